From an optimization exercise on the open Yosys and OpenROAD flow, aimed at small area, a short achievable clock period and few clock cycles per item; shortcuts taken in it are not production practice.
Function was checked by simulation only, so behaviour that the tests miss may differ from the original.
Order is by start time. A run may have started before the one above it ended, and the first run may already hold edits.
Some runs may be left out. An edit can pass the tests and still lose a function that they never use.
Power is estimated from default activity; no workload was simulated.

$ cat run.sh
#!/bin/bash
# synth_recipe.tcl (not shown) runs the flow's synth.tcl, then flattens the netlist and writes it again
# the make line also repeats each setting of config.mk as NAME=value (left out here)
make -C /OpenROAD-flow-scripts/flow DESIGN_CONFIG=/design/flow/config.mk WORK_HOME=/design/flow/orfs CLKGATE_MAP_FILE= SYNTH_SCRIPT=/design/flow/synth_recipe.tcl finish
$ cat config.mk
export PLATFORM = sky130hd
export DESIGN_NAME = sorted_table_quadratic_interpolator
export DESIGN_NICKNAME = sorted_table_quadratic_interpolator
export VERILOG_FILES = /design/flow/design.v
export SDC_FILE = /design/flow/constraint.sdc
export NUM_CORES = 4
export LEC_CHECK = 0
export CAP_MARGIN = 20
export CORE_MARGIN = 2
export CORE_UTILIZATION = 40
export SLEW_MARGIN = 20
$ cat constraint.sdc
create_clock -name core_clock -period 13.0 [get_ports {clk_i}]
set_input_delay 2.6000 -clock core_clock [delete_from_list [all_inputs] [get_ports {clk_i}]]
set_output_delay 2.6000 -clock core_clock [all_outputs]
set_load 0.01 [all_outputs]
$ cat design.v
package stqi_pkg;
  localparam int unsigned TABLE_DEPTH = 64;
  localparam int unsigned NUM_W = 96;
  localparam int unsigned QR_W = NUM_W + 1;
  localparam int unsigned ACC_W = NUM_W + 3;
  localparam int unsigned DIV_CNT_W = 7;
  localparam logic [1:0] OP_QUERY = 2'd0;
  localparam logic [1:0] OP_APPEND = 2'd1;
  localparam logic [1:0] OP_PREPEND = 2'd2;
  localparam logic [1:0] OP_NONE = 2'd3;
  typedef enum logic [2:0] {
    ST_OK    = 3'd0,
    ST_RANGE = 3'd1,
    ST_FULL  = 3'd2,
    ST_ORDER = 3'd3,
    ST_FEW   = 3'd4
  } status_e;
  typedef enum logic [1:0] {
    RD_FIRST = 2'd0,
    RD_LAST  = 2'd1,
    RD_NEXT  = 2'd2
  } rd_sel_e;
  typedef enum logic [1:0] {
    RES_ZERO = 2'd0,
    RES_RD   = 2'd1,
    RES_HIT  = 2'd2,
    RES_LAG  = 2'd3
  } res_sel_e;
  typedef struct packed {
    logic     latch;
    logic     rd_en;
    rd_sel_e  rd_sel;
    logic     scan_clr;
    logic     scan_inc;
    logic     wr_en;
    logic     lag_start;
    logic     res_load;
    res_sel_e res_sel;
    status_e  res_st;
  } dp_cmd_t;
  typedef struct packed {
    logic is_load;
    logic is_append;
    logic query_act;
    logic full;
    logic empty;
    logic few;
    logic x_lt;
    logic x_eq;
    logic x_gt;
    logic ord_bad;
    logic found;
    logic hit;
    logic scan_ge2;
    logic scan_last;
    logic lag_done;
  } dp_stat_t;
  function automatic logic [31:0] mag33(input logic [32:0] v);
    logic [32:0] n;
    n = ~v + 33'd1;
    mag33 = v[32] ? n[31:0] : v[31:0];
  endfunction
endpackage
module stqi_lag (
  input  logic               clk_i,
  input  logic               rst_ni,
  input  logic               start_i,
  input  logic [31:0]        x_i,
  input  logic [31:0]        x0_i,
  input  logic [31:0]        x1_i,
  input  logic [31:0]        x2_i,
  input  logic signed [31:0] y0_i,
  input  logic signed [31:0] y1_i,
  input  logic signed [31:0] y2_i,
  output logic               done_o,
  output logic signed [31:0] result_o
);
  localparam int unsigned NW = stqi_pkg::NUM_W;
  localparam int unsigned QW = stqi_pkg::QR_W;
  localparam int unsigned AW = stqi_pkg::ACC_W;
  localparam int unsigned KW = stqi_pkg::DIV_CNT_W;
  typedef enum logic [9:0] {
    PH_IDLE = 10'b0000000001,
    PH_PQ   = 10'b0000000010,
    PH_DEN  = 10'b0000000100,
    PH_ML   = 10'b0000001000,
    PH_MH   = 10'b0000010000,
    PH_NUM  = 10'b0000100000,
    PH_DIV  = 10'b0001000000,
    PH_RND  = 10'b0010000000,
    PH_ACC  = 10'b0100000000,
    PH_SAT  = 10'b1000000000
  } phase_e;
  phase_e phase_q, phase_d;
  logic [1:0] term_q, term_d;
  logic [KW-1:0] cnt_q, cnt_d;
  logic done_q;
  logic [31:0] x_q, x0_q, x1_q, x2_q;
  logic [31:0] y0_q, y1_q, y2_q;
  logic [63:0] pq_q, den_q, lo_q, hi_q;
  logic [NW-1:0] dq_q;
  logic [63:0] rem_q;
  logic [QW-1:0] qr_q;
  logic neg_q;
  logic signed [AW-1:0] acc_q;
  logic signed [31:0] res_q;
  logic [32:0] da, db, dc;
  logic [31:0] d01, d02, d12;
  logic [32:0] p_s, q_s;
  logic flip;
  logic [31:0] ysel, ymag, den_a, den_b;
  logic neg;
  logic [31:0] mul_a, mul_b;
  logic [63:0] mul_p;
  logic [64:0] r_sh, r_sub;
  logic q_bit, rnd;
  logic signed [AW-1:0] qext;
  logic fits;
  assign da = {1'b0, x_q} - {1'b0, x0_q};
  assign db = {1'b0, x_q} - {1'b0, x1_q};
  assign dc = {1'b0, x_q} - {1'b0, x2_q};
  assign d01 = x1_q - x0_q;
  assign d02 = x2_q - x0_q;
  assign d12 = x2_q - x1_q;
  always_comb begin
    unique case (term_q)
      2'd0: begin
        p_s = db; q_s = dc; flip = 1'b0; ysel = y0_q; den_a = d01; den_b = d02;
      end
      2'd1: begin
        p_s = da; q_s = dc; flip = 1'b1; ysel = y1_q; den_a = d01; den_b = d12;
      end
      default: begin
        p_s = da; q_s = db; flip = 1'b0; ysel = y2_q; den_a = d02; den_b = d12;
      end
    endcase
  end
  assign ymag = ysel[31] ? (~ysel + 32'd1) : ysel;
  assign neg = ysel[31] ^ p_s[32] ^ q_s[32] ^ flip;
  always_comb begin
    mul_a = stqi_pkg::mag33(p_s);
    mul_b = stqi_pkg::mag33(q_s);
    unique case (phase_q)
      PH_DEN: begin
        mul_a = den_a;
        mul_b = den_b;
      end
      PH_ML: begin
        mul_a = pq_q[31:0];
        mul_b = ymag;
      end
      PH_MH: begin
        mul_a = pq_q[63:32];
        mul_b = ymag;
      end
      default: begin
        mul_a = stqi_pkg::mag33(p_s);
        mul_b = stqi_pkg::mag33(q_s);
      end
    endcase
  end
  assign mul_p = 64'(mul_a) * 64'(mul_b);
  assign r_sh = {rem_q, dq_q[NW-1]};
  assign q_bit = r_sh >= {1'b0, den_q};
  assign r_sub = r_sh - {1'b0, den_q};
  assign rnd = {rem_q, 1'b0} >= {1'b0, den_q};
  assign qext = $signed({{(AW-QW){1'b0}}, qr_q});
  assign fits = (acc_q[AW-1:31] == '0) || (acc_q[AW-1:31] == '1);
  always_comb begin
    phase_d = phase_q;
    term_d = term_q;
    cnt_d = cnt_q;
    unique case (phase_q)
      PH_IDLE: if (start_i) begin
        phase_d = PH_PQ;
        term_d = 2'd0;
      end
      PH_PQ:  phase_d = PH_DEN;
      PH_DEN: phase_d = PH_ML;
      PH_ML:  phase_d = PH_MH;
      PH_MH:  phase_d = PH_NUM;
      PH_NUM: begin
        phase_d = PH_DIV;
        cnt_d = '0;
      end
      PH_DIV: begin
        cnt_d = cnt_q + KW'(1);
        if (cnt_q == KW'(NW - 1)) phase_d = PH_RND;
      end
      PH_RND: phase_d = PH_ACC;
      PH_ACC: begin
        if (term_q == 2'd2) begin
          phase_d = PH_SAT;
        end else begin
          phase_d = PH_PQ;
          term_d = term_q + 2'd1;
        end
      end
      PH_SAT: phase_d = PH_IDLE;
      default: phase_d = PH_IDLE;
    endcase
  end
  always_ff @(posedge clk_i or negedge rst_ni) begin
    if (!rst_ni) begin
      phase_q <= PH_IDLE;
      term_q <= 2'd0;
      cnt_q <= '0;
      done_q <= 1'b0;
    end else begin
      phase_q <= phase_d;
      term_q <= term_d;
      cnt_q <= cnt_d;
      done_q <= (phase_q == PH_SAT);
    end
  end
  always_ff @(posedge clk_i) begin
    if (phase_q == PH_IDLE && start_i) begin
      x_q <= x_i;
      x0_q <= x0_i;
      x1_q <= x1_i;
      x2_q <= x2_i;
      y0_q <= y0_i;
      y1_q <= y1_i;
      y2_q <= y2_i;
      acc_q <= '0;
    end
    if (phase_q == PH_PQ) begin
      pq_q <= mul_p;
      neg_q <= neg;
    end
    if (phase_q == PH_DEN) den_q <= mul_p;
    if (phase_q == PH_ML) lo_q <= mul_p;
    if (phase_q == PH_MH) hi_q <= mul_p;
    if (phase_q == PH_NUM) begin
      dq_q <= {32'd0, lo_q} + {hi_q, 32'd0};
      rem_q <= '0;
    end
    if (phase_q == PH_DIV) begin
      dq_q <= {dq_q[NW-2:0], q_bit};
      rem_q <= q_bit ? r_sub[63:0] : r_sh[63:0];
    end
    if (phase_q == PH_RND) qr_q <= {1'b0, dq_q} + QW'(rnd);
    if (phase_q == PH_ACC) acc_q <= neg_q ? acc_q - qext : acc_q + qext;
    if (phase_q == PH_SAT) begin
      if (fits) res_q <= acc_q[31:0];
      else res_q <= acc_q[AW-1] ? 32'sh8000_0000 : 32'sh7FFF_FFFF;
    end
  end
  assign done_o = done_q;
  assign result_o = res_q;
endmodule
module stqi_dp #(
  parameter int unsigned DEPTH = stqi_pkg::TABLE_DEPTH
) (
  input  logic                clk_i,
  input  logic                rst_ni,
  input  logic                cfg_we_i,
  input  logic [31:0]         cfg_data_i,
  input  logic [1:0]          operation_i,
  input  logic [31:0]         abscissa_i,
  input  logic signed [31:0]  ordinate_i,
  input  stqi_pkg::dp_cmd_t   cmd_i,
  output stqi_pkg::dp_stat_t  stat_o,
  output logic                done_o,
  output logic signed [31:0]  value_o,
  output logic [2:0]          status_o
);
  localparam int unsigned AW = $clog2(DEPTH);
  localparam int unsigned CW = $clog2(DEPTH + 1);
  localparam int unsigned SW = CW + 1;
  logic [31:0] thr_q;
  logic [1:0] op_q;
  logic [31:0] ax_q, oy_q, x_q;
  logic below_q;
  logic [AW-1:0] head_q;
  logic [CW-1:0] cnt_q, scan_q;
  logic [63:0] mem_q [DEPTH];
  logic [63:0] rd_q, w1_q, w2_q;
  logic done_q;
  logic [31:0] val_q;
  stqi_pkg::status_e st_q;
  logic [AW-1:0] head_dec, ra, wa;
  logic [CW-1:0] ridx;
  logic [31:0] rd_x, w1_x;
  logic is_append;
  function automatic logic [AW-1:0] slot_of(input logic [AW-1:0] head,
                                             input logic [CW-1:0] idx);
    logic [SW-1:0] s;
    s = SW'(head) + SW'(idx);
    if (s >= SW'(DEPTH)) s = s - SW'(DEPTH);
    slot_of = s[AW-1:0];
  endfunction
  assign rd_x = rd_q[63:32];
  assign w1_x = w1_q[63:32];
  assign is_append = (op_q == stqi_pkg::OP_APPEND);
  assign head_dec = (head_q == '0) ? AW'(DEPTH - 1) : head_q - AW'(1);
  always_comb begin
    unique case (cmd_i.rd_sel)
      stqi_pkg::RD_FIRST: ridx = '0;
      stqi_pkg::RD_LAST:  ridx = cnt_q - CW'(1);
      stqi_pkg::RD_NEXT:  ridx = scan_q + CW'(1);
      default:            ridx = '0;
    endcase
  end
  assign ra = slot_of(head_q, ridx);
  assign wa = is_append ? slot_of(head_q, cnt_q) : head_dec;
  always_ff @(posedge clk_i) begin
    if (cmd_i.wr_en) mem_q[wa] <= {ax_q, oy_q};
    if (cmd_i.rd_en) rd_q <= mem_q[ra];
  end
  always_ff @(posedge clk_i or negedge rst_ni) begin
    if (!rst_ni) begin
      thr_q <= '0;
      head_q <= '0;
      cnt_q <= '0;
      scan_q <= '0;
      done_q <= 1'b0;
    end else begin
      if (cfg_we_i) thr_q <= cfg_data_i;
      if (cmd_i.wr_en) begin
        cnt_q <= cnt_q + CW'(1);
        if (!is_append) head_q <= head_dec;
      end
      if (cmd_i.scan_clr) scan_q <= '0;
      else if (cmd_i.scan_inc) scan_q <= scan_q + CW'(1);
      done_q <= cmd_i.res_load;
    end
  end
  logic signed [31:0] lag_res;
  logic lag_done;
  always_ff @(posedge clk_i) begin
    if (cmd_i.latch) begin
      op_q <= operation_i;
      ax_q <= abscissa_i;
      oy_q <= ordinate_i;
      x_q <= abscissa_i - thr_q;
      below_q <= abscissa_i <= thr_q;
    end
    if (cmd_i.scan_inc || cmd_i.scan_clr) begin
      w1_q <= w2_q;
      w2_q <= rd_q;
    end
    if (cmd_i.res_load) begin
      st_q <= cmd_i.res_st;
      unique case (cmd_i.res_sel)
        stqi_pkg::RES_ZERO: val_q <= '0;
        stqi_pkg::RES_RD:   val_q <= rd_q[31:0];
        stqi_pkg::RES_HIT:  val_q <= w1_q[31:0];
        stqi_pkg::RES_LAG:  val_q <= lag_res;
        default:            val_q <= '0;
      endcase
    end
  end
  stqi_lag u_lag (
    .clk_i    (clk_i),
    .rst_ni   (rst_ni),
    .start_i  (cmd_i.lag_start),
    .x_i      (x_q),
    .x0_i     (w1_q[63:32]),
    .x1_i     (w2_q[63:32]),
    .x2_i     (rd_x),
    .y0_i     (w1_q[31:0]),
    .y1_i     (w2_q[31:0]),
    .y2_i     (rd_q[31:0]),
    .done_o   (lag_done),
    .result_o (lag_res)
  );
  always_comb begin
    stat_o.is_load = (op_q == stqi_pkg::OP_APPEND) || (op_q == stqi_pkg::OP_PREPEND);
    stat_o.is_append = is_append;
    stat_o.query_act = (op_q == stqi_pkg::OP_QUERY) && !below_q;
    stat_o.full = (cnt_q == CW'(DEPTH));
    stat_o.empty = (cnt_q == '0);
    stat_o.few = (cnt_q < CW'(3));
    stat_o.x_lt = x_q < rd_x;
    stat_o.x_eq = x_q == rd_x;
    stat_o.x_gt = x_q > rd_x;
    stat_o.ord_bad = is_append ? (ax_q <= rd_x) : (ax_q >= rd_x);
    stat_o.found = (x_q > w1_x) && (x_q < rd_x);
    stat_o.hit = (x_q == w1_x);
    stat_o.scan_ge2 = (scan_q >= CW'(2));
    stat_o.scan_last = (scan_q == cnt_q - CW'(1));
    stat_o.lag_done = lag_done;
  end
  assign done_o = done_q;
  assign value_o = val_q;
  assign status_o = st_q;
endmodule
module stqi_ctrl (
  input  logic               clk_i,
  input  logic               rst_ni,
  input  logic               start,
  output logic               busy,
  input  stqi_pkg::dp_stat_t stat_i,
  output stqi_pkg::dp_cmd_t  cmd_o
);
  typedef enum logic [6:0] {
    S_IDLE   = 7'b0000001,
    S_DISP   = 7'b0000010,
    S_LCHK   = 7'b0000100,
    S_QFIRST = 7'b0001000,
    S_QLAST  = 7'b0010000,
    S_SCAN   = 7'b0100000,
    S_LAG    = 7'b1000000
  } state_e;
  state_e state_q, state_d;
  always_comb begin
    state_d = state_q;
    cmd_o = '0;
    cmd_o.rd_sel = stqi_pkg::RD_FIRST;
    cmd_o.res_sel = stqi_pkg::RES_ZERO;
    cmd_o.res_st = stqi_pkg::ST_OK;
    unique case (state_q)
      S_IDLE: begin
        if (start) begin
          cmd_o.latch = 1'b1;
          state_d = S_DISP;
        end
      end
      S_DISP: begin
        priority if (stat_i.is_load && stat_i.full) begin
          cmd_o.res_load = 1'b1;
          cmd_o.res_st = stqi_pkg::ST_FULL;
        end else if (stat_i.is_load && stat_i.empty) begin
          cmd_o.wr_en = 1'b1;
          cmd_o.res_load = 1'b1;
        end else if (stat_i.is_load) begin
          cmd_o.rd_en = 1'b1;
          cmd_o.rd_sel = stat_i.is_append ? stqi_pkg::RD_LAST : stqi_pkg::RD_FIRST;
          state_d = S_LCHK;
        end else if (stat_i.query_act && stat_i.few) begin
          cmd_o.res_load = 1'b1;
          cmd_o.res_st = stqi_pkg::ST_FEW;
        end else if (stat_i.query_act) begin
          cmd_o.rd_en = 1'b1;
          state_d = S_QFIRST;
        end else begin
          cmd_o.res_load = 1'b1;
        end
      end
      S_LCHK: begin
        cmd_o.res_load = 1'b1;
        if (stat_i.ord_bad) cmd_o.res_st = stqi_pkg::ST_ORDER;
        else cmd_o.wr_en = 1'b1;
      end
      S_QFIRST: begin
        priority if (stat_i.x_lt) begin
          cmd_o.res_load = 1'b1;
          cmd_o.res_st = stqi_pkg::ST_RANGE;
        end else if (stat_i.x_eq) begin
          cmd_o.res_load = 1'b1;
          cmd_o.res_sel = stqi_pkg::RES_RD;
        end else begin
          cmd_o.rd_en = 1'b1;
          cmd_o.rd_sel = stqi_pkg::RD_LAST;
          state_d = S_QLAST;
        end
      end
      S_QLAST: begin
        priority if (stat_i.x_gt) begin
          cmd_o.res_load = 1'b1;
          cmd_o.res_st = stqi_pkg::ST_RANGE;
        end else if (stat_i.x_eq) begin
          cmd_o.res_load = 1'b1;
          cmd_o.res_sel = stqi_pkg::RES_RD;
        end else begin
          cmd_o.rd_en = 1'b1;
          cmd_o.rd_sel = stqi_pkg::RD_FIRST;
          cmd_o.scan_clr = 1'b1;
          state_d = S_SCAN;
        end
      end
      S_SCAN: begin
        priority if (stat_i.scan_ge2 && stat_i.found) begin
          cmd_o.lag_start = 1'b1;
          state_d = S_LAG;
        end else if (stat_i.scan_ge2 && stat_i.hit) begin
          cmd_o.res_load = 1'b1;
          cmd_o.res_sel = stqi_pkg::RES_HIT;
        end else if (stat_i.scan_last) begin
          cmd_o.lag_start = 1'b1;
          state_d = S_LAG;
        end else begin
          cmd_o.scan_inc = 1'b1;
          cmd_o.rd_en = 1'b1;
          cmd_o.rd_sel = stqi_pkg::RD_NEXT;
        end
      end
      S_LAG: begin
        if (stat_i.lag_done) begin
          cmd_o.res_load = 1'b1;
          cmd_o.res_sel = stqi_pkg::RES_LAG;
        end
      end
      default: state_d = S_IDLE;
    endcase
    if (cmd_o.res_load) state_d = S_IDLE;
  end
  always_ff @(posedge clk_i or negedge rst_ni) begin
    if (!rst_ni) begin
      state_q <= S_IDLE;
    end else begin
      state_q <= state_d;
    end
  end
  assign busy = (state_q != S_IDLE);
endmodule
module sorted_table_quadratic_interpolator #(
  parameter int unsigned TABLE_DEPTH = stqi_pkg::TABLE_DEPTH
) (
  input  logic               clk_i,
  input  logic               rst_ni,
  input  logic               start,
  output logic               busy,
  input  logic [1:0]         operation_i,
  input  logic [31:0]        abscissa_i,
  input  logic signed [31:0] ordinate_i,
  output logic               done_o,
  output logic signed [31:0] value_o,
  output logic [2:0]         status_o,
  input  logic               cfg_valid_i,
  output logic               cfg_ready_o,
  input  logic [31:0]        cfg_data_i
);
  stqi_pkg::dp_cmd_t cmd;
  stqi_pkg::dp_stat_t stat;
  assign cfg_ready_o = 1'b1;
  stqi_ctrl u_ctrl (
    .clk_i  (clk_i),
    .rst_ni (rst_ni),
    .start  (start),
    .busy   (busy),
    .stat_i (stat),
    .cmd_o  (cmd)
  );
  stqi_dp #(
    .DEPTH (TABLE_DEPTH)
  ) u_dp (
    .clk_i       (clk_i),
    .rst_ni      (rst_ni),
    .cfg_we_i    (cfg_valid_i & cfg_ready_o),
    .cfg_data_i  (cfg_data_i),
    .operation_i (operation_i),
    .abscissa_i  (abscissa_i),
    .ordinate_i  (ordinate_i),
    .cmd_i       (cmd),
    .stat_o      (stat),
    .done_o      (done_o),
    .value_o     (value_o),
    .status_o    (status_o)
  );
endmodule
==> results of run 1 <==
final timing paths:
kind / end / start / cells after the start
max in group asynchronous: u_dp.u_lag.phase_q[5] / rst_ni / 2
min: u_dp.w1_q[54] / u_dp.w2_q[54] / 0
max reg2reg: u_dp.u_lag.hi_q[61] / u_dp.u_lag.x0_q[1] / 42
min in group asynchronous: u_dp.thr_q[29] / rst_ni / 1
max: u_dp.u_lag.hi_q[61] / u_dp.u_lag.x0_q[1] / 42
min reg2reg: u_dp.w1_q[54] / u_dp.w2_q[54] / 0
flip-flops by register name, indices dropped and copies added (netlist names), 64 cells and up:
register,count
u_dp.mem_q,4096
u_dp.rd_q,64
u_dp.u_lag.acc_q,99
u_dp.u_lag.den_q,64
u_dp.u_lag.dq_q,96
u_dp.u_lag.hi_q,64
u_dp.u_lag.lo_q,64
u_dp.u_lag.pq_q,64
u_dp.u_lag.qr_q,97
u_dp.u_lag.rem_q,64
u_dp.w1_q,64
u_dp.w2_q,64
cells in the mapped netlist (64+ instances only):
master    instances  share of area
nor4_1           64         0.0015
nor3_1          155         0.0029
xor2_1          265         0.0087
nor2b_1         183         0.0043
nand2_1        1157          0.016
mux2i_1         151         0.0057
a21o_1          317         0.0089
and3_1           70         0.0016
o21ai_0         463         0.0087
nand3_1         207         0.0039
mux4_2         1280           0.11
a31oi_1          73         0.0017
nand2b_1        182         0.0043
clkbuf_1        611         0.0086
buf_1           118         0.0017
a21oi_1         690          0.013
o21bai_1         67         0.0019
o21a_1           77         0.0022
ha_1            804          0.038
nand4_1         144         0.0034
fa_1            908          0.068
inv_1          1493          0.021
and2_1          146         0.0034
a211oi_1        142         0.0040
dfrtp_1          78         0.0073
edfxtp_1       5291           0.60
xnor2_1         499          0.016
nor2_1         1083          0.015
layer usage:
layer  up-vias  part of all wire
met5         -          0.000029
met4         4             0.046
met3      1282             0.071
met2      6130              0.49
met1     81440              0.40
li1      66630                 -
area by class of cell:
cell class / count / area, µm² / share of cell area
clock buffers: 695 / 15030 / 0.04991
inverters: 1497 / 5633 / 0.01870
multi-input cells: 9793 / 97940 / 0.3252
well taps: 8879 / 11110 / 0.03689
repair buffers: 798 / 7262 / 0.02411
flip-flops and latches: 5371 / 160900 / 0.5342
diodes: 40 / 100.1 / 0.0003324
clock inverters: 334 / 3199 / 0.01062
power by group through the flow:
stage	Sequential [mW]	Clock [mW]	Combinational, mW
final	20.3	16.0	11.3
after global routing	20.3	16.9	12.0
after CTS	20.3	16.3	11.4
after detailed placement	20.7	0	11.4
after global placement	20.7	0	11.3
after floorplan	20.9	0	7.08
repair_timing:
item                                    in CTS  in global routing
resized for setup                            0                 26
setup buffers                                0                  1
endpoints found under the setup margin       0                 58
cells by family after synthesis:
kind of cell | Yosys count
flops | 5371
simple gates | 3556
compound gates | 2314
buf+inv | 2250
fa+ha+maj | 1712
mux | 1446
xor+xnor | 764
other cells | 1
per-stage QoR:
step | TNS, ns | power, mW
after floorplan | 0 | 28.03
after global placement | 0 | 31.94
after detailed placement | 0 | 32.02
after CTS | 0 | 47.95
after global routing | -0.01623 | 49.23
final | 0 | 47.60
==> reports/results.ini, run 1 <==
[detailed_routing]
dr_total_vias=155500
routed_wirelength_um=783000
drc=0
drtIter0Drc=17920
via_per_inst=5.673
wl_per_cell_um=28.57
ant_nets=0
dr.pass1.iters=7

[cts]
clk_pin_slew_ns=0.06
cts.sinks=5371
cts-root-buf=clkbuf_16
h-tree-depth=6
cts_hold_buffers=0
cts_tree=done
insertion_delay_ns=1.10
cts_buffers=573
cts_buffer_depth=4

[critical_path]
slowest_delay_ns=0.79
path_delay_family=adder cells
crit_fanout=11
crit_top_cell=fa_1
rrSetupSlack_ns=0.37
cp-start-kind=flip-flop
criticalPathCategory=flip-flop to flip-flop
critPathBufInv=7
worstPathArrival_ns=13.44
required_ns=13.81
cp_slowest_cell=nand3_1
end_kind=flip-flop

[synth]
synth-simple-area-share=0.06159
synthesis.area_mm2=0.2662
synthXorXnorAreaFrac=0.02514
yosysSeqAreaShare=0.6044
ys.flop_type=edfxtp_1
yosysWarnings=3
synth_compound_area_frac=0.05627
synth_edf_count=5291
synth_comb_area_leader=multiplexers
muxShareOfSynthArea=0.1146
synthArstFlopShare=0.01489
synthCells=17410
avgSynthCellArea_um2=15.29
ys_ff_latch=5371
yosysUniqueCellTypes=98
synthAdderAreaFrac=0.1061

[job]
maxCapViolations=0

[die]
core-area_mm2=0.6629
fp.dieH_um=819.8
dieArea_mm2=0.6720
rows=299
initial_core_util=0.4015
fp.dieW_um=819.8
io_pins=140

[finish]
final_common_cell=edfxtp_1
fillers=57780
final_cell_area_mm2=0.3012
layout.cells.non_filler=27410
nets=19850
synthToLayoutAreaGrowth_pct=13.14
drive_above_1_share=0.1605
layout_common_cells=edfxtp_1, inv_1, mux4_2
fin_util=0.4543

[sta]
setup_slack_ns=0.3681
hold_ws_ns=0.4408
period_share=0.9717
hold_viol=0
worstMarginPinSlew_ns=1.245
relSlewSlack=0.1697
fmax_mhz=79.16
setup_viol=0
slew_viol_final=0
finClkSkew_ns=0.09159
fin_crit_ns=12.63

[global_route]
grt_max_degree=118
antenna_found_initial=53
gr-total-overflow=0
grt_usage=0.2284
grt_pass1_wl_um=1118000
grtUsageMet2=0.3821
busiest_layer=met2
gr-usage-met1=0.3013
use_met3=0.03377
first_global_vias=156200

[worst_hold_path]
hold_path.class=flip-flop to flip-flop

[place]
io_buffers=138
pre_cts_ws_ns=0.2563
postPlaceCellArea_mm2=0.2827
gp_congestion=0.9436
dp_cells=26330
dp_hpwl_um=519200

[pwr]
power_density_mw_per_mm2=158.0
switching_share=0.2825
clkPwrFrac=0.337
peakVddDrop_v=0.0002268
p_leak_nw=105.8
p_int_mw=34.15
switchingPower_mw=13.45
seqPwrFrac=0.427
power_frac_comb=0.237

[run_status]
outcome=finished clean

Testbench counts, summed over its fixed seeds: cycles 320,975, items 1,318.
==> run 2, diff against run 1 <==
==> design.v (replaced) <==
package stqi_pkg;
  localparam int unsigned TABLE_DEPTH = 64;
  localparam logic [1:0] OP_QUERY = 2'd0;
  localparam logic [1:0] OP_APPEND = 2'd1;
  localparam logic [1:0] OP_PREPEND = 2'd2;
  localparam logic [1:0] OP_NONE = 2'd3;
  localparam logic [2:0] ST_OK    = 3'd0;
  localparam logic [2:0] ST_RANGE = 3'd1;
  localparam logic [2:0] ST_FULL  = 3'd2;
  localparam logic [2:0] ST_ORDER = 3'd3;
  localparam logic [2:0] ST_FEW   = 3'd4;
endpackage
module stqi_div (
  input  logic        clk_i,
  input  logic        rst_ni,
  input  logic [63:0] bus_i,
  input  logic        ld_d_i,     
  input  logic        ld_tmp_i,   
  input  logic        ld_lo_i,    
  input  logic        ld_hi_i,    
  input  logic        go_i,       
  input  logic signed [7:0] steps_i,
  output logic [63:0] rem_o,
  output logic [63:0] q_o,
  output logic        busy_o
);
  logic [63:0] d_q, rem_q, q_q;
  logic [33:0] feed_q;
  logic [6:0] left_q;
  logic run_q;
  logic [65:0] t1, t2;
  logic [63:0] r1, r2;
  logic q1, q2;
  always_comb begin
    t1 = {1'b0, rem_q, feed_q[33]} - {2'b0, d_q};
    q1 = ~t1[65];
    r1 = q1 ? t1[63:0] : {rem_q[62:0], feed_q[33]};
    t2 = {1'b0, r1, feed_q[32]} - {2'b0, d_q};
    q2 = ~t2[65];
    r2 = q2 ? t2[63:0] : {r1[62:0], feed_q[32]};
  end
  always_ff @(posedge clk_i or negedge rst_ni) begin
    if (!rst_ni) begin
      run_q <= 1'b0;
      left_q <= '0;
    end else begin
      if (go_i) begin
        run_q <= (steps_i > 8'sd0);
        left_q <= (steps_i > 8'sd0) ? steps_i[6:0] : 7'd0;
      end else if (run_q) begin
        if (left_q <= 7'd2) begin
          run_q <= 1'b0;
          left_q <= '0;
        end else begin
          left_q <= left_q - 7'd2;
        end
      end
    end
  end
  always_ff @(posedge clk_i) begin
    if (ld_d_i) d_q <= bus_i;
    if (ld_tmp_i) rem_q <= bus_i;
    if (ld_lo_i) feed_q[31:0] <= bus_i[31:0];
    if (ld_hi_i) begin
      rem_q <= {2'b00, bus_i[63:2]};
      feed_q[33:32] <= bus_i[1:0];
    end
    if (go_i) q_q <= '0;
    else if (run_q) begin
      if (left_q == 7'd1) begin
        q_q <= {q_q[62:0], q1};
      end else begin
        q_q <= {q_q[61:0], q1, q2};
        rem_q <= r2;
        feed_q <= {feed_q[31:0], 2'b00};
      end
    end
  end
  assign rem_o = rem_q;
  assign q_o = q_q;
  assign busy_o = run_q;
endmodule
module stqi_tab (
  input  logic        clk_i,
  input  logic        rst_ni,
  input  logic        we_i,
  input  logic [5:0]  wa_i,
  input  logic [31:0] wx_i,
  input  logic [31:0] wy_i,
  input  logic [5:0]  ra_i,
  output logic [31:0] rx_o,
  output logic [31:0] ry_o,
  input  logic [31:0] x_i,
  output logic [6:0]  le_cnt_o
);
  logic [63:0][31:0] mx_q, my_q;
  logic [63:0] valid_q;
  logic [63:0] le;
  always_ff @(posedge clk_i or negedge rst_ni) begin
    if (!rst_ni) valid_q <= '0;
    else if (we_i) valid_q[wa_i] <= 1'b1;
  end
  always_ff @(posedge clk_i) begin
    for (int k = 0; k < 64; k++) begin
      if (we_i && wa_i == 6'(k)) begin
        mx_q[k] <= wx_i;
        my_q[k] <= wy_i;
      end
    end
  end
  assign rx_o = mx_q[ra_i];
  assign ry_o = my_q[ra_i];
  always_comb begin
    for (int k = 0; k < 64; k++) le[k] = valid_q[k] & (mx_q[k] <= x_i);
  end
  logic [1:0] c1 [32];
  logic [2:0] c2 [16];
  logic [3:0] c3 [8];
  logic [4:0] c4 [4];
  logic [5:0] c5 [2];
  always_comb begin
    for (int k = 0; k < 32; k++) c1[k] = {1'b0, le[2*k]} + {1'b0, le[2*k+1]};
    for (int k = 0; k < 16; k++) c2[k] = {1'b0, c1[2*k]} + {1'b0, c1[2*k+1]};
    for (int k = 0; k < 8; k++)  c3[k] = {1'b0, c2[2*k]} + {1'b0, c2[2*k+1]};
    for (int k = 0; k < 4; k++)  c4[k] = {1'b0, c3[2*k]} + {1'b0, c3[2*k+1]};
    for (int k = 0; k < 2; k++)  c5[k] = {1'b0, c4[2*k]} + {1'b0, c4[2*k+1]};
    le_cnt_o = {1'b0, c5[0]} + {1'b0, c5[1]};
  end
endmodule
module stqi_norm (
  input  logic [31:0] v_i,
  output logic [31:0] n_o,
  output logic [4:0]  lz_o
);
  logic [31:0] s4, s3, s2, s1;
  assign lz_o[4] = (v_i[31:16] == 16'd0);
  assign s4 = lz_o[4] ? {v_i[15:0], 16'd0} : v_i;
  assign lz_o[3] = (s4[31:24] == 8'd0);
  assign s3 = lz_o[3] ? {s4[23:0], 8'd0} : s4;
  assign lz_o[2] = (s3[31:28] == 4'd0);
  assign s2 = lz_o[2] ? {s3[27:0], 4'd0} : s3;
  assign lz_o[1] = (s2[31:30] == 2'd0);
  assign s1 = lz_o[1] ? {s2[29:0], 2'd0} : s2;
  assign lz_o[0] = ~s1[31];
  assign n_o = lz_o[0] ? {s1[30:0], 1'b0} : s1;
endmodule
module stqi_mul (
  input  logic        clk_i,
  input  logic [31:0] a_i,
  input  logic [31:0] b_i,
  input  logic [31:0] c_i,
  output logic [63:0] p_o
);
  logic [31:0] pp00_q, pp01_q, pp10_q, pp11_q, c_q;
  always_ff @(posedge clk_i) begin
    pp00_q <= a_i[15:0] * b_i[15:0];
    pp01_q <= a_i[15:0] * b_i[31:16];
    pp10_q <= a_i[31:16] * b_i[15:0];
    pp11_q <= a_i[31:16] * b_i[31:16];
    c_q <= c_i;
    p_o <= {32'd0, pp00_q} + {16'd0, pp01_q, 16'd0} + {16'd0, pp10_q, 16'd0}
         + {pp11_q, 32'd0} + {32'd0, c_q};
  end
endmodule
module sorted_table_quadratic_interpolator #(
  parameter int unsigned TABLE_DEPTH = stqi_pkg::TABLE_DEPTH
) (
  input  logic               clk_i,
  input  logic               rst_ni,
  input  logic               start,
  output logic               busy,
  input  logic [1:0]         operation_i,
  input  logic [31:0]        abscissa_i,
  input  logic signed [31:0] ordinate_i,
  output logic               done_o,
  output logic signed [31:0] value_o,
  output logic [2:0]         status_o,
  input  logic               cfg_valid_i,
  output logic               cfg_ready_o,
  input  logic [31:0]        cfg_data_i
);
  typedef enum logic [2:0] {
    S_IDLE = 3'd0,
    S_ONE  = 3'd1,
    S_Q    = 3'd2,
    S_WAIT = 3'd3,
    S_SUM  = 3'd4,
    S_RESP = 3'd5
  } state_e;
  state_e state_q;
  logic [4:0] t_q;
  logic [31:0] thr_q;
  logic [5:0] head_q;
  logic [6:0] cnt_q;
  logic [31:0] first_q, last_q;
  logic [1:0] op_q;
  logic [31:0] ax_q, oy_q, x_q;
  logic below_q;
  logic [5:0] ra_q;
  logic [31:0] a0_q, a1_q, a2_q, b0_q, b1_q, b2_q;
  logic [31:0] val_q;
  logic [2:0] st_q;
  assign cfg_ready_o = 1'b1;
  logic tab_we;
  logic [5:0] tab_wa;
  logic [31:0] rd_x, rd_y;
  logic [6:0] le_cnt;
  stqi_tab u_tab (
    .clk_i    (clk_i),
    .rst_ni   (rst_ni),
    .we_i     (tab_we),
    .wa_i     (tab_wa),
    .wx_i     (ax_q),
    .wy_i     (oy_q),
    .ra_i     (ra_q),
    .rx_o     (rd_x),
    .ry_o     (rd_y),
    .x_i      (x_q),
    .le_cnt_o (le_cnt)
  );
  logic is_load, is_app, full, empty, ord_bad, few, out_rng, one_resp;
  logic [2:0] one_st;
  logic [5:0] win_s;
  logic [6:0] win_i;
  always_comb begin
    is_app = (op_q == stqi_pkg::OP_APPEND);
    is_load = is_app || (op_q == stqi_pkg::OP_PREPEND);
    full = (cnt_q == 7'd64);
    empty = (cnt_q == 7'd0);
    ord_bad = !empty && (is_app ? (ax_q <= last_q) : (ax_q >= first_q));
    few = (cnt_q < 7'd3);
    out_rng = (x_q < first_q) || (x_q > last_q);
    one_resp = 1'b1;
    one_st = stqi_pkg::ST_OK;
    if (is_load) begin
      if (full) one_st = stqi_pkg::ST_FULL;
      else if (ord_bad) one_st = stqi_pkg::ST_ORDER;
    end else if (op_q == stqi_pkg::OP_QUERY && !below_q) begin
      if (few) one_st = stqi_pkg::ST_FEW;
      else if (out_rng) one_st = stqi_pkg::ST_RANGE;
      else one_resp = 1'b0;
    end
    tab_we = (state_q == S_ONE) && is_load && !full && !ord_bad;
    tab_wa = is_app ? (head_q + cnt_q[5:0]) : (head_q - 6'd1);
    if (le_cnt <= 7'd2) win_i = 7'd0;
    else if (le_cnt == cnt_q) win_i = cnt_q - 7'd3;
    else win_i = le_cnt - 7'd2;
    win_s = head_q + win_i[5:0];
  end
  logic [31:0] da_n, db_n, dc_n, d01_n, d02_n, d12_n, bn_n;
  logic [4:0] da_l, db_l, dc_l, d01_l, d02_l, d12_l, bn_l;
  logic [31:0] da_v, db_v, dc_v, d01_v, d02_v, d12_v, bv;
  logic [32:0] db_s;
  assign da_v = x_q - a0_q;
  assign db_s = {1'b0, x_q} - {1'b0, a1_q};
  assign db_v = db_s[32] ? (a1_q - x_q) : db_s[31:0];
  assign d01_v = a1_q - a0_q;
  assign dc_v = a2_q - x_q;
  assign d02_v = a2_q - a0_q;
  assign d12_v = a2_q - a1_q;
  logic [31:0] bsel;
  always_comb begin
    unique case (t_q)
      5'd1: bsel = b0_q;
      5'd2: bsel = b1_q;
      default: bsel = b2_q;
    endcase
    bv = bsel[31] ? (~bsel + 32'd1) : bsel;
  end
  stqi_norm u_n_da  (.v_i(da_v),  .n_o(da_n),  .lz_o(da_l));
  stqi_norm u_n_db  (.v_i(db_v),  .n_o(db_n),  .lz_o(db_l));
  stqi_norm u_n_dc  (.v_i(dc_v),  .n_o(dc_n),  .lz_o(dc_l));
  stqi_norm u_n_d01 (.v_i(d01_v), .n_o(d01_n), .lz_o(d01_l));
  stqi_norm u_n_d02 (.v_i(d02_v), .n_o(d02_n), .lz_o(d02_l));
  stqi_norm u_n_d12 (.v_i(d12_v), .n_o(d12_n), .lz_o(d12_l));
  stqi_norm u_n_b   (.v_i(bv),    .n_o(bn_n),  .lz_o(bn_l));
  logic [31:0] na_q, nb_q, nc_q, n01_q, n02_q, n12_q, nb0_q, nb1_q, nb2_q;
  logic [4:0] la_q, lb_q, lc_q, l01_q, l02_q, l12_q, lb0_q, lb1_q, lb2_q;
  logic db_pos_q, sb0_q, sb1_q, sb2_q;
  logic [31:0] m_a, m_b, m_c;
  logic [63:0] mp_q;
  logic [63:0] rem0, rem1, rem2, q0, q1, q2;
  logic bz0, bz1, bz2;
  always_comb begin
    m_a = '0;
    m_b = '0;
    m_c = '0;
    unique case (t_q)
      5'd3:  begin m_a = na_q;  m_b = nb_q; end
      5'd4:  begin m_a = nb_q;  m_b = nc_q; end
      5'd5:  begin m_a = na_q;  m_b = nc_q; end
      5'd6:  begin m_a = nb2_q; m_b = rem2[31:0]; end
      5'd7:  begin m_a = nb0_q; m_b = rem0[31:0]; end
      5'd8:  begin m_a = nb2_q; m_b = rem2[63:32]; m_c = mp_q[63:32]; end
      5'd9:  begin m_a = nb0_q; m_b = rem0[63:32]; m_c = mp_q[63:32]; end
      5'd10: begin m_a = nb1_q; m_b = rem1[31:0]; end
      5'd11: begin m_a = n02_q; m_b = n12_q; end
      5'd12: begin m_a = nb1_q; m_b = rem1[63:32]; m_c = mp_q[63:32]; end
      5'd13: begin m_a = n01_q; m_b = n02_q; end
      5'd14: begin m_a = n01_q; m_b = n12_q; end
      default: ;
    endcase
  end
  stqi_mul u_mul (
    .clk_i (clk_i),
    .a_i   (m_a),
    .b_i   (m_b),
    .c_i   (m_c),
    .p_o   (mp_q)
  );
  logic inq;
  logic signed [7:0] j0, j1, j2;
  assign inq = (state_q == S_Q);
  assign j0 = 8'sd35 + $signed({3'd0, l01_q}) + $signed({3'd0, l02_q})
            - $signed({3'd0, lb0_q}) - $signed({3'd0, lb_q}) - $signed({3'd0, lc_q});
  assign j1 = 8'sd35 + $signed({3'd0, l01_q}) + $signed({3'd0, l12_q})
            - $signed({3'd0, lb1_q}) - $signed({3'd0, la_q}) - $signed({3'd0, lc_q});
  assign j2 = 8'sd35 + $signed({3'd0, l02_q}) + $signed({3'd0, l12_q})
            - $signed({3'd0, lb2_q}) - $signed({3'd0, la_q}) - $signed({3'd0, lb_q});
  stqi_div u_div0 (
    .clk_i (clk_i), .rst_ni (rst_ni), .bus_i (mp_q),
    .ld_d_i (inq && t_q == 5'd15), .ld_tmp_i (inq && t_q == 5'd6),
    .ld_lo_i (inq && t_q == 5'd9), .ld_hi_i (inq && t_q == 5'd11),
    .go_i (inq && t_q == 5'd16), .steps_i (j0),
    .rem_o (rem0), .q_o (q0), .busy_o (bz0)
  );
  stqi_div u_div1 (
    .clk_i (clk_i), .rst_ni (rst_ni), .bus_i (mp_q),
    .ld_d_i (inq && t_q == 5'd16), .ld_tmp_i (inq && t_q == 5'd7),
    .ld_lo_i (inq && t_q == 5'd12), .ld_hi_i (inq && t_q == 5'd14),
    .go_i (inq && t_q == 5'd17), .steps_i (j1),
    .rem_o (rem1), .q_o (q1), .busy_o (bz1)
  );
  stqi_div u_div2 (
    .clk_i (clk_i), .rst_ni (rst_ni), .bus_i (mp_q),
    .ld_d_i (inq && t_q == 5'd13), .ld_tmp_i (inq && t_q == 5'd5),
    .ld_lo_i (inq && t_q == 5'd8), .ld_hi_i (inq && t_q == 5'd10),
    .go_i (inq && t_q == 5'd14), .steps_i (j2),
    .rem_o (rem2), .q_o (q2), .busy_o (bz2)
  );
  logic neg0_q, neg1_q, neg2_q;
  logic [62:0] r0, r1, r2;
  logic signed [65:0] tsum;
  logic [31:0] sat;
  always_comb begin
    r0 = 63'((65'(q0) + 65'd1) >> 1);
    r1 = 63'((65'(q1) + 65'd1) >> 1);
    r2 = 63'((65'(q2) + 65'd1) >> 1);
    tsum = (neg0_q ? -$signed({3'd0, r0}) : $signed({3'd0, r0}))
         + (neg1_q ? -$signed({3'd0, r1}) : $signed({3'd0, r1}))
         + (neg2_q ? -$signed({3'd0, r2}) : $signed({3'd0, r2}));
    if (tsum > 66'sd2147483647) sat = 32'h7FFF_FFFF;
    else if (tsum < -66'sd2147483648) sat = 32'h8000_0000;
    else sat = tsum[31:0];
  end
  logic hit;
  logic [31:0] hit_v;
  always_comb begin
    hit = 1'b1;
    hit_v = b2_q;
    if (na_q == 32'd0) hit_v = b0_q;
    else if (nb_q == 32'd0) hit_v = b1_q;
    else if (a2_q == x_q) hit_v = b2_q;
    else hit = 1'b0;
  end
  logic accept;
  assign done_o = (state_q == S_RESP) || (state_q == S_ONE && one_resp);
  assign busy = !((state_q == S_IDLE) || done_o);
  assign accept = start && !busy;
  assign value_o = (state_q == S_RESP) ? val_q : 32'd0;
  assign status_o = (state_q == S_RESP) ? st_q : one_st;
  always_ff @(posedge clk_i or negedge rst_ni) begin
    if (!rst_ni) begin
      state_q <= S_IDLE;
      t_q <= '0;
      thr_q <= '0;
      head_q <= '0;
      cnt_q <= '0;
    end else begin
      if (cfg_valid_i) thr_q <= cfg_data_i;
      if (tab_we) begin
        cnt_q <= cnt_q + 7'd1;
        if (!is_app) head_q <= head_q - 6'd1;
      end
      t_q <= t_q + 5'd1;
      unique case (state_q)
        S_IDLE, S_RESP: state_q <= accept ? S_ONE : S_IDLE;
        S_ONE: begin
          t_q <= '0;
          if (one_resp) state_q <= accept ? S_ONE : S_IDLE;
          else state_q <= S_Q;
        end
        S_Q: begin
          if (t_q == 5'd3 && hit) state_q <= S_RESP;
          else if (t_q == 5'd18) state_q <= S_WAIT;
        end
        S_WAIT: if (!bz0 && !bz1 && !bz2) state_q <= S_SUM;
        S_SUM: state_q <= S_RESP;
        default: state_q <= S_IDLE;
      endcase
    end
  end
  always_ff @(posedge clk_i) begin
    if (accept) begin
      op_q <= operation_i;
      ax_q <= abscissa_i;
      oy_q <= ordinate_i;
      x_q <= abscissa_i - thr_q;
      below_q <= (abscissa_i <= thr_q);
    end
    if (tab_we) begin
      if (is_app || empty) last_q <= ax_q;
      if (!is_app || empty) first_q <= ax_q;
    end
    if (state_q == S_ONE) ra_q <= win_s;
    else if (inq) ra_q <= ra_q + 6'd1;
    if (inq) begin
      unique case (t_q)
        5'd0: begin a0_q <= rd_x; b0_q <= rd_y; end
        5'd1: begin
          a1_q <= rd_x; b1_q <= rd_y;
          na_q <= da_n; la_q <= da_l;
          nb0_q <= bn_n; lb0_q <= bn_l; sb0_q <= b0_q[31];
        end
        5'd2: begin
          a2_q <= rd_x; b2_q <= rd_y;
          nb_q <= db_n; lb_q <= db_l; db_pos_q <= !db_s[32];
          n01_q <= d01_n; l01_q <= d01_l;
          nb1_q <= bn_n; lb1_q <= bn_l; sb1_q <= b1_q[31];
        end
        5'd3: begin
          nc_q <= dc_n; lc_q <= dc_l;
          n02_q <= d02_n; l02_q <= d02_l;
          n12_q <= d12_n; l12_q <= d12_l;
          nb2_q <= bn_n; lb2_q <= bn_l; sb2_q <= b2_q[31];
          val_q <= hit_v;
          st_q <= stqi_pkg::ST_OK;
        end
        5'd4: begin
          neg0_q <= sb0_q ^ db_pos_q;
          neg1_q <= sb1_q;
          neg2_q <= sb2_q ^ !db_pos_q;
        end
        default: ;
      endcase
    end
    if (state_q == S_SUM) begin
      val_q <= sat;
      st_q <= stqi_pkg::ST_OK;
    end
  end
endmodule
==> reports/results.ini, run 2 <==
[finish]
fillers=84770  ; +47%
layout_common_cells=edfxtp_1, ha_1, nand2_1
reg_top3=u_tab.mx_q x2048, u_tab.my_q x2048
nets=36280  ; +83%
final_common_cell=edfxtp_1
final_cell_area_mm2=0.4176  ; +39%
layout.cells.non_filler=44850  ; +64%
drive_above_1_share=0.1175  ; -0.04299
synthToLayoutAreaGrowth_pct=11.35

[detailed_routing]
routed_wirelength_um=1388000  ; +77%
dr_total_vias=271900  ; +75%
wl_per_cell_um=30.94  ; +8.3%
ant_nets=0  ; unchanged
via_per_inst=6.063  ; +6.9%
drc=0  ; unchanged
drtIter0Drc=29800  ; +66%
dr.pass1.iters=9  ; +2

[sta]
tns_ns=0  ; unchanged
setup_viol=0  ; unchanged
rsz0062_at_grt=false
period_share=0.9211  ; -0.05054
setup_slack_ns=1.025  ; +0.6570 ns
finClkSkew_ns=0.1771  ; +0.08555 ns
relSlewSlack=0.1286  ; -0.04108
slew_viol_final=0  ; unchanged
worstMarginPinSlew_ns=1.298  ; +0.05229 ns
hold_viol=0  ; unchanged
fin_crit_ns=11.97  ; -0.6570 ns
fmax_mhz=83.51  ; +5.5%

[critical_path]
rrSetupSlack_ns=1.03  ; +0.66 ns
end_kind=flip-flop
rr_worst_depth=39  ; -7.1%
r2r_end=u_div2.rem_q[1]
worstPathArrival_ns=12.92  ; -0.52 ns
r2r-start=u_div2.rem_q[0]
required_ns=13.94  ; +0.13 ns
cp_slowest_cell=o32ai_1
crit_top_cell=buf_4
path_delay_family=compound AO/OA/AOI/OAI gates
critPathBufInv=7  ; unchanged
crit_fanout=26  ; +15
slowest_delay_ns=0.91  ; +0.12 ns
cp-start-kind=flip-flop
criticalPathCategory=flip-flop to flip-flop

[worst_hold_path]
hold_path.class=flip-flop to flip-flop
hp-start=u_div2.feed_q[0]
whs_path_depth=2  ; +2
hold_end=u_div2.feed_q[2]

[cts]
cts_buffer_depth=5  ; +1
cts_buffers=678  ; +18%
h-tree-depth=6  ; unchanged
cts_hold_buffers=0  ; unchanged
post-cts-setup-buffers=0  ; unchanged
cts.sinks=5872  ; +9.3%
cts_resized=0  ; unchanged
insertion_delay_ns=1.17  ; +0.07 ns
clk_pin_slew_ns=0.06  ; about the same
cts_tree=done
cts-root-buf=clkbuf_16

[synth]
synthesis.area_mm2=0.3751  ; +41%
synth.most_common_cell=edfxtp_1
yosysUniqueCellTypes=104  ; +6.1%
ys.flop_type=edfxtp_1
synth_common_cells=edfxtp_1, ha_1, nand2_1
synthArstFlopShare=0.02401  ; +0.009117
yosysWarnings=9  ; +6
yosys.area.top_type=edfxtp_1
synth_edf_count=5021  ; -5.1%
yosysSeqAreaShare=0.4493  ; -0.1551
avgSynthCellArea_um2=11.93  ; -22%
synth_area_leaders=edfxtp_1, ha_1, mux4_2, fa_1, dfxtp_1
ys_ff_latch=5872  ; +9.3%
synthCells=31440  ; +81%
yosysTopAreaCellShare=0.4020  ; -0.1949

[pwr]
clkPwrFrac=0.265  ; -0.072
switchingPower_mw=28.26  ; +110%
seqPwrFrac=0.302  ; -0.125
power_frac_comb=0.433  ; +0.196
p_leak_nw=162.6  ; +54%
power_density_mw_per_mm2=177.1  ; +12%
peakVddDrop_v=0.001193  ; +430%
p_int_mw=45.71  ; +34%
power.total_mw=73.97  ; +55%
switching_share=0.3820  ; +0.09952

[global_route]
grt_pass1_wl_um=1956000  ; +75%
grt_max_degree=141  ; +19%
gr-total-overflow=0  ; unchanged
first_global_vias=266500  ; +71%
grt_usage=0.2850  ; +0.05667
antenna_found_initial=102  ; +92%

[die]
dieArea_mm2=0.9454  ; +41%
rows=355  ; +19%
fp.dieH_um=972.3  ; +19%
io_pins=140  ; unchanged
initial_core_util=0.4013  ; about the same
fp.dieW_um=972.3  ; +19%
core-area_mm2=0.9345  ; +41%

[place]
gp_congestion=1.015  ; +7.6%
dp_hpwl_um=1022000  ; +97%
dp_cells=43550  ; +65%
pre_cts_ws_ns=1.025  ; +0.7685 ns
io_buffers=138  ; unchanged
postPlaceCellArea_mm2=0.3952  ; +40%

[job]
maxCapViolations=0  ; unchanged

[run_status]
outcome=finished clean

[run 2: changes by cell type after synthesis, sizes merged, moves of 489 or more]
cell    change
a21oi    +1076
clkbuf    +508
dfxtp     +710
ha       +2653
inv       +489
mux2i     +688
nand2    +1108
nand4     +501
o21ai    +1083
[run 2: worst max-delay path by stage]
stage	startpoint	endpoint	slack [ns]	cells past startpoint
after global routing	x_q[8]	ra_q[5]	0.55	48
after floorplan	x_q[1]	ra_q[5]	1.25	47
final	u_div2.rem_q[0]	u_div2.rem_q[1]	1.03	39
after global placement	x_q[7]	ra_q[5]	0.54	39
after CTS	u_div2.rem_q[0]	u_div2.rem_q[1]	1.06	39
after detailed placement	x_q[7]	ra_q[5]	1.02	42
[run 2: per-layer routing]
metal	wire length, µm	vias to the layer above	GRT usage
met3	103300	2838	0.04484
li1	-	119300	-
met4	110500	30	0.1877
met1	536300	137600	0.3577
met2	637500	12190	0.4590
met5	257	-	0
[run 2: area by class of cell]
type | instances | area [µm²] | area share
tap | 12500 | 15630 | 0.03743
sequential | 5872 | 168500 | 0.4035
inverter | 1992 | 7518 | 0.01800
timing repair buffer | 983 | 8509 | 0.02038
clock buffer | 833 | 18000 | 0.04310
clock inverter | 376 | 4215 | 0.01009
multi-input combinational | 22210 | 195000 | 0.4669
antenna | 91 | 227.7 | 0.0005453
[run 2: worst register-to-register path: cells and delay by family, from the launching register on]
family / cells / cell delay [ns]
multiplexers: 1 / 0.41
buffers and inverters: 7 / 1.53
adder cells (fa/ha/maj): 2 / 0.59
AND/OR/NAND/NOR: 7 / 1.30
AO/OA/AOI/OAI: 22 / 7.35
flip-flops: 1 / 0.68
[run 2: through the flow]
stage / utilization / hold WS, ns
4_1_cts: 0.4466 / 0.4543
3_5_place_dp: 0.4228 / 0.4411
5_1_grt: 0.4468 / 0.4666
2_1_floorplan: - / 0.4003
6_report: 0.4469 / 0.4494
3_3_place_gp: 0.4226 / 0.4320
[run 2: cell families (layout without fill, tap and decap cells)]
family / count (synthesis) / count (layout) / share of synthesized area
other cells: 2 / 95 / 0.00002002
flops: 5872 / 5872 / 0.4493
buf+inv: 3364 / 4184 / 0.03395
mux: 2333 / 2333 / 0.1077
simple gates: 7677 / 7677 / 0.1007
fa+ha+maj: 4446 / 4446 / 0.1681
xor+xnor: 1279 / 1279 / 0.02987
compound gates: 6470 / 6470 / 0.1104
[run 2: power groups by stage]
stage | clock network (mW) | logic (mW) | registers [mW]
after global routing | 20.5 | 34.0 | 22.4
after detailed placement | 0 | 31.6 | 22.7
after global placement | 0 | 31.6 | 22.7
after floorplan | 0 | 19.2 | 22.5
final | 19.6 | 32.0 | 22.4
after CTS | 19.9 | 31.7 | 22.3
Testbench counts for the RTL of run 2, summed over its fixed seeds: cycles 29,513, items 1,318.
--- run 3: outline of the changes from run 2 ---
design.v: 452 -> 4370 lines; modules unchanged: 0
  stqi_div: edited, 70 -> 89 lines
  stqi_tab: edited, 47 -> 33 lines
  stqi_mul: edited, 18 -> 3865 lines, shown in part
  sorted_table_quadratic_interpolator: edited, 288 -> 318 lines
  removed: stqi_norm
  code outside the modules changed too, not shown
==> module stqi_div as of run 3 <==
module stqi_div (
  input  logic        clk_i,
  input  logic        rst_ni,
  input  logic [63:0] bus_i,
  input  logic [65:0] bus3_i,     
  input  logic        ld_d_i,     
  input  logic        ld_tmp_i,   
  input  logic        ld_lo_i,    
  input  logic        ld_hi_i,    
  input  logic        go_i,       
  input  logic signed [7:0] steps_i,
  output logic [63:0] rem_o,
  output logic [63:0] q_o,
  output logic        busy_o
);
  logic [63:0] d_q, rem_q, q_q;
  logic [65:0] d3_q;
  logic [34:0] feed_q;
  logic [5:0] left_q;
  logic run_q;
  logic odd;
  assign odd = steps_i[0];
  logic [65:0] r4;
  logic [66:0] t1, t2, t3;
  logic [1:0] qd;
  logic [63:0] rn;
  always_comb begin
    r4 = {rem_q, feed_q[34:33]};
    t1 = {1'b0, r4} - {3'b0, d_q};
    t2 = {1'b0, r4} - {2'b0, d_q, 1'b0};
    t3 = {1'b0, r4} - {1'b0, d3_q};
    if (!t3[66]) begin
      qd = 2'd3;
      rn = t3[63:0];
    end else if (!t2[66]) begin
      qd = 2'd2;
      rn = t2[63:0];
    end else if (!t1[66]) begin
      qd = 2'd1;
      rn = t1[63:0];
    end else begin
      qd = 2'd0;
      rn = r4[63:0];
    end
  end
  always_ff @(posedge clk_i or negedge rst_ni) begin
    if (!rst_ni) begin
      run_q <= 1'b0;
      left_q <= '0;
    end else begin
      if (go_i) begin
        run_q <= (steps_i > 8'sd0);
        left_q <= (steps_i > 8'sd0) ? 6'((steps_i[6:0] + 7'd1) >> 1) : 6'd0;
      end else if (run_q) begin
        left_q <= left_q - 6'd1;
        if (left_q == 6'd1) run_q <= 1'b0;
      end
    end
  end
  always_ff @(posedge clk_i) begin
    if (ld_d_i) begin
      d_q <= bus_i;
      d3_q <= bus3_i;
    end
    if (ld_tmp_i) rem_q <= bus_i;
    if (ld_lo_i) begin
      if (odd) feed_q[31:0] <= bus_i[31:0];
      else feed_q[32:0] <= {bus_i[31:0], 1'b0};
    end
    if (ld_hi_i) begin
      if (odd) begin
        rem_q <= {3'b000, bus_i[63:3]};
        feed_q[34:32] <= bus_i[2:0];
      end else begin
        rem_q <= {2'b00, bus_i[63:2]};
        feed_q[34:33] <= bus_i[1:0];
      end
    end
    if (go_i) q_q <= '0;
    else if (run_q) begin
      q_q <= {q_q[61:0], qd};
      rem_q <= rn;
      feed_q <= {feed_q[32:0], 2'b00};
    end
  end
  assign rem_o = rem_q;
  assign q_o = q_q;
  assign busy_o = run_q;
endmodule
==> module stqi_tab as of run 3 <==
module stqi_tab (
  input  logic        clk_i,
  input  logic        rst_ni,
  input  logic        we_i,
  input  logic [5:0]  wa_i,
  input  logic [31:0] wx_i,
  input  logic [31:0] wy_i,
  input  logic [5:0]  ra_i,
  output logic [31:0] rx_o,
  output logic [31:0] ry_o,
  input  logic [31:0] x_i,
  output logic [63:0] le_o
);
  logic [63:0][31:0] mx_q, my_q;
  logic [63:0] valid_q;
  always_ff @(posedge clk_i or negedge rst_ni) begin
    if (!rst_ni) valid_q <= '0;
    else if (we_i) valid_q[wa_i] <= 1'b1;
  end
  always_ff @(posedge clk_i) begin
    for (int k = 0; k < 64; k++) begin
      if (we_i && wa_i == 6'(k)) begin
        mx_q[k] <= wx_i;
        my_q[k] <= wy_i;
      end
    end
  end
  assign rx_o = mx_q[ra_i];
  assign ry_o = my_q[ra_i];
  always_comb begin
    for (int k = 0; k < 64; k++) le_o[k] = valid_q[k] & ~stqi_pkg::gt32(mx_q[k], x_i);
  end
endmodule
==> module stqi_mul, changes in run 3, first 118 of 3870 lines <==
@@ -5,14 +5,3861 @@
   input  logic [31:0] c_i,
   output logic [63:0] p_o
 );
-  logic [31:0] pp00_q, pp01_q, pp10_q, pp11_q, c_q;
+  logic [31:0][31:0] pp;
+  always_comb begin
+    for (int i = 0; i < 32; i++)
+      for (int j = 0; j < 32; j++) pp[i][j] = a_i[i] & b_i[j];
+  end
+  logic w1;
+  logic w2;
+  logic w3;
+  logic w4;
+  logic w5;
+  logic w6;
+  logic w7;
+  logic w8;
+  logic w9;
+  logic w10;
+  logic w11;
+  logic w12;
+  logic w13;
+  logic w14;
+  logic w15;
+  logic w16;
+  logic w17;
+  logic w18;
+  logic w19;
+  logic w20;
+  logic w21;
+  logic w22;
+  logic w23;
+  logic w24;
+  logic w25;
+  logic w26;
+  logic w27;
+  logic w28;
+  logic w29;
+  logic w30;
+  logic w31;
+  logic w32;
+  logic w33;
+  logic w34;
+  logic w35;
+  logic w36;
+  logic w37;
+  logic w38;
+  logic w39;
+  logic w40;
+  logic w41;
+  logic w42;
+  logic w43;
+  logic w44;
+  logic w45;
+  logic w46;
+  logic w47;
+  logic w48;
+  logic w49;
+  logic w50;
+  logic w51;
+  logic w52;
+  logic w53;
+  logic w54;
+  logic w55;
+  logic w56;
+  logic w57;
+  logic w58;
+  logic w59;
+  logic w60;
+  logic w61;
+  logic w62;
+  logic w63;
+  logic w64;
+  logic w65;
+  logic w66;
+  logic w67;
+  logic w68;
+  logic w69;
+  logic w70;
+  logic w71;
+  logic w72;
+  logic w73;
+  logic w74;
+  logic w75;
+  logic w76;
+  logic w77;
+  logic w78;
+  logic w79;
+  logic w80;
+  logic w81;
+  logic w82;
+  logic w83;
+  logic w84;
+  logic w85;
+  logic w86;
+  logic w87;
+  logic w88;
+  logic w89;
+  logic w90;
+  logic w91;
+  logic w92;
+  logic w93;
+  logic w94;
+  logic w95;
+  logic w96;
+  logic w97;
+  logic w98;
+  logic w99;
+  logic w100;
+  logic w101;
+  logic w102;
+  logic w103;
+  logic w104;
+  logic w105;
+  logic w106;
+  logic w107;
+  logic w108;
==> module sorted_table_quadratic_interpolator as of run 3 <==
module sorted_table_quadratic_interpolator #(
  parameter int unsigned TABLE_DEPTH = stqi_pkg::TABLE_DEPTH
) (
  input  logic               clk_i,
  input  logic               rst_ni,
  input  logic               start,
  output logic               busy,
  input  logic [1:0]         operation_i,
  input  logic [31:0]        abscissa_i,
  input  logic signed [31:0] ordinate_i,
  output logic               done_o,
  output logic signed [31:0] value_o,
  output logic [2:0]         status_o,
  input  logic               cfg_valid_i,
  output logic               cfg_ready_o,
  input  logic [31:0]        cfg_data_i
);
  typedef enum logic [2:0] {
    S_IDLE = 3'd0,
    S_ONE  = 3'd1,   
    S_Q    = 3'd2,   
    S_WAIT = 3'd3,   
    S_SUM  = 3'd4,
    S_RESP = 3'd5
  } state_e;
  state_e state_q;
  logic [4:0] t_q;
  logic [31:0] thr_q;
  logic [5:0] head_q;
  logic [6:0] cnt_q;
  logic [31:0] first_q, last_q;
  logic [1:0] op_q;
  logic [31:0] ax_q, oy_q, x_q;
  logic resp1_q, we_q;
  logic [2:0] st1_q;
  logic [5:0] wa_q;
  logic [5:0] ra_q;
  logic rng_q;
  logic [31:0] a0_q, a1_q;
  logic [31:0] val_q;
  assign cfg_ready_o = 1'b1;
  logic is_app;
  assign is_app = (op_q == stqi_pkg::OP_APPEND);
  logic tab_we;
  logic [31:0] rd_x, rd_y;
  logic [63:0] le;
  assign tab_we = (state_q == S_ONE) && we_q;
  stqi_tab u_tab (
    .clk_i  (clk_i),
    .rst_ni (rst_ni),
    .we_i   (tab_we),
    .wa_i   (wa_q),
    .wx_i   (ax_q),
    .wy_i   (oy_q),
    .ra_i   (ra_q),
    .rx_o   (rd_x),
    .ry_o   (rd_y),
    .x_i    (x_q),
    .le_o   (le)
  );
  logic accept;
  assign done_o = (state_q == S_RESP) || (state_q == S_ONE && resp1_q) ||
                  (state_q == S_Q && t_q == 5'd0 && rng_q);
  assign busy = !((state_q == S_IDLE) || done_o);
  assign accept = start && !busy;
  assign value_o = (state_q == S_RESP) ? val_q : 32'd0;
  assign status_o = (state_q == S_ONE) ? st1_q :
                    (state_q == S_Q) ? stqi_pkg::ST_RANGE : stqi_pkg::ST_OK;
  logic [6:0] cnt_eff;
  logic [5:0] head_eff;
  logic [31:0] first_eff, last_eff;
  logic n_app, n_load, n_query, n_below, n_few, n_full, n_ordbad, n_resp1, n_we;
  logic [2:0] n_st1;
  logic [5:0] n_slot;
  always_comb begin
    cnt_eff = cnt_q + 7'(tab_we);
    head_eff = (tab_we && !is_app) ? head_q - 6'd1 : head_q;
    last_eff = (tab_we && (is_app || cnt_q == 7'd0)) ? ax_q : last_q;
    first_eff = (tab_we && (!is_app || cnt_q == 7'd0)) ? ax_q : first_q;
    n_app = (operation_i == stqi_pkg::OP_APPEND);
    n_load = n_app || (operation_i == stqi_pkg::OP_PREPEND);
    n_query = (operation_i == stqi_pkg::OP_QUERY);
    n_below = !stqi_pkg::gt32(abscissa_i, thr_q);
    n_few = (cnt_eff < 7'd3);
    n_full = (cnt_eff == 7'd64);
    n_ordbad = (cnt_eff != 7'd0) &&
               (n_app ? !stqi_pkg::gt32(abscissa_i, last_eff)
                      : !stqi_pkg::gt32(first_eff, abscissa_i));
    n_we = n_load && !n_full && !n_ordbad;
    n_resp1 = !n_query || n_below || n_few;
    n_st1 = stqi_pkg::ST_OK;
    if (n_load) begin
      if (n_full) n_st1 = stqi_pkg::ST_FULL;
      else if (n_ordbad) n_st1 = stqi_pkg::ST_ORDER;
    end else if (n_query && !n_below && n_few) begin
      n_st1 = stqi_pkg::ST_FEW;
    end
    n_slot = n_app ? (head_eff + cnt_eff[5:0]) : (head_eff - 6'd1);
  end
  logic [63:0] last_le, rwin, oh_hm1, oh_h, oh_t3, win;
  logic [5:0] win_a;
  logic [5:0] t3_slot;
  logic rng;
  always_comb begin
    t3_slot = head_q + cnt_q[5:0] - 6'd3;
    for (int k = 0; k < 64; k++) begin
      last_le[k] = le[k] & ~le[(k + 1) % 64];
      oh_hm1[k] = (head_q - 6'd1) == 6'(k);
      oh_h[k] = head_q == 6'(k);
      oh_t3[k] = t3_slot == 6'(k);
    end
    for (int k = 0; k < 64; k++) rwin[k] = last_le[(k + 1) % 64];
    if (x_q == last_q) win = oh_t3;
    else if ((rwin & oh_hm1) != 64'd0) win = oh_h;
    else win = rwin;
    win_a = '0;
    for (int k = 0; k < 64; k++) if (win[k]) win_a = win_a | 6'(k);
    rng = stqi_pkg::gt32(first_q, x_q) || stqi_pkg::gt32(x_q, last_q);
  end
  logic [31:0] dX, dB, d0, bmag;
  logic [32:0] db_s;
  always_comb begin
    db_s = {1'b0, x_q} - {1'b0, rd_x};
    bmag = rd_y[31] ? (~rd_y + 32'd1) : rd_y;
    dX = x_q - rd_x;                                    
    dB = db_s[32] ? (rd_x - x_q) : db_s[31:0];          
    d0 = rd_x - a0_q;                                   
  end
  logic [31:0] va_q, vb_q, vc_q, v01_q, v02_q, v12_q, vb0_q, vb1_q, vb2_q;
  logic [4:0] la_q, lb_q, lc_q, l01_q, l02_q, l12_q, lb0_q, lb1_q, lb2_q;
  logic db_pos_q, sb0_q, sb1_q, sb2_q;
  logic [31:0] m_a, m_b, m_c;
  logic m_nb;
  logic [31:0] opa_q, opb_q, opc_q;
  logic [63:0] mp_q;
  logic [63:0] rem0, rem1, rem2, q0, q1, q2;
  logic bz0, bz1, bz2;
  always_comb begin
    m_a = '0;
    m_b = '0;
    m_c = '0;
    m_nb = 1'b1;
    unique case (t_q)
      5'd2:  begin m_a = va_q;  m_b = vb_q; end
      5'd3:  begin m_a = vb_q;  m_b = vc_q; end
      5'd4:  begin m_a = va_q;  m_b = vc_q; end
      5'd5:  begin m_a = vb2_q; m_b = mp_q[31:0];  m_nb = 1'b0; end
      5'd6:  begin m_a = vb0_q; m_b = mp_q[31:0];  m_nb = 1'b0; end
      5'd7:  begin m_a = vb1_q; m_b = mp_q[31:0];  m_nb = 1'b0; end
      5'd8:  begin m_a = vb2_q; m_b = rem2[63:32]; m_nb = 1'b0; m_c = mp_q[63:32]; end
      5'd9:  begin m_a = vb0_q; m_b = rem0[63:32]; m_nb = 1'b0; m_c = mp_q[63:32]; end
      5'd10: begin m_a = vb1_q; m_b = rem1[63:32]; m_nb = 1'b0; m_c = mp_q[63:32]; end
      5'd11: begin m_a = v02_q; m_b = v12_q; end
      5'd12: begin m_a = v01_q; m_b = v02_q; end
      5'd13: begin m_a = v01_q; m_b = v12_q; end
      default: ;
    endcase
  end
  always_ff @(posedge clk_i) begin
    opa_q <= m_a << stqi_pkg::lzc32(m_a);
    opb_q <= m_nb ? (m_b << stqi_pkg::lzc32(m_b)) : m_b;
    opc_q <= m_c;
  end
  stqi_mul u_mul (
    .clk_i (clk_i),
    .a_i   (opa_q),
    .b_i   (opb_q),
    .c_i   (opc_q),
    .p_o   (mp_q)
  );
  logic inq;
  logic signed [7:0] j0, j1, j2;
  assign inq = (state_q == S_Q);
  assign j0 = 8'sd35 + $signed({3'd0, l01_q}) + $signed({3'd0, l02_q})
            - $signed({3'd0, lb0_q}) - $signed({3'd0, lb_q}) - $signed({3'd0, lc_q});
  assign j1 = 8'sd35 + $signed({3'd0, l01_q}) + $signed({3'd0, l12_q})
            - $signed({3'd0, lb1_q}) - $signed({3'd0, la_q}) - $signed({3'd0, lc_q});
  assign j2 = 8'sd35 + $signed({3'd0, l02_q}) + $signed({3'd0, l12_q})
            - $signed({3'd0, lb2_q}) - $signed({3'd0, la_q}) - $signed({3'd0, lb_q});
  logic [65:0] mp3;
  assign mp3 = {2'b00, mp_q} + {1'b0, mp_q, 1'b0};
  stqi_div u_div0 (
    .clk_i (clk_i), .rst_ni (rst_ni), .bus_i (mp_q), .bus3_i (mp3),
    .ld_d_i (inq && t_q == 5'd15), .ld_tmp_i (inq && t_q == 5'd6),
    .ld_lo_i (inq && t_q == 5'd9), .ld_hi_i (inq && t_q == 5'd12),
    .go_i (inq && t_q == 5'd16), .steps_i (j0),
    .rem_o (rem0), .q_o (q0), .busy_o (bz0)
  );
  stqi_div u_div1 (
    .clk_i (clk_i), .rst_ni (rst_ni), .bus_i (mp_q), .bus3_i (mp3),
    .ld_d_i (inq && t_q == 5'd16), .ld_tmp_i (inq && t_q == 5'd7),
    .ld_lo_i (inq && t_q == 5'd10), .ld_hi_i (inq && t_q == 5'd13),
    .go_i (inq && t_q == 5'd17), .steps_i (j1),
    .rem_o (rem1), .q_o (q1), .busy_o (bz1)
  );
  stqi_div u_div2 (
    .clk_i (clk_i), .rst_ni (rst_ni), .bus_i (mp_q), .bus3_i (mp3),
    .ld_d_i (inq && t_q == 5'd14), .ld_tmp_i (inq && t_q == 5'd5),
    .ld_lo_i (inq && t_q == 5'd8), .ld_hi_i (inq && t_q == 5'd11),
    .go_i (inq && t_q == 5'd15), .steps_i (j2),
    .rem_o (rem2), .q_o (q2), .busy_o (bz2)
  );
  logic neg0, neg1, neg2;
  logic [65:0] e0, e1, e2, acc_q, tsum;
  logic acc_ok_q;
  logic [31:0] sat;
  always_comb begin
    neg0 = sb0_q ^ db_pos_q;
    neg1 = sb1_q;
    neg2 = sb2_q ^ !db_pos_q;
    e0 = {3'd0, q0[63:1]} ^ {66{neg0}};
    e1 = {3'd0, q1[63:1]} ^ {66{neg1}};
    e2 = {3'd0, q2[63:1]} ^ {66{neg2}};
    tsum = acc_q + e1 + 66'(q1[0] ^ neg1);
    if (tsum[65:31] == 35'd0 || tsum[65:31] == {35{1'b1}}) sat = tsum[31:0];
    else sat = tsum[65] ? 32'h8000_0000 : 32'h7FFF_FFFF;
  end
  logic hit;
  logic [31:0] hit_v;
  always_comb begin
    hit = 1'b1;
    hit_v = sb2_q ? -vb2_q : vb2_q;
    if (va_q == 32'd0) hit_v = sb0_q ? -vb0_q : vb0_q;
    else if (vb_q == 32'd0) hit_v = sb1_q ? -vb1_q : vb1_q;
    else if (vc_q == 32'd0) hit_v = sb2_q ? -vb2_q : vb2_q;
    else hit = 1'b0;
  end
  always_ff @(posedge clk_i or negedge rst_ni) begin
    if (!rst_ni) begin
      state_q <= S_IDLE;
      t_q <= '0;
      thr_q <= '0;
      head_q <= '0;
      cnt_q <= '0;
      acc_ok_q <= 1'b0;
    end else begin
      if (cfg_valid_i) thr_q <= cfg_data_i;
      if (tab_we) begin
        cnt_q <= cnt_q + 7'd1;
        if (!is_app) head_q <= head_q - 6'd1;
      end
      t_q <= t_q + 5'd1;
      acc_ok_q <= (state_q == S_WAIT) && !bz0 && !bz2;
      unique case (state_q)
        S_IDLE, S_RESP: state_q <= accept ? S_ONE : S_IDLE;
        S_ONE: begin
          t_q <= '0;
          if (resp1_q) state_q <= accept ? S_ONE : S_IDLE;
          else state_q <= S_Q;
        end
        S_Q: begin
          if (t_q == 5'd0 && rng_q) state_q <= accept ? S_ONE : S_IDLE;
          else if (t_q == 5'd3 && hit) state_q <= S_RESP;
          else if (t_q == 5'd17) state_q <= S_WAIT;
        end
        S_WAIT: if (acc_ok_q && !bz1) state_q <= S_SUM;
        S_SUM: state_q <= S_RESP;
        default: state_q <= S_IDLE;
      endcase
    end
  end
  always_ff @(posedge clk_i) begin
    if (accept) begin
      op_q <= operation_i;
      ax_q <= abscissa_i;
      oy_q <= ordinate_i;
      x_q <= abscissa_i - thr_q;
      resp1_q <= n_resp1;
      st1_q <= n_st1;
      we_q <= n_we;
      wa_q <= n_slot;
    end
    if (tab_we) begin
      if (is_app || cnt_q == 7'd0) last_q <= ax_q;
      if (!is_app || cnt_q == 7'd0) first_q <= ax_q;
    end
    if (state_q == S_ONE) begin
      ra_q <= win_a;
      rng_q <= rng;
    end else if (inq) begin
      ra_q <= ra_q + 6'd1;
    end
    if (inq) begin
      unique case (t_q)
        5'd0: begin
          a0_q <= rd_x;
          va_q <= dX;
          vb0_q <= bmag; sb0_q <= rd_y[31];
        end
        5'd1: begin
          a1_q <= rd_x;
          vb_q <= dB; db_pos_q <= !db_s[32];
          v01_q <= d0;
          vb1_q <= bmag; sb1_q <= rd_y[31];
        end
        5'd2: begin
          vc_q <= rd_x - x_q;
          v02_q <= d0;
          v12_q <= rd_x - a1_q;
          vb2_q <= bmag; sb2_q <= rd_y[31];
        end
        5'd3: val_q <= hit_v;
        default: ;
      endcase
    end
    la_q <= stqi_pkg::lzc32(va_q);
    lb_q <= stqi_pkg::lzc32(vb_q);
    lc_q <= stqi_pkg::lzc32(vc_q);
    l01_q <= stqi_pkg::lzc32(v01_q);
    l02_q <= stqi_pkg::lzc32(v02_q);
    l12_q <= stqi_pkg::lzc32(v12_q);
    lb0_q <= stqi_pkg::lzc32(vb0_q);
    lb1_q <= stqi_pkg::lzc32(vb1_q);
    lb2_q <= stqi_pkg::lzc32(vb2_q);
    acc_q <= e0 + e2 + 66'(q0[0] ^ neg0) + 66'(q2[0] ^ neg2);
    if (state_q == S_SUM) val_q <= sat;
  end
endmodule
--- a/config.mk
+++ b/config.mk
@@ -8,4 +8,5 @@
 export CAP_MARGIN = 20
 export CORE_MARGIN = 2
 export CORE_UTILIZATION = 40
+export SETUP_SLACK_MARGIN = 5
 export SLEW_MARGIN = 20
==> reports/results.ini, run 3 <==
[sta]
rsz0062_at_grt=false
slew_viol_final=0  ; unchanged
setup_viol=0  ; unchanged
fmax_mhz=125.0  ; +50%
period_share=0.6155  ; -0.3056
relSlewSlack=0.09134  ; -0.03728
tns_ns=0  ; unchanged
worstMarginPinSlew_ns=1.353  ; +0.05484 ns
finClkSkew_ns=0.1070  ; -0.07018 ns
hold_viol=0  ; unchanged
fin_crit_ns=8.001  ; -3.973 ns

[critical_path]
r2r_end=ra_q[1]
cp-start-kind=flip-flop
end_kind=flip-flop
r2r-start=x_q[25]
path_cells=buf_4 > clkinv_2 > buf_12 > o21ai_0 > a31oi_1 > o32ai_1 > o311ai_0 > o31ai_1 > a21oi_2 > or2b_1 > nor2_1 > nor4_1 > and4_1 > nand4b_1 > a211oi_4 > nand3_4 > buf_4 > or3_1 > a2bb2oi_1 > nand4_1 > nor4b_1 > a21oi_1
critPathBufInv=4  ; -3
path_delay_family=compound AO/OA/AOI/OAI gates
required_ns=13.76  ; -0.18 ns
criticalPathCategory=flip-flop to flip-flop
slowest_delay_ns=1.05  ; +0.14 ns
rr_worst_depth=22  ; -44%
cp_slowest_cell=o311ai_0
rrSetupSlack_ns=5.00  ; +3.97 ns
crit_top_cell=buf_4
crit_fanout=69  ; +170%
worstPathArrival_ns=8.76  ; -4.16 ns

[job]
maxCapViolations=0  ; unchanged

[detailed_routing]
wl_per_cell_um=30.98  ; +0.12%
dr_wl_met2_um=587300  ; -7.9%
dr.pass1.iters=10  ; +1
wl_met1_um=573700  ; +7.0%
met3_length_um=167900  ; +63%
top_layer_used=met5
drtIter0Drc=39310  ; +32%
via_per_inst=6.218  ; +2.6%
routed_wirelength_um=1404000  ; +1.2%
drc=0  ; unchanged
dr_total_vias=281900  ; +3.7%
ant_nets=0  ; unchanged

[synth]
synthXorXnorAreaFrac=0.02891  ; -0.0009572
synth_area_leaders=edfxtp_1, mux4_2, fa_1, dfxtp_1, ha_1
yosysTopAreaCellShare=0.4104  ; +0.008372
synth_common_cells=edfxtp_1, inv_1, a21oi_1
avgSynthCellArea_um2=11.37  ; -4.7%
synth-simple-area-share=0.1055  ; +0.004770
synthAdderAreaFrac=0.1111  ; -0.05699
yosysSeqAreaShare=0.4678  ; +0.01847
synth_compound_area_frac=0.1409  ; +0.03053
synthesis.area_mm2=0.3696  ; -1.5%
muxShareOfSynthArea=0.1000  ; -0.007652
synth_comb_area_leader=compound AO/OA/AOI/OAI gates
synth_edf_count=5051  ; +0.60%
yosysWarnings=4  ; -5
synthArstFlopShare=0.02288  ; -0.001135
yosysUniqueCellTypes=121  ; +16%
synthCells=32520  ; +3.4%
ys_ff_latch=6076  ; +3.5%
synth.most_common_cell=edfxtp_1
yosys.area.top_type=edfxtp_1
ys.flop_type=edfxtp_1

[cts]
clk_pin_slew_ns=0.06  ; about the same
cts.sinks=6076  ; +3.5%
cts-root-buf=clkbuf_16
cts_hold_buffers=0  ; unchanged
cts_buffers=699  ; +3.1%
cts_buffer_depth=5  ; unchanged
cts_tree=done
insertion_delay_ns=1.11  ; -0.06 ns
h-tree-depth=6  ; unchanged

[pwr]
peakVddDrop_v=0.0002988  ; -75%
clkPwrFrac=0.186  ; -0.079
switchingPower_mw=50.64  ; +79%
p_int_mw=59.52  ; +30%
p_leak_nw=152.4  ; -6.3%
power_density_mw_per_mm2=267.6  ; +51%
power_frac_comb=0.567  ; +0.134
switching_share=0.4597  ; +0.07766
seqPwrFrac=0.247  ; -0.055

[global_route]
gr-total-overflow=0  ; unchanged
grt_max_degree=137  ; -2.8%
antenna_found_initial=141  ; +38%
first_global_vias=268100  ; +0.62%
grt_usage=0.2911  ; +0.006077
grt_pass1_wl_um=1979000  ; +1.1%

[finish]
synthToLayoutAreaGrowth_pct=11.39  ; about the same
drive_above_1_share=0.1164  ; -0.001064
reg_top3=u_tab.mx_q x2048, u_tab.my_q x2048, acc_q x66
layout_common_cells=edfxtp_1, inv_1, a21oi_1
layout.cells.non_filler=45330  ; +1.1%
nets=34800  ; -4.1%
final_common_cell=edfxtp_1

[die]
rows=353  ; -0.56%
fp.dieW_um=965.3  ; -0.73%
io_pins=140  ; unchanged
initial_core_util=0.4006  ; -0.0007421
dieArea_mm2=0.9317  ; -1.4%
fp.dieH_um=965.3  ; -0.73%
core-area_mm2=0.9227  ; -1.3%

[run_status]
outcome=finished clean

[worst_hold_path]
hold_path.class=flip-flop to flip-flop
hold_end=u_mul.rb_q[0]
whs_path_depth=0  ; -2
hp-start=opc_q[0]

[place]
dp_hpwl_um=974300  ; -4.7%
gp_congestion=0.9959  ; -1.9%
dp_cells=43920  ; +0.86%
io_buffers=138  ; unchanged

## run 3: changes by cell type in the layout (fill, tap and decap cells not counted), sizes merged, moves of 295 or more
cell   change
ha      -2190
and2     +682
inv      +621
maj3     +527
nand4    -499
nor2     +493
a21oi    +454
mux2i    -303
o22ai    +295
## run 3: cells by family after synthesis
family / Yosys count
simple gates: 8018
xor+xnor: 1220
mux: 1997
compound gates: 8067
flops: 6076
other cells: 1
fa+ha+maj: 2789
buf+inv: 4352
## run 3: worst max-delay path by stage
stage             from         to  depth (start not counted)
2_1_floorplan  ra_q[0]  v12_q[30]                         35
3_3_place_gp   ra_q[0]  v12_q[30]                         24
3_5_place_dp   ra_q[0]  v12_q[30]                         24
4_1_cts        ra_q[0]  v12_q[30]                         27
5_1_grt        ra_q[0]   vb_q[18]                         20
6_report       x_q[25]    ra_q[1]                         22
## run 3: timing repair
item,4_1_cts,5_1_grt
setup endpoints to repair,83,117
gates cloned,3,6
resized for setup,55,145
setup buffers,6,36
pin swaps,4,17
## run 3: layer usage
layer | vias up | global-route usage
met2 | 16980 | 0.4217
met5 | - | 0.001021
met4 | 56 | 0.1316
li1 | 120200 | -
met3 | 2949 | 0.08188
met1 | 141700 | 0.4062
## run 3: power groups by stage
stage          Sequential (mW)  Combinational (mW)  Clock [mW]
2_1_floorplan             27.1                38.7           0
3_3_place_gp              27.6                59.8           0
3_5_place_dp              27.6                60.4           0
4_1_cts                   27.2                61.0        20.7
5_1_grt                   27.3                66.8        21.4
6_report                  27.2                62.4        20.5
## run 3: area by class of cell
type | count | area, µm²
Multi-Input combinational cell | 22090 | 181600
Inverter | 2591 | 9819
Fill cell | 84050 | 510900
Clock inverter | 406 | 4513
Sequential cell | 6076 | 172900
Tap cell | 12250 | 15320
Antenna cell | 86 | 215.2
Timing Repair Buffer | 970 | 8611
Clock buffer | 862 | 18710
## run 3: metrics by stage
step	cell area [µm²]	setup slack, ns	power (mW)	hold WS, ns	util
6_report	411700	4.999	110.2	0.3288	0.4462
4_1_cts	410400	4.907	108.8	0.3282	0.4448
5_1_grt	411600	4.972	115.6	0.3484	0.4461
3_3_place_gp	386700	3.444	87.37	0.3125	0.4191
3_5_place_dp	386800	3.702	88.00	0.3138	0.4192
2_1_floorplan	369900	5.001	65.82	0.3096	-
Testbench counts for the RTL of run 3, summed over its fixed seeds: cycles 29,598, items 1,318.

-- what the ideal ports hide --
No port has a modelled driver above. Below, the same layouts with a new extraction and two added sets of constraints.
Step 1 sets driving cells, clkbuf_16 on the clock port and buf_2 on the other inputs (assumed; they add their load-dependent delay and slew).
Step 2 moves the port delays by t, midway between the first and last clock arrival at a register: inputs arrive t later, outputs are due t later. That takes back most of the time a late clock gives input paths.
Three values: ideal ports, drivers, drivers and shift; two values: the first two.
run	t, ns	setup slack, ns	worst setup path after step 2	slew at the worst register clock pin (ns)	worst slew at a driven data input, ns
run 1	1.193	0.368 / 0.368 / 0.368	register to register	0.07 / 0.07	0.25
run 2	1.253	1.025 / 1.025 / 1.025	register to register	0.09 / 0.09	0.32
run 3	1.221	4.999 / 4.999 / 4.345	input to register	0.08 / 0.08	0.37
After both steps every run listed still meets setup and hold. For run 3, which loses most, drivers alone change the setup slack by 0.000 ns; drivers and shift together by -0.654 ns.
